What follows belongs to an exercise in optimizing a design on an open flow for small area, a short achievable clock period and few clock cycles per item; a production flow would make more cautious choices.
Where RTL was checked, it was by simulation tests only, not by an equivalence proof against the original.
Order is by start time. A run may have started before the one above it ended, and the first run may already hold edits.
Not every run is shown, and edits may drop behaviour that the tests do not exercise.
No functional check of the RTL was part of runs 3, 7 and 8.
Power figures rest on the tool's default switching activity, not on a simulated workload.

$ cat flow/constraint.sdc
create_clock -name core_clock -period 6.0 [get_ports {clk}]
set_input_delay 1.2000 -clock core_clock [delete_from_list [all_inputs] [get_ports {clk}]]
set_output_delay 1.2000 -clock core_clock [all_outputs]
set_load 0.01 [all_outputs]
$ cat flow/config.mk
export PLATFORM = sky130hd
export DESIGN_NAME = execute_md
export DESIGN_NICKNAME = execute_md
export VERILOG_FILES = /design/flow/design.v
export SDC_FILE = /design/flow/constraint.sdc
export NUM_CORES = 4
export LEC_CHECK = 0
export CAP_MARGIN = 20
export CORE_MARGIN = 2
export CORE_UTILIZATION = 40
export SLEW_MARGIN = 20
$ cat flow/design.v
module execute_md #(
    parameter int unsigned MUL_STEP = 1
) (
    input  logic        clk,
    input  logic        rst,
    input  logic        valid_id_ex,
    input  logic        flush_id_ex,
    input  logic        mem_stall,
    input  logic [3:0]  alu_op_id_ex,
    input  logic        alu_sel_id_ex,
    input  logic [3:0]  md_op_id_ex,
    input  logic [31:0] imm_id_ex,
    input  logic [31:0] rs_data_id_ex,
    input  logic [31:0] rt_data_id_ex,
    input  logic        mem_en_id_ex,
    input  logic        rd_en_id_ex,
    input  logic        rd_data_sel_id_ex,
    input  logic [4:0]  rd_addr_id_ex,
    output logic        stall_ex_id,
    output logic        valid_ex_mem,
    output logic [31:0] alu_data_ex_mem,
    output logic [31:0] rt_data_ex_mem,
    output logic        rd_en_ex_mem,
    output logic        mem_en_ex_mem,
    output logic        rd_data_sel_ex_mem,
    output logic [4:0]  rd_addr_ex_mem,
    output logic        md_busy
);
    localparam int unsigned N = 32 / MUL_STEP;
    typedef enum logic [3:0] {
        MD_NONE  = 4'd0,
        MD_MULT  = 4'd1,
        MD_MULTU = 4'd2,
        MD_MFHI  = 4'd3,
        MD_MFLO  = 4'd4,
        MD_MTHI  = 4'd5,
        MD_MTLO  = 4'd6,
        MD_DIV   = 4'd8,
        MD_DIVU  = 4'd9
    } md_op_t;
    typedef enum logic [3:0] {
        ALU_ADD  = 4'd0,
        ALU_SUB  = 4'd1,
        ALU_AND  = 4'd2,
        ALU_OR   = 4'd3,
        ALU_XOR  = 4'd4,
        ALU_NOR  = 4'd5,
        ALU_SLT  = 4'd6,
        ALU_SLTU = 4'd7,
        ALU_SLL  = 4'd8,
        ALU_SRL  = 4'd9,
        ALU_SRA  = 4'd10,
        ALU_LUI  = 4'd11
    } alu_op_t;
    typedef enum logic [1:0] {S_IDLE, S_MUL, S_DIV} state_t;
    state_t      r_state;
    logic        r_busy;
    logic [5:0]  r_cnt;
    logic [31:0] r_hi;
    logic [31:0] r_lo;
    logic [63:0] r_acc;
    logic [63:0] r_mcand;
    logic [31:0] r_mplier;
    logic        r_sign;
    logic        r_valid;
    logic [31:0] r_alu_data;
    logic [31:0] r_rt_data;
    logic        r_rd_en;
    logic        r_mem_en;
    logic        r_rd_sel;
    logic [4:0]  r_rd_addr;
    logic        w_is_mul;
    logic        w_is_mul_signed;
    logic        w_is_div;
    logic        w_is_div_signed;
    logic        w_hilo_op;
    logic        w_rd_block;
    logic        w_interlock;
    logic        w_accept;
    logic [31:0] w_alu_b;
    logic [31:0] w_alu_res;
    logic [31:0] w_ex_data;
    logic [31:0] w_rs_abs;
    logic [31:0] w_rt_abs;
    logic        w_mul_sign;
    logic [63:0] w_acc_next;
    logic [63:0] w_product;
    logic [31:0] r_rem;
    logic [31:0] r_quo;
    logic [31:0] r_dvsr;
    logic [31:0] r_dvnd_raw;
    logic        r_div_zero;
    logic        r_q_neg;
    logic        r_r_neg;
    logic [32:0] w_shift;
    logic [32:0] w_sub;
    logic        w_ge;
    logic [31:0] w_rem_next;
    logic [31:0] w_quo_next;
    always_comb begin
        w_is_mul        = (md_op_id_ex == MD_MULT) || (md_op_id_ex == MD_MULTU);
        w_is_mul_signed = (md_op_id_ex == MD_MULT);
        w_is_div        = (md_op_id_ex == MD_DIV) || (md_op_id_ex == MD_DIVU);
        w_is_div_signed = (md_op_id_ex == MD_DIV);
        w_rd_block  = w_is_mul || w_is_div ||
                      (md_op_id_ex == MD_MTHI) || (md_op_id_ex == MD_MTLO);
        w_hilo_op   = w_rd_block ||
                      (md_op_id_ex == MD_MFHI) || (md_op_id_ex == MD_MFLO);
        w_interlock = valid_id_ex & ~flush_id_ex & w_hilo_op & r_busy;
        w_accept    = valid_id_ex & ~flush_id_ex & ~mem_stall & ~w_interlock;
        stall_ex_id = mem_stall | w_interlock;
    end
    always_comb begin
        w_alu_b   = alu_sel_id_ex ? imm_id_ex : rt_data_id_ex;
        w_alu_res = '0;
        case (alu_op_id_ex)
            ALU_ADD:  w_alu_res = rs_data_id_ex + w_alu_b;
            ALU_SUB:  w_alu_res = rs_data_id_ex - w_alu_b;
            ALU_AND:  w_alu_res = rs_data_id_ex & w_alu_b;
            ALU_OR:   w_alu_res = rs_data_id_ex | w_alu_b;
            ALU_XOR:  w_alu_res = rs_data_id_ex ^ w_alu_b;
            ALU_NOR:  w_alu_res = ~(rs_data_id_ex | w_alu_b);
            ALU_SLT:  w_alu_res = {31'd0, $signed(rs_data_id_ex) < $signed(w_alu_b)};
            ALU_SLTU: w_alu_res = {31'd0, rs_data_id_ex < w_alu_b};
            ALU_SLL:  w_alu_res = rs_data_id_ex << w_alu_b[4:0];
            ALU_SRL:  w_alu_res = rs_data_id_ex >> w_alu_b[4:0];
            ALU_SRA:  w_alu_res = $unsigned($signed(rs_data_id_ex) >>> w_alu_b[4:0]);
            ALU_LUI:  w_alu_res = {w_alu_b[15:0], 16'd0};
            default:  w_alu_res = '0;
        endcase
        if (md_op_id_ex == MD_MFHI)
            w_ex_data = r_hi;
        else if (md_op_id_ex == MD_MFLO)
            w_ex_data = r_lo;
        else
            w_ex_data = w_alu_res;
    end
    always_comb begin
        w_rs_abs   = ((w_is_mul_signed || w_is_div_signed) && rs_data_id_ex[31]) ?
                     (~rs_data_id_ex + 32'd1) : rs_data_id_ex;
        w_rt_abs   = ((w_is_mul_signed || w_is_div_signed) && rt_data_id_ex[31]) ?
                     (~rt_data_id_ex + 32'd1) : rt_data_id_ex;
        w_mul_sign = w_is_mul_signed & (rs_data_id_ex[31] ^ rt_data_id_ex[31]);
    end
    always_comb begin
        w_acc_next = r_acc;
        for (int unsigned j = 0; j < MUL_STEP; j++) begin
            if (r_mplier[j[4:0]])
                w_acc_next = w_acc_next + (r_mcand << j);
        end
        w_product = r_sign ? (~w_acc_next + 64'd1) : w_acc_next;
    end
    always_comb begin
        w_shift    = {r_rem, r_quo[31]};
        w_ge       = (w_shift >= {1'b0, r_dvsr});
        w_sub      = w_shift - {1'b0, r_dvsr};
        w_rem_next = w_ge ? w_sub[31:0] : w_shift[31:0];
        w_quo_next = {r_quo[30:0], w_ge};
    end
    always_ff @(posedge clk) begin
        if (rst) begin
            r_state  <= S_IDLE;
            r_busy   <= 1'b0;
            r_cnt    <= '0;
            r_hi     <= '0;
            r_lo     <= '0;
            r_acc    <= '0;
            r_mcand  <= '0;
            r_mplier <= '0;
            r_sign   <= 1'b0;
            r_rem      <= '0;
            r_quo      <= '0;
            r_dvsr     <= '0;
            r_dvnd_raw <= '0;
            r_div_zero <= 1'b0;
            r_q_neg    <= 1'b0;
            r_r_neg    <= 1'b0;
        end else begin
            case (r_state)
                S_IDLE: begin
                    if (w_accept && w_is_mul) begin
                        r_state  <= S_MUL;
                        r_busy   <= 1'b1;
                        r_cnt    <= 6'(N);
                        r_acc    <= '0;
                        r_mcand  <= {32'd0, w_rs_abs};
                        r_mplier <= w_rt_abs;
                        r_sign   <= w_mul_sign;
                    end else if (w_accept && w_is_div) begin
                        r_state    <= S_DIV;
                        r_busy     <= 1'b1;
                        r_cnt      <= 6'd32;
                        r_rem      <= '0;
                        r_quo      <= w_rs_abs;
                        r_dvsr     <= w_rt_abs;
                        r_dvnd_raw <= rs_data_id_ex;
                        r_div_zero <= (rt_data_id_ex == 32'd0);
                        r_q_neg    <= w_is_div_signed & (rs_data_id_ex[31] ^ rt_data_id_ex[31]);
                        r_r_neg    <= w_is_div_signed & rs_data_id_ex[31];
                    end else if (w_accept && (md_op_id_ex == MD_MTHI)) begin
                        r_hi <= rs_data_id_ex;
                    end else if (w_accept && (md_op_id_ex == MD_MTLO)) begin
                        r_lo <= rs_data_id_ex;
                    end
                end
                S_MUL: begin
                    r_cnt    <= r_cnt - 6'd1;
                    r_acc    <= w_acc_next;
                    r_mcand  <= r_mcand << MUL_STEP;
                    r_mplier <= r_mplier >> MUL_STEP;
                    if (r_cnt == 6'd1) begin
                        {r_hi, r_lo} <= w_product;
                        r_busy       <= 1'b0;
                        r_state      <= S_IDLE;
                    end
                end
                S_DIV: begin
                    r_cnt <= r_cnt - 6'd1;
                    r_rem <= w_rem_next;
                    r_quo <= w_quo_next;
                    if (r_cnt == 6'd1) begin
                        if (r_div_zero) begin
                            r_lo <= '1;
                            r_hi <= r_dvnd_raw;
                        end else begin
                            r_lo <= r_q_neg ? (~w_quo_next + 32'd1) : w_quo_next;
                            r_hi <= r_r_neg ? (~w_rem_next + 32'd1) : w_rem_next;
                        end
                        r_busy  <= 1'b0;
                        r_state <= S_IDLE;
                    end
                end
                default: begin
                    r_state <= S_IDLE;
                    r_busy  <= 1'b0;
                end
            endcase
        end
    end
    always_ff @(posedge clk) begin
        if (rst) begin
            r_valid    <= 1'b0;
            r_alu_data <= '0;
            r_rt_data  <= '0;
            r_rd_en    <= 1'b0;
            r_mem_en   <= 1'b0;
            r_rd_sel   <= 1'b0;
            r_rd_addr  <= '0;
        end else if (!mem_stall) begin
            if (w_accept) begin
                r_valid    <= 1'b1;
                r_alu_data <= w_ex_data;
                r_rt_data  <= rt_data_id_ex;
                r_rd_en    <= rd_en_id_ex & ~w_rd_block;
                r_mem_en   <= mem_en_id_ex;
                r_rd_sel   <= rd_data_sel_id_ex;
                r_rd_addr  <= rd_addr_id_ex;
            end else begin
                r_valid  <= 1'b0;
                r_rd_en  <= 1'b0;
                r_mem_en <= 1'b0;
            end
        end
    end
    assign valid_ex_mem       = r_valid;
    assign alu_data_ex_mem    = r_alu_data;
    assign rt_data_ex_mem     = r_rt_data;
    assign rd_en_ex_mem       = r_rd_en;
    assign mem_en_ex_mem      = r_mem_en;
    assign rd_data_sel_ex_mem = r_rd_sel;
    assign rd_addr_ex_mem     = r_rd_addr;
    assign md_busy            = r_busy;
endmodule
$ cat flow/run.sh
#!/bin/bash
# synth_recipe.tcl (not shown) runs the flow's synth.tcl, then flattens the netlist and writes it again
# the make line also repeats each setting of config.mk as NAME=value (left out here)
make -C /OpenROAD-flow-scripts/flow DESIGN_CONFIG=/design/flow/config.mk WORK_HOME=/design/flow/orfs CLKGATE_MAP_FILE= SYNTH_SCRIPT=/design/flow/synth_recipe.tcl finish
==> results.cfg, run 1 <==
[global_routing]
grt_pass1_vias = 41500
antenna_found_initial = 3
grt_pass1_wl_um = 281000
gr-total-overflow = 0
grt.total_usage_pct = 37.3
grt_max_degree = 119

[worst_hold_path]
min_from = r_mplier[20]
hp-class = flip-flop to flip-flop
holdPathEnd = r_mplier[20]
hold_depth = 2

[synthesis]
ys_warn_count = 1
synth.cell_area_mm2 = 0.0392
synth_common_cells = nand2_1, nor2_1, a21oi_1
ys.flop_type = dfxtp_1
synth_top_area_cell = dfxtp_1
synth.avg_cell_area_um2 = 7.01
async_flop_share_pct = 0
synth_edf_count = 0
synth_top_area_share_pct = 22.4
syn_inst = 5591
syn_nets = 5916
synth_cell_type_count = 102
synth.ff_latch_count = 438
synth.area.top_cells = dfxtp_1, a21oi_1, nand2_1
yosysSeqAreaShare_pct = 22.4
yosysMostFrequentCell = nand2_1

[floorplanning]
dieWidth_um = 317
core-area_mm2 = 0.0969
start_util_pct = 40.5
dieArea_mm2 = 0.101
die_h_um = 317
row_count = 114
ios = 193

[placed_design]
port_buffers = 192
hpwl_um = 149000
place.gp.congestion = 1.08
place_area_mm2 = 0.0432

[clock_tree]
clk_path_buf_depth = 3
root_buffer = clkbuf_16
ctsHtreeMaxLevel = 2
clkLatencyLatePin_ns = 0.69
cts_setup_buffers = 0
numCtsBuffers = 56
tritoncts = done
path_clk_slew_ns = 0.06
holdBufCountCts = 0
cts_sinks = 438

[cells_and_area]
fin_util_pct = 46.7
largestRegisters = r_acc x64, r_mcand x64
final_area_mm2 = 0.0452
area_delta_synth_final_pct = 15.3
layout.nets = 5989
drive_above_1_share_pct = 8.39

[setup_path]
critPathMaxStageDelay_ns = 0.63
crit_family = simple AND/OR/NAND/NOR gates
crit_buf_inv = 1
crit_path_start = r_mcand[21]
r2r.worst_path.cells = 15
slowest_stage = a211oi_1
setup.worst_path.start_class = flip-flop
crit_required_ns = 6.58
ff2ff_setup_slack_ns = 0.31
cp_cell_sequence = ha_1 -> nand4_1 -> nor3_1 -> a21oi_1 -> a211oi_1 -> nor3_1 -> o2111ai_1 -> nand4_1 -> buf_4 -> or4_1 -> or3_1 -> o41ai_1 -> xor2_1 -> o2111ai_1 -> a22o_1
critPathKind = flip-flop to flip-flop
end_kind = flip-flop
cp_max_fo = 10
cp.arrival_ns = 6.26
r2r_start = r_mcand[21]
r2r-end = r_hi[22]

[drt]
wl_met3_um = 19100
met2_length_um = 83000
ant_nets = 0
met1Wirelength_um = 76800
drtIter0Drc = 6188
vias_per_cell = 6.52
top_layer = met5
wl_um = 195000
drc = 0
dr.pass1.iters = 9
wl_per_cell_um = 27.9
dr_total_vias = 45500

[power_and_ir_drop]
p_sw_mw = 4.45
p_per_area_mw_per_mm2 = 244
ir_drop_v = 0.000215
p_int_mw = 6.58
clkPwrFrac_pct = 33.1
p_sw_share_pct = 40.3
p_seq_share_pct = 29.9
comb_power_share_pct = 37.0
p_leak_nw = 17.2

[timing]
hold_viol = 0
setup_tns_ns = 0
setup_viol_count_final = 0
slew_viol_final = 0
holdWs_ns = 0.448
fmax_mhz = 176
min_period_over_period_pct = 94.8
relSlewSlack_pct = 19.4
rsz0062_at_grt = no
finalClockSkew_ns = 0.0537
finalCriticalPeriod_ns = 5.69
worst_pin_slew_ns = 1.21

[status]
status = timing/DRC/antenna clean

[job]
cap_violations = 0
kinds of logic (layout without fill, tap and decap cells):
logic type | count (synthesis) | in the layout | synth area share [%]
buffers and inverters | 598 | 716 | 5.85
xor gates and xnor gates | 224 | 224 | 5.00
other | 0 | 2 | 0
muxes | 176 | 176 | 5.31
DFF | 438 | 438 | 22.4
adders and majority gates | 207 | 207 | 6.68
and+or+nand+nor | 2065 | 2065 | 23.4
AOI/OAI and AO/OA | 1883 | 1883 | 31.4
power by group through the flow:
| stage | registers (mW) | logic [mW] | clock network (mW) |
|---|---|---|---|
| floorplan | 3.26 | 2.48 | 0 |
| global placement | 3.35 | 3.93 | 0 |
| detailed placement | 3.35 | 3.93 | 0 |
| CTS | 3.29 | 3.95 | 3.69 |
| global route | 3.31 | 4.33 | 3.80 |
| finish | 3.30 | 4.08 | 3.65 |
layout by cell type (no fill, tap or decap), types with 23 or more instances in the layout:
master	synthesis	final
o21a_1	39	39
a21o_1	70	70
dfxtp_1	438	436
o31ai_1	66	66
xor2_1	77	77
clkdlybuf4s50_1	0	190
and3_1	30	30
a21oi_1	581	578
or3_1	49	48
nand2_1	770	766
nand4_1	71	71
a211oi_1	97	97
nand2b_1	33	33
a22oi_1	95	95
nor2_1	703	702
mux2i_1	136	131
nor2b_1	27	27
xnor2_1	147	147
mux4_2	24	24
o21ai_0	374	373
ha_1	203	201
o21bai_1	28	28
o41ai_1	34	34
nand3b_1	23	23
buf_4	0	248
inv_1	163	162
a221oi_1	94	94
nor3_1	139	135
nand3_1	66	66
nor4_1	46	45
a31oi_1	36	36
clkbuf_16	0	57
o211ai_1	68	68
cell type report:
type,count,area (µm²)
fill,9963,51600
timing repair buffer,445,3880
clock inverter,20,288
antenna,2,5.00
multi-input combinational,4555,28400
tap,1276,1600
clock buffer,83,1680
inverter,168,631
sequential,438,8770
worst reg2reg max path: stages (launching register included):
cell and delay, ns:
dfxtp_1 0.37, ha_1 0.49, nand4_1 0.23, nor3_1 0.59, a21oi_1 0.30, a211oi_1 0.63, nor3_1 0.24, o2111ai_1 0.26
nand4_1 0.11, buf_4 0.17, or4_1 0.52, or3_1 0.53, o41ai_1 0.42, xor2_1 0.26, o2111ai_1 0.20, a22o_1 0.28
metal layers:
metal	up-vias	global-route usage [%]
met5	-	0
met4	4	25.8
met3	633	7.04
met2	2557	56.2
met1	21800	48.2
li1	20600	-
per-stage QoR:
stage,instances,power [mW],setup WS [ns]
final,6987,11.0,0.315
after global routing,6985,11.4,0.0558
after CTS,6985,10.9,0.294
after detailed placement,6882,7.28,-0.113
after global placement,6882,7.28,-0.168
after floorplan,5591,5.75,-0.00236
worst max-delay path by stage:
stage	depth (start not counted)	slack, ns	end
finish	15	0.31	r_hi[22]
detailed placement	20	-0.11	r_alu_data[21]
floorplan	21	-0.002	r_alu_data[28]
global placement	20	-0.17	r_alu_data[21]
global route	17	0.06	r_hi[21]
CTS	17	0.29	r_hi[21]
timing repair:
action	CTS	global route
hold endpoints to repair	0	0
gates resized for setup	0	2
setup endpoints to repair	0	11
Testbench counts, summed over its fixed seeds: cycles 91,735, instrs 18,000.
==> run 2, diff against run 1 <==
==> flow/design.v (replaced) <==
module execute_md #(
    parameter int unsigned MUL_STEP = 4
) (
    input  logic        clk,
    input  logic        rst,
    input  logic        valid_id_ex,
    input  logic        flush_id_ex,
    input  logic        mem_stall,
    input  logic [3:0]  alu_op_id_ex,
    input  logic        alu_sel_id_ex,
    input  logic [3:0]  md_op_id_ex,
    input  logic [31:0] imm_id_ex,
    input  logic [31:0] rs_data_id_ex,
    input  logic [31:0] rt_data_id_ex,
    input  logic        mem_en_id_ex,
    input  logic        rd_en_id_ex,
    input  logic        rd_data_sel_id_ex,
    input  logic [4:0]  rd_addr_id_ex,
    output logic        stall_ex_id,
    output logic        valid_ex_mem,
    output logic [31:0] alu_data_ex_mem,
    output logic [31:0] rt_data_ex_mem,
    output logic        rd_en_ex_mem,
    output logic        mem_en_ex_mem,
    output logic        rd_data_sel_ex_mem,
    output logic [4:0]  rd_addr_ex_mem,
    output logic        md_busy
);
    localparam int unsigned DIV_R = 2;               
    localparam int unsigned DIV_STEPS = 32 / DIV_R;
    logic w_mul, w_mul_s, w_div, w_div_s, w_mthi, w_mtlo, w_mfhi, w_mflo;
    logic w_rd_block, w_hilo_op, w_interlock, w_accept;
    logic r_busy;
    always_comb begin
        w_mul   = (md_op_id_ex == 4'd1) || (md_op_id_ex == 4'd2);
        w_mul_s = (md_op_id_ex == 4'd1);
        w_div   = (md_op_id_ex == 4'd8) || (md_op_id_ex == 4'd9);
        w_div_s = (md_op_id_ex == 4'd8);
        w_mfhi  = (md_op_id_ex == 4'd3);
        w_mflo  = (md_op_id_ex == 4'd4);
        w_mthi  = (md_op_id_ex == 4'd5);
        w_mtlo  = (md_op_id_ex == 4'd6);
        w_rd_block  = w_mul | w_div | w_mthi | w_mtlo;
        w_hilo_op   = w_rd_block | w_mfhi | w_mflo;
        w_interlock = valid_id_ex & ~flush_id_ex & w_hilo_op & r_busy;
        w_accept    = valid_id_ex & ~flush_id_ex & ~mem_stall & ~w_interlock;
        stall_ex_id = mem_stall | w_interlock;
    end
    logic [31:0] w_a, w_b, w_alu_res, w_sh_in, w_sh_out;
    logic [32:0] w_sum, w_sh_wide;
    logic [33:0] w_sum2;
    logic        w_sub, w_sll, w_fill, w_lt, w_ltu;
    function automatic logic [31:0] rev32(input logic [31:0] v);
        for (int i = 0; i < 32; i++) rev32[i] = v[31-i];
    endfunction
    always_comb begin
        w_a    = rs_data_id_ex;
        w_b    = alu_sel_id_ex ? imm_id_ex : rt_data_id_ex;
        w_sub  = (alu_op_id_ex == 4'd1) || (alu_op_id_ex == 4'd6) || (alu_op_id_ex == 4'd7);
        w_sum2 = {1'b0, w_a, 1'b1} + {1'b0, w_b ^ {32{w_sub}}, w_sub};
        w_sum  = w_sum2[33:1];
        w_ltu  = ~w_sum[32];
        w_lt   = (w_a[31] ^ w_b[31]) ? w_a[31] : w_sum[31];
        w_sll  = (alu_op_id_ex == 4'd8);
        w_fill = (alu_op_id_ex == 4'd10) & w_a[31];
        w_sh_in   = w_sll ? rev32(w_a) : w_a;
        w_sh_wide = $signed({w_fill, w_sh_in}) >>> w_b[4:0];
        w_sh_out  = w_sll ? rev32(w_sh_wide[31:0]) : w_sh_wide[31:0];
        case (alu_op_id_ex)
            4'd0, 4'd1:        w_alu_res = w_sum[31:0];
            4'd2:              w_alu_res = w_a & w_b;
            4'd3:              w_alu_res = w_a | w_b;
            4'd4:              w_alu_res = w_a ^ w_b;
            4'd5:              w_alu_res = ~(w_a | w_b);
            4'd6:              w_alu_res = {31'd0, w_lt};
            4'd7:              w_alu_res = {31'd0, w_ltu};
            4'd8, 4'd9, 4'd10: w_alu_res = w_sh_out;
            4'd11:             w_alu_res = {w_b[15:0], 16'd0};
            default:           w_alu_res = '0;
        endcase
    end
    logic [32:0] r_hi;       
    logic [31:0] r_lo;
    logic [32:0] r_op;       
    logic        r_cin;      
    logic [4:0]  r_cnt;      
    logic        r_div;      
    logic        r_setup;    
    logic        r_dzero;    
    logic [1:0]  r_align;    
    logic        r_ep;       
    logic        r_en;       
    logic        r_ylast;    
    logic        r_hi_neg;   
    logic        r_lo_neg;   
    function automatic logic [1:0] mag_class(input logic [31:0] v, input logic sgn);
        logic s, f8, f16;
        s   = sgn & v[31];
        f8  = (v[31:8]  == {24{s}});
        f16 = (v[31:16] == {16{s}});
        mag_class = f8 ? 2'd0 : (f16 ? 2'd1 : 2'd2);
    endfunction
    logic [1:0]  w_cls_rs, w_cls_rt, w_cls;
    logic        w_swap, w_ys, w_ytop;
    logic [31:0] w_mplier, w_mcand;
    always_comb begin
        w_cls_rs = mag_class(rs_data_id_ex, w_mul_s);
        w_cls_rt = mag_class(rt_data_id_ex, w_mul_s);
        w_swap   = (w_cls_rs < w_cls_rt);
        w_cls    = w_swap ? w_cls_rs : w_cls_rt;
        w_mplier = w_swap ? rs_data_id_ex : rt_data_id_ex;
        w_mcand  = w_swap ? rt_data_id_ex : rs_data_id_ex;
        w_ys     = w_mul_s & w_mplier[31];
        w_ytop   = (w_cls == 2'd0) ? w_mplier[7] : (w_cls == 2'd1) ? w_mplier[15] : w_mplier[31];
    end
    logic        w_n_neg, w_d_neg;
    logic [31:0] w_n_abs;
    always_comb begin
        w_n_neg = w_div_s & rs_data_id_ex[31];
        w_d_neg = w_div_s & rt_data_id_ex[31];
        w_n_abs = w_n_neg ? (~rs_data_id_ex + 32'd1) : rs_data_id_ex;
    end
    function automatic logic [34:0] booth_pp(input logic [32:0] x, input logic [2:0] y,
                                             output logic neg);
        logic one, two;
        one = y[1] ^ y[0];
        two = (y[2] & ~y[1] & ~y[0]) | (~y[2] & y[1] & y[0]);
        neg = y[2] & ~(y[1] & y[0]);
        booth_pp = (({35{one}} & {{2{x[32]}}, x}) | ({35{two}} & {x[32], x, 1'b0})) ^ {35{neg}};
    endfunction
    logic [34:0] w_pp0, w_pp1;
    logic        w_neg0, w_neg1, w_extra, w_last;
    logic [37:0] w_macc;
    logic [64:0] w_mul_p;
    logic [63:0] w_mul_fin;
    always_comb begin
        w_pp0   = booth_pp(r_op, {r_lo[1:0], r_ylast}, w_neg0);
        w_pp1   = booth_pp(r_op, r_lo[3:1], w_neg1);
        w_last  = (r_cnt == 5'd0);
        w_extra = (r_ep | r_en) & w_last;
        w_macc  = {{5{r_hi[32]}}, r_hi}
                + {{3{w_pp0[34]}}, w_pp0}
                + {w_pp1[34], w_pp1, 2'b00}
                + ({38{w_extra}} & {({34{r_en}} ^ {r_op[32], r_op}), 4'b0000})
                + {33'd0, r_en & w_last, 1'b0, w_neg1, 1'b0, w_neg0};
        w_mul_p = {w_macc[36:0], r_lo[31:4]};
        case (r_align)
            2'd1:    w_mul_fin = 64'($signed(w_mul_p) >>> 16);
            2'd2:    w_mul_fin = 64'($signed(w_mul_p) >>> 24);
            default: w_mul_fin = w_mul_p[63:0];
        endcase
    end
    function automatic logic [33:0] dsub(input logic [32:0] x, input logic [32:0] op,
                                         input logic cin);
        logic [34:0] t;
        t    = {1'b0, x, 1'b1} + {1'b1, op, cin};
        dsub = t[34:1];
    endfunction
    logic [33:0] w_t1, w_t2;
    logic        w_q1, w_q2;
    logic [31:0] w_r1, w_r2, w_div_hi, w_div_lo;
    always_comb begin
        w_t1 = dsub({r_hi[31:0], r_lo[31]}, r_op, r_cin);
        w_q1 = ~w_t1[33];
        w_r1 = w_q1 ? w_t1[31:0] : {r_hi[30:0], r_lo[31]};
        if (DIV_R == 2) begin
            w_t2 = dsub({w_r1, r_lo[30]}, r_op, r_cin);
            w_q2 = ~w_t2[33];
            w_r2 = w_q2 ? w_t2[31:0] : {w_r1[30:0], r_lo[30]};
            w_div_hi = w_r2;
            w_div_lo = {r_lo[29:0], w_q1, w_q2};
        end else begin
            w_t2 = '0;
            w_q2 = 1'b0;
            w_r2 = '0;
            w_div_hi = w_r1;
            w_div_lo = {r_lo[30:0], w_q1};
        end
    end
    logic        w_lt32, w_lt16;
    logic [33:0] w_c32, w_c16;
    always_comb begin
        w_c32  = dsub({1'b0, r_lo}, r_op, r_cin);
        w_c16  = dsub({17'd0, r_lo[31:16]}, r_op, r_cin);
        w_lt32 = w_c32[33];
        w_lt16 = w_c16[33];
    end
    always_ff @(posedge clk) begin
        if (rst) begin
            r_busy   <= 1'b0;
            r_hi     <= '0;
            r_lo     <= '0;
            r_hi_neg <= 1'b0;
            r_lo_neg <= 1'b0;
        end else if (r_busy) begin
            if (r_div) begin
                r_setup <= 1'b0;
                r_cnt   <= r_cnt - 5'd1;
                if (r_setup && (r_dzero || w_lt32)) begin
                    r_hi   <= {1'b0, r_lo};
                    r_lo   <= r_dzero ? 32'hFFFF_FFFF : 32'd0;
                    r_busy <= 1'b0;
                end else if (r_setup && w_lt16) begin
                    r_hi  <= {17'd0, r_lo[31:16]};
                    r_lo  <= {r_lo[15:0], 16'd0};
                    r_cnt <= 5'(16 / DIV_R - 1);
                end else begin
                    r_hi <= {1'b0, w_div_hi};
                    r_lo <= w_div_lo;
                    if (r_cnt == 5'd0) r_busy <= 1'b0;
                end
            end else begin
                r_cnt   <= r_cnt - 5'd1;
                r_ylast <= r_lo[3];
                if (w_last) begin
                    r_hi   <= {1'b0, w_mul_fin[63:32]};
                    r_lo   <= w_mul_fin[31:0];
                    r_busy <= 1'b0;
                end else begin
                    r_hi <= w_mul_p[64:32];
                    r_lo <= w_mul_p[31:0];
                end
            end
        end else if (w_accept & w_mul) begin
            r_busy   <= 1'b1;
            r_div    <= 1'b0;
            r_hi     <= '0;
            r_lo     <= w_mplier;
            r_op     <= {w_mul_s & w_mcand[31], w_mcand};
            r_ep     <= ~w_ys & w_ytop;
            r_en     <= w_ys & ~w_ytop;
            r_ylast  <= 1'b0;
            r_align  <= (w_cls == 2'd0) ? 2'd2 : (w_cls == 2'd1) ? 2'd1 : 2'd0;
            r_cnt    <= (w_cls == 2'd0) ? 5'd1 : (w_cls == 2'd1) ? 5'd3 : 5'd7;
            r_hi_neg <= 1'b0;
            r_lo_neg <= 1'b0;
        end else if (w_accept & w_div) begin
            r_busy   <= 1'b1;
            r_div    <= 1'b1;
            r_setup  <= 1'b1;
            r_hi     <= '0;
            r_lo     <= w_n_abs;
            r_op     <= {1'b1, w_d_neg ? rt_data_id_ex : ~rt_data_id_ex};
            r_cin    <= ~w_d_neg;
            r_dzero  <= (rt_data_id_ex == 32'd0);
            r_cnt    <= 5'(DIV_STEPS - 1);
            r_hi_neg <= w_n_neg;
            r_lo_neg <= (w_n_neg ^ w_d_neg) & (rt_data_id_ex != 32'd0);
        end else if (w_accept & w_mthi) begin
            r_hi     <= {1'b0, rs_data_id_ex};
            r_hi_neg <= 1'b0;
        end else if (w_accept & w_mtlo) begin
            r_lo     <= rs_data_id_ex;
            r_lo_neg <= 1'b0;
        end
    end
    logic [31:0] w_hl, w_hl_val;
    logic        w_hl_neg;
    always_comb begin
        w_hl     = w_mfhi ? r_hi[31:0] : r_lo;
        w_hl_neg = w_mfhi ? r_hi_neg : r_lo_neg;
        w_hl_val = (w_hl ^ {32{w_hl_neg}}) + {31'd0, w_hl_neg};
    end
    logic        r_valid, r_rd_en, r_mem_en, r_rd_sel;
    logic [31:0] r_alu_data, r_rt_data;
    logic [4:0]  r_rd_addr;
    always_ff @(posedge clk) begin
        if (rst) begin
            r_valid  <= 1'b0;
            r_rd_en  <= 1'b0;
            r_mem_en <= 1'b0;
        end else if (!mem_stall) begin
            r_valid  <= w_accept;
            r_rd_en  <= w_accept & rd_en_id_ex & ~w_rd_block;
            r_mem_en <= w_accept & mem_en_id_ex;
        end
    end
    always_ff @(posedge clk) begin
        if (!mem_stall) begin
            r_alu_data <= (w_mfhi | w_mflo) ? w_hl_val : w_alu_res;
            r_rt_data  <= rt_data_id_ex;
            r_rd_sel   <= rd_data_sel_id_ex;
            r_rd_addr  <= rd_addr_id_ex;
        end
    end
    assign valid_ex_mem       = r_valid;
    assign alu_data_ex_mem    = r_alu_data;
    assign rt_data_ex_mem     = r_rt_data;
    assign rd_en_ex_mem       = r_rd_en;
    assign mem_en_ex_mem      = r_mem_en;
    assign rd_data_sel_ex_mem = r_rd_sel;
    assign rd_addr_ex_mem     = r_rd_addr;
    assign md_busy            = r_busy;
endmodule
==> run 2 against run 1 <==
Net effect:
- area after synthesis is 23% lower
- global-route usage is 3.9 points higher
- utilization is 2.3 points higher
- highest routed layer unchanged
- routed wire length is 16% lower
==> results.cfg, run 2 <==
[status]
status = timing/DRC/antenna clean

[synthesis]
synth_top_area_cell = ha_1
ys_warn_count = 1
synth_edf_count = 117
synth_top_area_share_pct = 12.0
ys.flop_type = edfxtp_1
yosysMostFrequentCell = a21oi_1
synth_compound_area_share_pct = 28.5
synth_adder_area_share_pct = 16.7
synth_common_cells = a21oi_1, nor2_1, nand2_1
synth.area.top_cells = ha_1, edfxtp_1, a21oi_1
async_flop_share_pct = 0
synth.cell_area_mm2 = 0.0303
synth_comb_area_leader = compound AO/OA/AOI/OAI gates
synth_cell_type_count = 101
synth-simple-area-share_pct = 16.7
yosysSeqAreaShare_pct = 16.3
synthMuxAreaShare_pct = 7.75
synthXorXnorAreaFrac_pct = 8.80
synth.avg_cell_area_um2 = 7.87
synth.ff_latch_count = 188
syn_inst = 3846
syn_nets = 4325

[cells_and_area]
layout_commonest_cell = buf_4
mostFrequentLayoutCells = buf_4, a21oi_1, nor2_1
final_area_mm2 = 0.0366
fin_util_pct = 49.0
area_delta_synth_final_pct = 20.9
drive_above_1_share_pct = 14.5
largestRegisters = r_hi x33, r_op x33
n_fill_cell = 7425
layout.nets = 4709

[setup_path]
r2r-end = r_hi[1]
r2r_start = r_ylast
path_common_cell = ha_1
end_kind = flip-flop
cp.arrival_ns = 6.22
crit_required_ns = 6.40
critPathKind = flip-flop to flip-flop
critPathMaxStageDelay_ns = 0.45
cp_cell_sequence = ha_1 -> buf_8 -> a22oi_1 -> xor2_1 -> fa_1 -> fa_1 -> ha_1 -> ha_1 -> a21o_1 -> a21o_1 -> a21oi_1 -> o21ai_0 -> a21oi_1 -> o21ai_0 -> xnor2_1 -> buf_4 -> a221oi_1 -> buf_4 -> o22ai_1 -> or2_2
crit_buf_inv = 3
cp_max_fo = 29
setup.worst_path.start_class = flip-flop
crit_family = compound AO/OA/AOI/OAI gates
slowest_stage = fa_1
r2r.worst_path.cells = 20
ff2ff_setup_slack_ns = 0.18

[timing]
hold_viol = 0
finalClockSkew_ns = 0.0183
holdWs_ns = 0.491
setup_viol_count_final = 0
setup_tns_ns = 0
slew_viol_final = 0
relSlewSlack_pct = 20.2
min_period_over_period_pct = 97.0
rsz0062_at_grt = no
finalCriticalPeriod_ns = 5.82
worst_pin_slew_ns = 1.16
fmax_mhz = 172

[global_routing]
grt.total_usage_pct = 41.2
grt_max_degree = 71
antenna_found_initial = 9
grt_pass1_vias = 33200
gr-total-overflow = 0
grt_pass1_wl_um = 234000

[worst_hold_path]
holdPathEnd = r_rd_en
hp-class = flip-flop to flip-flop
hold_depth = 2
min_from = r_rd_en

[drt]
vias_per_cell = 6.66
ant_nets = 0
wl_um = 165000
drtIter0Drc = 4914
wl_per_cell_um = 31.6
dr.pass1.iters = 10
drc = 0
dr_total_vias = 34700

[job]
cap_violations = 0

[floorplanning]
start_util_pct = 40.5
row_count = 100
dieWidth_um = 279
dieArea_mm2 = 0.0779
die_h_um = 279
ios = 193
core-area_mm2 = 0.0747

[placed_design]
port_buffers = 192
hpwl_um = 131000
place_area_mm2 = 0.0358
place.gp.congestion = 1.08

[clock_tree]
root_buffer = clkbuf_16
numCtsBuffers = 17
clk_path_buf_depth = 2
path_clk_slew_ns = 0.09
cts_sinks = 188
tritoncts = done
ctsHtreeMaxLevel = 4
clkLatencyLatePin_ns = 0.52

[power_and_ir_drop]
p_per_area_mw_per_mm2 = 148
p_leak_nw = 15.1
ir_drop_v = 0.000201
[run 2: cell count changes after synthesis, moves of 37 or more]
cell / change
a21oi_1: -208
a221oi_1: -37
clkbuf_1: -168
dfxtp_1: -367
edfxtp_1: +117
fa_1: +67
ha_1: +87
nand2_1: -433
nor2_1: -345
nor3_1: -70
o21ai_0: -142
o31ai_1: -54
xor2_1: +44
[run 2: final cells by class]
type | instances | area, µm² | area share, %
antenna | 3 | 7.51 | 0.0205
clock buffer | 18 | 439 | 1.20
clock inverter | 14 | 149 | 0.407
inverter | 139 | 522 | 1.43
multi-input combinational | 3255 | 24000 | 65.5
sequential | 188 | 4940 | 13.5
tap | 969 | 1210 | 3.31
timing repair buffer | 629 | 5350 | 14.6
[run 2: worst max-delay path by stage]
stage,startpoint,to,slack [ns],cells after the start
2_1_floorplan,r_lo[2],r_hi[5],0.29,21
6_report,r_ylast,r_hi[1],0.18,20
5_1_grt,r_ylast,r_hi[14],0.006,20
3_5_place_dp,r_ylast,r_hi[5],-0.10,20
3_3_place_gp,r_ylast,r_hi[5],-0.02,20
4_1_cts,r_ylast,r_hi[14],0.02,21
[run 2: cells by family after synthesis]
family | count (synthesis)
XOR/XNOR | 304
flip-flops | 188
multiplexers | 199
AO/OA/AOI/OAI | 1304
buffers and inverters | 403
AND/OR/NAND/NOR | 1087
adder cells (fa/ha/maj) | 361
[run 2: through the flow]
stage | worst slack (ns) | power [mW] | std cells
3_5_place_dp | -0.101 | 4.05 | 5177
6_report | 0.180 | 5.40 | 5215
3_3_place_gp | -0.0174 | 4.06 | 5177
4_1_cts | 0.0194 | 5.26 | 5209
5_1_grt | 0.00577 | 5.57 | 5213
2_1_floorplan | 0.293 | 2.91 | 3846
[run 2: repair_timing]
item,in CTS,in global routing
gates resized for setup,3,36
setup endpoints to repair,1,38
pin swaps,0,2
setup buffers,0,2
endpoints found under the hold margin,0,0
hold buffers,0,0
[run 2: tightest hold or removal path, delay by kind of cell, from the launching register on]
family	cells	cell delay [ns]
simple gates	1	0.07
compound gates	1	0.06
flops	1	0.32
[run 2: report_power, final]
group	internal (mW)	switching (mW)
clock	0.567	0.654
sequential	1.44	0.0579
combinational	1.00	1.68
total	3.02	2.39
[run 2: per-layer routing]
layer	track usage (%)	wire length (µm)
met5	0	42
met4	30.3	14600
met3	12.5	19000
met2	63.1	70400
met1	48.8	60700
Testbench counts for the RTL of run 2, summed over its fixed seeds: cycles 26,383, instrs 18,000.
==> run 3, diff against run 2 <==
--- a/flow/design.v
+++ b/flow/design.v
@@ -79,7 +79,7 @@
             default:           w_alu_res = '0;
         endcase
     end
-    logic [32:0] r_hi;       
+    logic [33:0] r_hi;       
     logic [31:0] r_lo;
     logic [32:0] r_op;       
     logic        r_cin;      
@@ -88,9 +88,12 @@
     logic        r_setup;    
     logic        r_dzero;    
     logic [1:0]  r_align;    
+    logic [1:0]  r_sh;       
     logic        r_ep;       
     logic        r_en;       
-    logic        r_ylast;    
+    logic        r_xp;       
+    logic        r_xn;       
+    logic [5:0]  r_bsel;     
     logic        r_hi_neg;   
     logic        r_lo_neg;   
     function automatic logic [1:0] mag_class(input logic [31:0] v, input logic sgn);
@@ -120,35 +123,30 @@
         w_d_neg = w_div_s & rt_data_id_ex[31];
         w_n_abs = w_n_neg ? (~rs_data_id_ex + 32'd1) : rs_data_id_ex;
     end
-    function automatic logic [34:0] booth_pp(input logic [32:0] x, input logic [2:0] y,
-                                             output logic neg);
-        logic one, two;
-        one = y[1] ^ y[0];
-        two = (y[2] & ~y[1] & ~y[0]) | (~y[2] & y[1] & y[0]);
-        neg = y[2] & ~(y[1] & y[0]);
-        booth_pp = (({35{one}} & {{2{x[32]}}, x}) | ({35{two}} & {x[32], x, 1'b0})) ^ {35{neg}};
+    function automatic logic [2:0] booth_enc(input logic [2:0] y);
+        booth_enc[0] = y[1] ^ y[0];
+        booth_enc[1] = (y[2] & ~y[1] & ~y[0]) | (~y[2] & y[1] & y[0]);
+        booth_enc[2] = y[2] & ~(y[1] & y[0]);
+    endfunction
+    function automatic logic [34:0] booth_pp(input logic [32:0] x, input logic [2:0] e);
+        booth_pp = (({35{e[0]}} & {{2{x[32]}}, x}) | ({35{e[1]}} & {x[32], x, 1'b0})) ^ {35{e[2]}};
     endfunction
     logic [34:0] w_pp0, w_pp1;
-    logic        w_neg0, w_neg1, w_extra, w_last;
     logic [37:0] w_macc;
     logic [64:0] w_mul_p;
     logic [63:0] w_mul_fin;
     always_comb begin
-        w_pp0   = booth_pp(r_op, {r_lo[1:0], r_ylast}, w_neg0);
-        w_pp1   = booth_pp(r_op, r_lo[3:1], w_neg1);
-        w_last  = (r_cnt == 5'd0);
-        w_extra = (r_ep | r_en) & w_last;
-        w_macc  = {{5{r_hi[32]}}, r_hi}
+        w_pp0   = booth_pp(r_op, r_bsel[2:0]);
+        w_pp1   = booth_pp(r_op, r_bsel[5:3]);
+        w_macc  = {{4{r_hi[33]}}, r_hi}
                 + {{3{w_pp0[34]}}, w_pp0}
                 + {w_pp1[34], w_pp1, 2'b00}
-                + ({38{w_extra}} & {({34{r_en}} ^ {r_op[32], r_op}), 4'b0000})
-                + {33'd0, r_en & w_last, 1'b0, w_neg1, 1'b0, w_neg0};
+                + ({38{r_xp | r_xn}} & {({34{r_xn}} ^ {r_op[32], r_op}), 4'b0000})
+                + {33'd0, r_xn, 1'b0, r_bsel[5], 1'b0, r_bsel[2]};
         w_mul_p = {w_macc[36:0], r_lo[31:4]};
-        case (r_align)
-            2'd1:    w_mul_fin = 64'($signed(w_mul_p) >>> 16);
-            2'd2:    w_mul_fin = 64'($signed(w_mul_p) >>> 24);
-            default: w_mul_fin = w_mul_p[63:0];
-        endcase
+        w_mul_fin = ({64{r_sh == 2'd0}} & w_mul_p[63:0])
+                  | ({64{r_sh == 2'd1}} & 64'($signed(w_mul_p) >>> 16))
+                  | ({64{r_sh == 2'd2}} & 64'($signed(w_mul_p) >>> 24));
     end
     function automatic logic [33:0] dsub(input logic [32:0] x, input logic [32:0] op,
                                          input logic cin);
@@ -185,51 +183,78 @@
         w_lt32 = w_c32[33];
         w_lt16 = w_c16[33];
     end
+    logic        w_dfin, w_dskip, w_sel_m, w_sel_d, w_sel_o;
+    logic [33:0] w_hi_o, w_hi_d;
+    logic [31:0] w_lo_o, w_lo_d;
+    always_comb begin
+        w_dfin  = r_setup & (r_dzero | w_lt32);
+        w_dskip = r_setup & ~w_dfin & w_lt16;
+        w_sel_m = ~rst & r_busy & ~r_div;
+        w_sel_d = ~rst & r_busy & r_div & ~w_dfin & ~w_dskip;
+        w_sel_o = ~rst & ~w_sel_m & ~w_sel_d;
+        if (r_busy) begin
+            w_hi_o = w_dfin ? {2'b00, r_lo} : {18'd0, r_lo[31:16]};
+            w_lo_o = w_dfin ? (r_dzero ? 32'hFFFF_FFFF : 32'd0) : {r_lo[15:0], 16'd0};
+        end else begin
+            w_hi_o = r_hi;
+            w_lo_o = r_lo;
+            if (w_accept & w_mul) begin
+                w_hi_o = '0;
+                w_lo_o = w_mplier;
+            end else if (w_accept & w_div) begin
+                w_hi_o = '0;
+                w_lo_o = w_n_abs;
+            end else if (w_accept & w_mthi) begin
+                w_hi_o = {2'b00, rs_data_id_ex};
+            end else if (w_accept & w_mtlo) begin
+                w_lo_o = rs_data_id_ex;
+            end
+        end
+        w_hi_d = ({34{w_sel_m}} & {w_macc[37:36], w_mul_fin[63:32]})
+               | ({34{w_sel_d}} & {2'b00, w_div_hi})
+               | ({34{w_sel_o}} & w_hi_o);
+        w_lo_d = ({32{w_sel_m}} & w_mul_fin[31:0])
+               | ({32{w_sel_d}} & w_div_lo)
+               | ({32{w_sel_o}} & w_lo_o);
+    end
+    always_ff @(posedge clk) begin
+        r_hi <= w_hi_d;
+        r_lo <= w_lo_d;
+    end
     always_ff @(posedge clk) begin
         if (rst) begin
             r_busy   <= 1'b0;
-            r_hi     <= '0;
-            r_lo     <= '0;
             r_hi_neg <= 1'b0;
             r_lo_neg <= 1'b0;
         end else if (r_busy) begin
             if (r_div) begin
                 r_setup <= 1'b0;
                 r_cnt   <= r_cnt - 5'd1;
-                if (r_setup && (r_dzero || w_lt32)) begin
-                    r_hi   <= {1'b0, r_lo};
-                    r_lo   <= r_dzero ? 32'hFFFF_FFFF : 32'd0;
+                if (w_dfin) begin
                     r_busy <= 1'b0;
-                end else if (r_setup && w_lt16) begin
-                    r_hi  <= {17'd0, r_lo[31:16]};
-                    r_lo  <= {r_lo[15:0], 16'd0};
+                end else if (w_dskip) begin
                     r_cnt <= 5'(16 / DIV_R - 1);
-                end else begin
-                    r_hi <= {1'b0, w_div_hi};
-                    r_lo <= w_div_lo;
-                    if (r_cnt == 5'd0) r_busy <= 1'b0;
-                end
-            end else begin
-                r_cnt   <= r_cnt - 5'd1;
-                r_ylast <= r_lo[3];
-                if (w_last) begin
-                    r_hi   <= {1'b0, w_mul_fin[63:32]};
-                    r_lo   <= w_mul_fin[31:0];
+                end else if (r_cnt == 5'd0) begin
                     r_busy <= 1'b0;
-                end else begin
-                    r_hi <= w_mul_p[64:32];
-                    r_lo <= w_mul_p[31:0];
                 end
+            end else begin
+                r_cnt  <= r_cnt - 5'd1;
+                r_bsel <= {booth_enc(r_lo[7:5]), booth_enc(r_lo[5:3])};
+                r_sh   <= (r_cnt == 5'd1) ? r_align : 2'd0;
+                r_xp   <= r_ep & (r_cnt == 5'd1);
+                r_xn   <= r_en & (r_cnt == 5'd1);
+                if (r_cnt == 5'd0) r_busy <= 1'b0;
             end
         end else if (w_accept & w_mul) begin
             r_busy   <= 1'b1;
             r_div    <= 1'b0;
-            r_hi     <= '0;
-            r_lo     <= w_mplier;
             r_op     <= {w_mul_s & w_mcand[31], w_mcand};
             r_ep     <= ~w_ys & w_ytop;
             r_en     <= w_ys & ~w_ytop;
-            r_ylast  <= 1'b0;
+            r_bsel   <= {booth_enc(w_mplier[3:1]), booth_enc({w_mplier[1:0], 1'b0})};
+            r_sh     <= 2'd0;
+            r_xp     <= 1'b0;
+            r_xn     <= 1'b0;
             r_align  <= (w_cls == 2'd0) ? 2'd2 : (w_cls == 2'd1) ? 2'd1 : 2'd0;
             r_cnt    <= (w_cls == 2'd0) ? 5'd1 : (w_cls == 2'd1) ? 5'd3 : 5'd7;
             r_hi_neg <= 1'b0;
@@ -238,8 +263,6 @@
             r_busy   <= 1'b1;
             r_div    <= 1'b1;
             r_setup  <= 1'b1;
-            r_hi     <= '0;
-            r_lo     <= w_n_abs;
             r_op     <= {1'b1, w_d_neg ? rt_data_id_ex : ~rt_data_id_ex};
             r_cin    <= ~w_d_neg;
             r_dzero  <= (rt_data_id_ex == 32'd0);
@@ -247,10 +270,8 @@
             r_hi_neg <= w_n_neg;
             r_lo_neg <= (w_n_neg ^ w_d_neg) & (rt_data_id_ex != 32'd0);
         end else if (w_accept & w_mthi) begin
-            r_hi     <= {1'b0, rs_data_id_ex};
             r_hi_neg <= 1'b0;
         end else if (w_accept & w_mtlo) begin
-            r_lo     <= rs_data_id_ex;
             r_lo_neg <= 1'b0;
         end
     end
--- a/flow/config.mk
+++ b/flow/config.mk
@@ -8,4 +8,5 @@
 export CAP_MARGIN = 20
 export CORE_MARGIN = 2
 export CORE_UTILIZATION = 40
+export GPL_TIMING_DRIVEN = 0
 export SLEW_MARGIN = 20
==> run 3 against run 2 <==
Net effect:
- the layout now fails its checks (setup timing)
- register-to-register slack got worse by 0.21 ns
- clock-buffer cell count is 1 lower
- cell count fell by 2.0%
- non-clock buffer count is 55 lower
- power grew 5.1%
- area after synthesis down 0.11%
- sequential share of layout area increased by 1.1 points
- critical path type is now primary input to flip-flop
- critical endpoint is now r_lo[0]
- largest power group unchanged
- highest routed layer unchanged
==> results.cfg, run 3 <==
[floorplanning]
start_util_pct = 40.5
dieWidth_um = 279
core-area_mm2 = 0.0747
die_h_um = 279
row_count = 100
ios = 193
dieArea_mm2 = 0.0778

[clock_tree]
clk_path_buf_depth = 2
clkLatencyLatePin_ns = 0.52
numCtsBuffers = 17
path_clk_slew_ns = 0.08
root_buffer = clkbuf_16
tritoncts = done
cts_sinks = 198
ctsHtreeMaxLevel = 4
holdBufCountCts = 0

[global_routing]
antenna_found_initial = 12
grt_pass1_wl_um = 240000
grt.total_usage_pct = 43.3
grt_max_degree = 51
grt_pass1_vias = 32100
gr-total-overflow = 0

[power_and_ir_drop]
p_total_mw = 5.68
p_leak_nw = 14.7
ir_drop_v = 0.000167
p_per_area_mw_per_mm2 = 157

[timing]
holdWs_ns = 0.494
setup_viol_count_final = 5
hold_viol = 0
finalCriticalPeriod_ns = 6.03
worst_pin_slew_ns = 1.30
slew_viol_final = 0
setup_ws_ns = -0.0279
rsz0062_at_grt = yes
setup_tns_ns = -0.0909
finalClockSkew_ns = 0.0195
min_period_over_period_pct = 100
fmax_mhz = 166
relSlewSlack_pct = 12.2

[setup_path]
endpoint = r_lo[0]
r2r_start = r_hi[8]
cp_cell_sequence = clkdlybuf4s50_1 -> clkbuf_1 -> inv_1 -> nand3_1 -> or3_1 -> nor3_1 -> a31oi_1 -> ha_1 -> a21oi_4 -> buf_6 -> mux2i_1 -> a221oi_1 -> a21oi_2 -> nand2_1
r2r-end = r_hi[11]
ff2ff_setup_slack_ns = -0.03
critPathKind = primary input to flip-flop
critPathMaxStageDelay_ns = 0.66
r2r.worst_path.cells = 22
crit_required_ns = 6.37
cp_max_fo = 10
cp.arrival_ns = 6.40
setup.worst_path.start_class = primary input
end_kind = flip-flop
crit_cells = 14
crit_path_start = rs_data_id_ex[16]
crit_family = buffers and inverters
slowest_stage = clkdlybuf4s50_1
crit_buf_inv = 4

[status]
status = complete, but fails checks
check.faults = setup timing

[placed_design]
place_area_mm2 = 0.0334
port_buffers = 188
placed_cells = 4951
place.gp.congestion = 1.12
pre_cts_slack_ns = -1.59
hpwl_um = 129000

[synthesis]
synth_cell_type_count = 102
syn_nets = 4272
async_flop_share_pct = 0
synth_top_area_cell = edfxtp_1
yosysMostFrequentCell = nand2_1
synth_edf_count = 126
syn_inst = 3790
synth_common_cells = nand2_1, a21oi_1, nor2_1
ys.flop_type = edfxtp_1
synth.avg_cell_area_um2 = 7.98
yosysSeqAreaShare_pct = 17.3
synth_top_area_share_pct = 12.5
synth.ff_latch_count = 198
synth.cell_area_mm2 = 0.0302
synth.area.top_cells = edfxtp_1, ha_1, mux2i_1
ys_warn_count = 1

[drt]
met1Wirelength_um = 61200
top_layer = met5
met2_length_um = 72000
ant_nets = 0
wl_um = 174000
vias_per_cell = 6.77
drtIter0Drc = 4960
wl_per_cell_um = 34.0
drc = 0
dr.pass1.iters = 7
dr_total_vias = 34600
wl_met3_um = 21000

[cells_and_area]
layout_commonest_cell = nand2_1
layout.nets = 4604
fin_cells = 5111
final_area_mm2 = 0.0361
drive_above_1_share_pct = 10.6
largestRegisters = r_hi x34, r_op x33
mostFrequentLayoutCells = nand2_1, a21oi_1, nor2_1
regMostFlops = r_hi
fin_util_pct = 48.3
largest_reg_flops = 34
area_delta_synth_final_pct = 19.4

[worst_hold_path]
hp-class = flip-flop to flip-flop

[job]
cap_violations = 0
-- run 3: changes by cell type after synthesis, sizes merged, moves of 18 or more --
cell,before,now
a21oi,374,325
a211oi,67,42
mux2i,157,234
a21o,72,94
o21a,41,17
nor2,360,307
xor2,121,69
a221o,22,54
o21ai,242,292
nand4,51,33
-- run 3: what timing repair did --
action / in CTS / in global routing
setup buffers: 85 / 44
pin swaps: 13 / 50
setup endpoints to repair: 62 / 48
gates cloned: 0 / 1
resized for setup: 122 / 122
-- run 3: cells by family after synthesis --
kind of cell               count (synthesis)  synth area share, %
DFF                                      198                 17.3
adders and majority gates                364                 16.8
muxes                                    265                 9.27
buffers and inverters                    418                 5.54
and+or+nand+nor                         1008                 15.6
xor gates and xnor gates                 268                 7.76
AOI/OAI and AO/OA                       1269                 27.7
-- run 3: worst min path at each step --
stage                        start        to  slack [ns]  cells past startpoint
after detailed placement  r_hi[32]  r_hi[32]        0.47                      2
after CTS                 r_hi[32]  r_hi[32]        0.48                      2
after global routing      r_hi[32]  r_hi[32]        0.53                      2
after floorplan           r_hi[32]  r_hi[32]        0.43                      2
final                     r_hi[32]  r_hi[32]        0.49                      2
after global placement    r_hi[32]  r_hi[32]        0.45                      2
-- run 3: layout make-up --
class	count	area, µm²
sequential	198	5270
timing repair buffer	322	3110
inverter	157	593
clock buffer	17	425
clock inverter	15	191
buffer	252	1170
tap	969	1210
fill	7379	38600
multi-input combinational	3174	24100
antenna	7	17.5
-- run 3: per-layer routing --
metal / track usage, % / vias to the layer above
met2: 64.6 / 2649
li1: - / 14800
met5: 0 / -
met3: 14.5 / 858
met4: 37.8 / 10
met1: 49.6 / 16300
-- run 3: power breakdown --
group / total (mW) / internal [mW] / switching, mW
combinational: 2.78 / 0.994 / 1.78
clock: 1.27 / 0.572 / 0.694
sequential: 1.64 / 1.53 / 0.112
-- run 3: worst min-delay path, stage by stage, from the launching register on --
cell	delay [ns]
dfxtp_1	0.33
nand2_1	0.05
o21ai_0	0.06
==> run 4, diff against run 3 <==
--- a/flow/design.v
+++ b/flow/design.v
@@ -116,12 +116,18 @@
         w_ys     = w_mul_s & w_mplier[31];
         w_ytop   = (w_cls == 2'd0) ? w_mplier[7] : (w_cls == 2'd1) ? w_mplier[15] : w_mplier[31];
     end
+    function automatic logic [31:0] neg_if(input logic [31:0] x, input logic neg);
+        logic [31:0] below;
+        below[0] = 1'b0;
+        for (int i = 1; i < 32; i++) below[i] = below[i-1] | x[i-1];
+        neg_if = x ^ ({32{neg}} & below);
+    endfunction
     logic        w_n_neg, w_d_neg;
     logic [31:0] w_n_abs;
     always_comb begin
         w_n_neg = w_div_s & rs_data_id_ex[31];
         w_d_neg = w_div_s & rt_data_id_ex[31];
-        w_n_abs = w_n_neg ? (~rs_data_id_ex + 32'd1) : rs_data_id_ex;
+        w_n_abs = neg_if(rs_data_id_ex, w_n_neg);
     end
     function automatic logic [2:0] booth_enc(input logic [2:0] y);
         booth_enc[0] = y[1] ^ y[0];
@@ -280,7 +286,7 @@
     always_comb begin
         w_hl     = w_mfhi ? r_hi[31:0] : r_lo;
         w_hl_neg = w_mfhi ? r_hi_neg : r_lo_neg;
-        w_hl_val = (w_hl ^ {32{w_hl_neg}}) + {31'd0, w_hl_neg};
+        w_hl_val = neg_if(w_hl, w_hl_neg);
     end
     logic        r_valid, r_rd_en, r_mem_en, r_rd_sel;
     logic [31:0] r_alu_data, r_rt_data;
--- a/flow/config.mk
+++ b/flow/config.mk
@@ -9,4 +9,5 @@
 export CORE_MARGIN = 2
 export CORE_UTILIZATION = 40
 export GPL_TIMING_DRIVEN = 0
+export SETUP_SLACK_MARGIN = 0.7
 export SLEW_MARGIN = 20
==> run 4 against run 3 <==
Net effect:
- the run now finishes clean
- combinational power increased by 6%
- cell count decreased by 1.5%
- power increased by 2.6%
- worst hold slack got worse by 0.0023 ns
- flip-flop and latch count unchanged
- worst setup slack improved by 0.46 ns
- global-route usage increased by 1.4 points
- critical endpoint is now r_hi[26]
==> results.cfg, run 4 <==
[setup_path]
cp.arrival_ns = 5.99
setup.worst_path.start_class = flip-flop
critPathKind = flip-flop to flip-flop
critPathMaxStageDelay_ns = 0.57
cp_max_fo = 5
crit_required_ns = 6.41
r2r.worst_path.cells = 22
cp_cell_sequence = ha_2 -> a21o_1 -> a21o_1 -> a21o_1 -> a221o_1 -> a21oi_4 -> a2111oi_4 -> or3_4 -> buf_8 -> buf_12 -> mux2_4 -> ha_4 -> o21a_4 -> a2111oi_4 -> o31ai_4 -> o311ai_4 -> a21oi_2 -> or3_4 -> a311oi_2 -> nor2_1 -> a22oi_2 -> nand3_1
slowest_stage = edfxtp_1
path_common_cell = a21o_1
end_kind = flip-flop

[synthesis]
yosysMostFrequentCell = nand2_1
ys.flop_type = edfxtp_1
synth.area.top_cells = edfxtp_1, ha_1, mux2i_1
syn_inst = 3680
synth.avg_cell_area_um2 = 8.18
async_flop_share_pct = 0
synth.cell_area_mm2 = 0.0301
synthXorXnorAreaFrac_pct = 6.99
synth_cell_type_count = 109
synth-simple-area-share_pct = 15.3
yosysSeqAreaShare_pct = 17.4
synth_common_cells = nand2_1, ha_1, a21oi_1
synth_top_area_cell = edfxtp_1
synth_compound_area_share_pct = 28.2
synthMuxAreaShare_pct = 9.99
ys_warn_count = 1
synth.ff_latch_count = 198
synth_adder_area_share_pct = 16.9
synth_edf_count = 126
syn_nets = 4160
synth_comb_area_leader = compound AO/OA/AOI/OAI gates
synth_top_area_share_pct = 12.6

[timing]
setup_viol_count_final = 0
finalCriticalPeriod_ns = 5.57
slew_viol_final = 0
rsz0062_at_grt = yes
setup_ws_ns = 0.428
holdWs_ns = 0.492
finalClockSkew_ns = 0.0209
hold_viol = 0
min_period_over_period_pct = 92.9
worst_pin_slew_ns = 1.26
relSlewSlack_pct = 15.9
fmax_mhz = 179

[power_and_ir_drop]
p_per_area_mw_per_mm2 = 156
clkPwrFrac_pct = 22.0
ir_drop_v = 0.000163
p_sw_mw = 2.63
comb_power_share_pct = 50.5
p_leak_nw = 14.8
p_sw_share_pct = 45.1
p_int_mw = 3.20
p_seq_share_pct = 27.4
p_total_mw = 5.83

[global_routing]
antenna_found_initial = 3
gr-total-overflow = 0
grt_max_degree = 51
grt_pass1_wl_um = 247000
grt_pass1_vias = 32700
grt.total_usage_pct = 44.7

[cells_and_area]
regMostFlops = r_hi
largestRegisters = r_hi x34, r_op x33
largest_reg_flops = 34
n_fill_cell = 7177
layout.nets = 4530
fin_cells = 5032
drive_above_1_share_pct = 16.4
area_delta_synth_final_pct = 24.2
layout_commonest_cell = nand2_1
antenna-diode-count = 0
fin_util_pct = 50.2
mostFrequentLayoutCells = nand2_1, a21oi_1, o21ai_0

[clock_tree]
tritoncts = done
path_clk_slew_ns = 0.09
ctsHtreeMaxLevel = 4
clkLatencyLatePin_ns = 0.52
root_buffer = clkbuf_16
numCtsBuffers = 17
holdBufCountCts = 0
clk_path_buf_depth = 2
cts_sinks = 198

[worst_hold_path]
hold_depth = 1
hp-class = flip-flop to flip-flop

[drt]
drc = 0
wl_per_cell_um = 35.5
dr_total_vias = 34500
ant_nets = 0
vias_per_cell = 6.86
dr.pass1.iters = 8
wl_um = 179000
drtIter0Drc = 4769

[job]
cap_violations = 0

[floorplanning]
row_count = 100
start_util_pct = 40.4
die_h_um = 278
dieWidth_um = 278
dieArea_mm2 = 0.0774
core-area_mm2 = 0.0744
ios = 193

[placed_design]
pre_cts_slack_ns = -1.26
port_buffers = 190
hpwl_um = 134000
placed_cells = 4842
place.gp.congestion = 1.09

[status]
status = timing/DRC/antenna clean
## run 4: worst max-delay path, delay by kind of cell (launching register included)
kind	cells	cell delay, ns
DFF	1	0.57
adders and majority gates	2	0.51
muxes	1	0.32
and+or+nand+nor	4	0.94
AOI/OAI and AO/OA	13	2.81
buffers and inverters	2	0.28
## run 4: final timing paths
path	to	slack, ns	start
min reg2reg	r_hi[32]	0.49	r_hi[32]
min	r_hi[32]	0.49	r_hi[32]
max	r_hi[26]	0.43	r_op[15]
max reg2reg	r_hi[26]	0.43	r_op[15]
## run 4: final cells by class
class	count	area [µm²]	area share (%)
sequential	198	5270	14.1
clock buffer	17	425	1.14
clock inverter	15	179	0.479
timing repair buffer	351	3400	9.09
inverter	141	542	1.45
tap	969	1210	3.24
multi-input combinational	3091	25100	67.1
buffer	250	1290	3.46
## run 4: power groups by stage
stage / Clock [mW] / Sequential [mW] / Combinational (mW)
after floorplan: 0 / 1.61 / 1.44
after global placement: 0 / 1.63 / 2.51
after detailed placement: 0 / 1.63 / 2.49
after CTS: 1.28 / 1.59 / 2.69
after global routing: 1.32 / 1.60 / 3.05
final: 1.28 / 1.60 / 2.95
## run 4: timing repair
item	4_1_cts	5_1_grt
gates cloned	2	1
setup buffers	108	47
gates resized for setup	274	215
setup endpoints to repair	126	89
endpoints found under the hold margin	0	0
pin swaps	73	69
## run 4: per-layer routing
metal	GRT usage (%)	part of all wire, %	vias to the layer above
li1	-	-	14700
met1	51.5	36	16500
met2	68.1	43	2461
met3	11.3	10	857
met4	41.0	12	6
met5	0	0.021	-
## run 4: cells by family (layout without fill, tap and decap cells)
family,count (synthesis),in the layout
compound gates,1270,1270
xor+xnor,240,240
fa+ha+maj,363,363
buf+inv,391,774
flops,198,198
mux,253,253
simple gates,965,965
## run 4: metrics by stage
step / TNS, ns / cell area [µm²]
after floorplan: 0 / 30200
after global placement: -173.51 / 33300
after detailed placement: -57.54 / 33400
after CTS: 0 / 36000
after global routing: 0 / 37400
final: 0 / 37400
Testbench counts for the RTL of run 4, summed over its fixed seeds: cycles 26,383, instrs 18,000.
==> run 5, diff against run 4 <==
--- a/flow/config.mk
+++ b/flow/config.mk
@@ -8,6 +8,5 @@
 export CAP_MARGIN = 20
 export CORE_MARGIN = 2
 export CORE_UTILIZATION = 40
-export GPL_TIMING_DRIVEN = 0
-export SETUP_SLACK_MARGIN = 0.7
+export SETUP_SLACK_MARGIN = 1.5
 export SLEW_MARGIN = 20
==> run 5 against run 4 <==
Net effect:
- utilization is 2.1 points higher
- via count is 1.6% lower
- worst hold slack worse by 0.029 ns
==> results.cfg, run 5 <==
[cells_and_area]
largest_reg_flops = 34
layout_commonest_cell = buf_4
regMostFlops = r_hi
drive_above_1_share_pct = 22.0
largestRegisters = r_hi x34, r_op x33
layout.nets = 4548
mostFrequentLayoutCells = buf_4, nand2_1, a21oi_1
area_delta_synth_final_pct = 29.4
fin_util_pct = 52.3

[timing]
relSlewSlack_pct = 41.7
min_period_over_period_pct = 89.7
fmax_mhz = 186
rsz0062_at_grt = yes
finalClockSkew_ns = 0.0200
hold_viol = 0
slew_viol_final = 0
worst_pin_slew_ns = 0.874
setup_tns_ns = 0
setup_viol_count_final = 0
finalCriticalPeriod_ns = 5.38

[power_and_ir_drop]
p_leak_nw = 15.5
comb_power_share_pct = 52.6
p_sw_share_pct = 43.7
p_per_area_mw_per_mm2 = 152
ir_drop_v = 0.000248
p_seq_share_pct = 26.9
clkPwrFrac_pct = 20.6
p_int_mw = 3.34
p_sw_mw = 2.59

[clock_tree]
numCtsBuffers = 17
holdBufCountCts = 0
clk_path_buf_depth = 2
path_clk_slew_ns = 0.09
cts_sinks = 198
ctsHtreeMaxLevel = 4
tritoncts = done
clkLatencyLatePin_ns = 0.53
root_buffer = clkbuf_16

[setup_path]
end_kind = flip-flop
cp_max_fo = 7
crit_required_ns = 6.39
critPathKind = flip-flop to flip-flop
setup.worst_path.start_class = flip-flop
cp.arrival_ns = 5.78
ff2ff_setup_slack_ns = 0.62

[synthesis]
syn_inst = 3680
yosysSeqAreaShare_pct = 17.4
synth_common_cells = nand2_1, ha_1, a21oi_1
ys_warn_count = 1
yosysMostFrequentCell = nand2_1
synth_edf_count = 126
synth_top_area_share_pct = 12.6
ys.flop_type = edfxtp_1
synth.area.top_cells = edfxtp_1, ha_1, mux2i_1
synth_cell_type_count = 109
synth.ff_latch_count = 198
async_flop_share_pct = 0
syn_nets = 4160
synth.cell_area_mm2 = 0.0301
synth.avg_cell_area_um2 = 8.18
synth_top_area_cell = edfxtp_1

[global_routing]
busiest_layer = met2
gr-usage-met3_pct = 8.74
grt_max_degree = 56
grt_pass1_vias = 32000
grt.total_usage_pct = 38.7
antenna_found_initial = 10
grtUsageMet1_pct = 48.5
grt_use_met2_pct = 58.2
grt_pass1_wl_um = 221000
gr-total-overflow = 0

[floorplanning]
row_count = 100
dieWidth_um = 278
die_h_um = 278
start_util_pct = 40.4
core-area_mm2 = 0.0744
ios = 193
dieArea_mm2 = 0.0774

[drt]
drtIter0Drc = 4479
ant_nets = 0
drc = 0
wl_per_cell_um = 30.3
dr.pass1.iters = 9
vias_per_cell = 6.71
wl_um = 153000
dr_total_vias = 33900

[placed_design]
port_buffers = 192
hpwl_um = 117000
place.gp.congestion = 1.04

[worst_hold_path]
hp-class = flip-flop to flip-flop

[job]
cap_violations = 0

[status]
status = timing/DRC/antenna clean
-- run 5: cell counts after synthesis --
Identical to the previous run, type by type.
-- run 5: kinds of logic (layout without fill, tap and decap cells) --
group,count (synthesis),after routing,share of synthesized area [%]
AOI/OAI and AO/OA,1270,1270,28.2
and+or+nand+nor,965,965,15.3
buffers and inverters,391,792,5.19
adders and majority gates,363,363,16.9
muxes,253,253,9.99
xor gates and xnor gates,240,240,6.99
DFF,198,198,17.4
other,0,7,0
-- run 5: through the flow --
| step | instances | hold slack, ns | power [mW] | setup WS (ns) | instance area, µm² |
|---|---|---|---|---|---|
| 4_1_cts | 5015 | 0.464 | 5.72 | 0.692 | 38000 |
| 2_1_floorplan | 3680 | 0.427 | 3.10 | 0.870 | 30700 |
| 3_3_place_gp | 4877 | 0.437 | 4.24 | 0.213 | 34900 |
| 3_5_place_dp | 4877 | 0.447 | 4.24 | 0.225 | 34900 |
| 6_report | 5057 | 0.463 | 5.93 | 0.616 | 38900 |
| 5_1_grt | 5052 | 0.509 | 6.11 | 0.505 | 38900 |
-- run 5: routing by layer --
metal	vias up	part of all wire, %	wire [µm]
li1	14700	-	-
met1	16200	38	57700
met2	2356	42	64800
met3	659	11	16800
met4	6	9.1	14000
met5	-	0.026	40
-- run 5: final timing paths --
path	endpoint	from	cells past startpoint
setup / recovery	r_hi[3]	r_op[10]	22
setup reg to reg	r_hi[3]	r_op[10]	22
hold reg to reg	r_hi[32]	r_hi[32]	1
hold / removal	r_hi[32]	r_hi[32]	1
-- run 5: final cells by class --
cell class,instances,area (µm²)
tap,969,1210
sequential,198,5230
clock buffer,21,440
fill,6993,35500
clock inverter,11,110
multi-input combinational,3091,25700
antenna,7,17.5
inverter,141,544
timing repair buffer,619,5650
-- run 5: timing repair --
action,CTS,global route
pin swaps,157,105
setup endpoints to repair,136,135
resized for setup,309,127
hold endpoints to repair,0,0
setup buffers,100,34
cloned,6,1
-- run 5: power by group through the flow --
stage	clock, mW	sequential, mW	combinational, mW
after floorplan	0	1.61	1.49
after global placement	0	1.62	2.62
after detailed placement	0	1.62	2.62
after CTS	1.22	1.59	2.92
after global routing	1.26	1.60	3.26
final	1.22	1.59	3.12
-- run 5: worst max-delay path: stages (launching register included) --
cell	delay [ns]
edfxtp_1	0.45
ha_4	0.31
nand4_1	0.17
nor2_2	0.21
nand3_2	0.15
nand3_2	0.14
a21oi_4	0.07
a2111oi_4	0.50
or3_4	0.26
buf_6	0.11
buf_6	0.11
buf_16	0.14
mux2_2	0.37
ha_2	0.38
nand4_1	0.13
nor2_2	0.15
nand4_1	0.16
a21oi_4	0.20
nor4_4	0.08
o21bai_4	0.32
buf_6	0.19
mux2_4	0.31
a221o_1	0.34
==> run 6, diff against run 5 <==
--- a/flow/config.mk
+++ b/flow/config.mk
@@ -8,5 +8,5 @@
 export CAP_MARGIN = 20
 export CORE_MARGIN = 2
 export CORE_UTILIZATION = 40
-export SETUP_SLACK_MARGIN = 1.5
+export SETUP_SLACK_MARGIN = 1.0
 export SLEW_MARGIN = 20
==> run 6 against run 5 <==
Net effect:
- routed wire length is 1.0% higher
- highest routed layer unchanged
- sequential share of layout area is 0.14 points higher
- sequential power hardly changed
- non-clock buffer count is 9 lower
- via count is 1.4% lower
- maximum frequency is 0.95% higher
- worst hold slack better by 0.0037 ns
- largest cell class unchanged
- clock-buffer cell count is 4 lower
- utilization is 0.53 points lower
- combinational power hardly changed
- critical endpoint is now r_hi[24]
==> results.cfg, run 6 <==
[synthesis]
synth.avg_cell_area_um2 = 8.18
synth_top_area_cell = edfxtp_1
synth.cell_area_mm2 = 0.0301
yosysMostFrequentCell = nand2_1
async_flop_share_pct = 0
ys.flop_type = edfxtp_1
synth_top_area_share_pct = 12.6
synth_edf_count = 126
ys_warn_count = 1
syn_nets = 4160
syn_inst = 3680
yosysSeqAreaShare_pct = 17.4
synth_cell_type_count = 109
synth.area.top_cells = edfxtp_1, ha_1, mux2i_1
synth.ff_latch_count = 198
synth_common_cells = nand2_1, ha_1, a21oi_1

[setup_path]
cp_cell_sequence = buf_6 -> fa_2 -> a211oi_4 -> o21ai_2 -> nand3_4 -> nand3_4 -> a21oi_4 -> a2111oi_4 -> nor3_4 -> mux2_4 -> ha_4 -> a211o_1 -> a2111oi_4 -> o31ai_4 -> o311ai_2 -> buf_4 -> a21oi_4 -> or3_4 -> buf_4 -> a31oi_4 -> xnor2_1 -> a221o_1
cp_max_fo = 5
cp.arrival_ns = 5.74
critPathMaxStageDelay_ns = 0.46
critPathKind = flip-flop to flip-flop
end_kind = flip-flop
r2r_start = r_op[0]
slowest_stage = a2111oi_4
crit_required_ns = 6.40
crit_buf_inv = 3
crit_family = compound AO/OA/AOI/OAI gates
setup.worst_path.start_class = flip-flop
crit_path_start = r_op[0]

[power_and_ir_drop]
p_per_area_mw_per_mm2 = 154
p_leak_nw = 15.4
ir_drop_v = 0.000227
p_total_mw = 5.94

[timing]
setup_tns_ns = 0
finalClockSkew_ns = 0.0221
worst_pin_slew_ns = 1.14
hold_viol = 0
finalCriticalPeriod_ns = 5.33
slew_viol_final = 0
fmax_mhz = 188
rsz0062_at_grt = yes
min_period_over_period_pct = 88.9
relSlewSlack_pct = 22.9
setup_viol_count_final = 0

[cells_and_area]
regMostFlops = r_hi
multiInputGateArea_mm2 = 0.0256
mostFrequentLayoutCells = buf_4, nand2_1, a21oi_1
largest_reg_flops = 34
area_delta_synth_final_pct = 28.1
regArea_mm2 = 0.00523
largestRegisters = r_hi x34, r_op x33
layout.nets = 4539
layout_commonest_cell = buf_4
n_fill_cell = 7032
drive_above_1_share_pct = 20.9

[floorplanning]
ios = 193
die_h_um = 278
core-area_mm2 = 0.0744
row_count = 100
dieArea_mm2 = 0.0774
start_util_pct = 40.4
dieWidth_um = 278

[drt]
vias_per_cell = 6.63
dr_total_vias = 33500
drc = 0
wl_um = 155000
drtIter0Drc = 3872
ant_nets = 0
dr.pass1.iters = 7
wl_per_cell_um = 30.7

[placed_design]
hpwl_um = 119000
place.gp.congestion = 1.04
port_buffers = 192

[global_routing]
gr-usage-met3_pct = 8.44
grt.total_usage_pct = 38.7
grt_pass1_vias = 32000
grt_pass1_wl_um = 220000
busiest_layer = met2
grt_use_met2_pct = 59.4
gr-total-overflow = 0
grtUsageMet1_pct = 47.1
antenna_found_initial = 7
grt_max_degree = 51

[job]
cap_violations = 0

[clock_tree]
clk_path_buf_depth = 2
path_clk_slew_ns = 0.09
clkLatencyLatePin_ns = 0.53
ctsHtreeMaxLevel = 4
tritoncts = done
cts_sinks = 198
numCtsBuffers = 17
root_buffer = clkbuf_16

[worst_hold_path]
hp-class = flip-flop to flip-flop
min_from = r_hi[32]

[status]
status = timing/DRC/antenna clean
[run 6: logic make-up after synthesis]
logic type | after synthesis | synth area share [%]
flops | 198 | 17.4
buf+inv | 391 | 5.19
mux | 253 | 9.99
compound gates | 1270 | 28.2
fa+ha+maj | 363 | 16.9
simple gates | 965 | 15.3
xor+xnor | 240 | 6.99
[run 6: final timing paths]
check | end | slack, ns | cells after the start
max | r_hi[24] | 0.67 | 22
min | r_hi[32] | 0.47 | 1
max reg2reg | r_hi[24] | 0.67 | 22
min reg2reg | r_hi[32] | 0.47 | 1
[run 6: through the flow]
| stage | cells | worst slack [ns] | util, % | instance area (µm²) | hold WS, ns |
|---|---|---|---|---|---|
| final | 5045 | 0.667 | 51.8 | 38500 | 0.466 |
| after floorplan | 3680 | 0.870 | - | 30400 | 0.427 |
| after detailed placement | 4892 | 0.0695 | 46.9 | 34900 | 0.450 |
| after CTS | 4995 | 0.680 | 50.1 | 37300 | 0.469 |
| after global placement | 4892 | 0.175 | 46.9 | 34900 | 0.449 |
| after global routing | 5042 | 0.596 | 51.7 | 38500 | 0.528 |
[run 6: cell type report]
| type | count | share of cell area, % |
|---|---|---|
| well taps | 969 | 3.15 |
| multi-input cells | 3091 | 66.4 |
| diodes | 4 | 0.0260 |
| repair buffers | 610 | 14.0 |
| clock buffers | 17 | 1.10 |
| inverters | 141 | 1.39 |
| flip-flops and latches | 198 | 13.6 |
| clock inverters | 15 | 0.451 |
[run 6: routing by layer]
metal | wire [µm] | vias to the layer above | part of all wire [%]
li1 | - | 14700 | -
met2 | 66900 | 2051 | 43
met1 | 58700 | 16100 | 38
met3 | 15100 | 589 | 9.7
met4 | 14200 | 8 | 9.2
met5 | 47 | - | 0.030
[run 6: worst reg2reg max path, stage by stage, from the launching register on]
cell and delay, ns:
edfxtp_1 0.41, buf_6 0.15, fa_2 0.40, a211oi_4 0.29, o21ai_2 0.13, nand3_4 0.12, nand3_4 0.11, a21oi_4 0.17
a2111oi_4 0.11, nor3_4 0.30, mux2_4 0.39, ha_4 0.19, a211o_1 0.30, a2111oi_4 0.46, o31ai_4 0.13, o311ai_2 0.23
buf_4 0.19, a21oi_4 0.06, or3_4 0.41, buf_4 0.16, a31oi_4 0.12, xnor2_1 0.08, a221o_1 0.30
[run 6: power breakdown]
part | internal [mW] | leakage (nW) | switching (mW)
clock network | 0.565 | 0.295 | 0.695
registers | 1.52 | 1.79 | 0.0682
logic | 1.24 | 13.4 | 1.86
[run 6: repair_timing]
action                                  CTS  global route
setup buffers                            68            46
hold buffers                              0             0
pin swaps                               107            91
gates resized for setup                 234           167
hold endpoints to repair                  0             0
gates cloned                              3             0
endpoints found under the setup margin   59            65
==> run 7, diff against run 6 <==
--- a/flow/design.v
+++ b/flow/design.v
@@ -90,17 +90,15 @@
     logic [1:0]  r_align;    
     logic [1:0]  r_sh;       
     logic        r_ep;       
-    logic        r_en;       
     logic        r_xp;       
-    logic        r_xn;       
     logic [5:0]  r_bsel;     
     logic        r_hi_neg;   
     logic        r_lo_neg;   
     function automatic logic [1:0] mag_class(input logic [31:0] v, input logic sgn);
         logic s, f8, f16;
         s   = sgn & v[31];
-        f8  = (v[31:8]  == {24{s}});
-        f16 = (v[31:16] == {16{s}});
+        f8  = s ? (&v[31:7])  : ~|v[31:8];
+        f16 = s ? (&v[31:15]) : ~|v[31:16];
         mag_class = f8 ? 2'd0 : (f16 ? 2'd1 : 2'd2);
     endfunction
     logic [1:0]  w_cls_rs, w_cls_rt, w_cls;
@@ -146,9 +144,8 @@
         w_pp1   = booth_pp(r_op, r_bsel[5:3]);
         w_macc  = {{4{r_hi[33]}}, r_hi}
                 + {{3{w_pp0[34]}}, w_pp0}
-                + {w_pp1[34], w_pp1, 2'b00}
-                + ({38{r_xp | r_xn}} & {({34{r_xn}} ^ {r_op[32], r_op}), 4'b0000})
-                + {33'd0, r_xn, 1'b0, r_bsel[5], 1'b0, r_bsel[2]};
+                + {w_pp1[34], w_pp1, 1'b0, r_bsel[2]}
+                + (({38{r_xp}} & {r_op[32], r_op, 4'b0000}) | {35'd0, r_bsel[5], 2'b00});
         w_mul_p = {w_macc[36:0], r_lo[31:4]};
         w_mul_fin = ({64{r_sh == 2'd0}} & w_mul_p[63:0])
                   | ({64{r_sh == 2'd1}} & 64'($signed(w_mul_p) >>> 16))
@@ -248,7 +245,6 @@
                 r_bsel <= {booth_enc(r_lo[7:5]), booth_enc(r_lo[5:3])};
                 r_sh   <= (r_cnt == 5'd1) ? r_align : 2'd0;
                 r_xp   <= r_ep & (r_cnt == 5'd1);
-                r_xn   <= r_en & (r_cnt == 5'd1);
                 if (r_cnt == 5'd0) r_busy <= 1'b0;
             end
         end else if (w_accept & w_mul) begin
@@ -256,11 +252,9 @@
             r_div    <= 1'b0;
             r_op     <= {w_mul_s & w_mcand[31], w_mcand};
             r_ep     <= ~w_ys & w_ytop;
-            r_en     <= w_ys & ~w_ytop;
             r_bsel   <= {booth_enc(w_mplier[3:1]), booth_enc({w_mplier[1:0], 1'b0})};
             r_sh     <= 2'd0;
             r_xp     <= 1'b0;
-            r_xn     <= 1'b0;
             r_align  <= (w_cls == 2'd0) ? 2'd2 : (w_cls == 2'd1) ? 2'd1 : 2'd0;
             r_cnt    <= (w_cls == 2'd0) ? 5'd1 : (w_cls == 2'd1) ? 5'd3 : 5'd7;
             r_hi_neg <= 1'b0;
==> run 7 against run 6 <==
Net effect:
- synthesized cell count is 1.7% lower
- global-route usage rose by 1.5 points
- first-iteration DRC count is 3.0% higher
- utilization is 1.5 points lower
- sequential power is essentially flat
- largest power group unchanged
- area after synthesis down 2.4%
- critical path type unchanged
- critical path depth up 1
- sequential share of layout area up 0.55 points
- cell count down 1.7%
- final area decreased by 5.0%
- die area decreased by 2.3%
- power fell by 3.3%
==> results.cfg, run 7 <==
[status]
status = timing/DRC/antenna clean

[setup_path]
cp.arrival_ns = 6.01
setup.worst_path.start_class = flip-flop
end_kind = flip-flop
critPathKind = flip-flop to flip-flop
cp_max_fo = 19
r2r.worst_path.cells = 23
crit_required_ns = 6.42

[cells_and_area]
largestRegisters = r_hi x34, r_op x33
layout_commonest_cell = buf_4
layout.nets = 4426
regMostFlops = r_hi
fin_util_pct = 50.2
drive_above_1_share_pct = 18.0
mostFrequentLayoutCells = buf_4, a21oi_1, nor2_1
area_delta_synth_final_pct = 24.6
largest_reg_flops = 34

[timing]
fmax_mhz = 179
finalCriticalPeriod_ns = 5.59
finalClockSkew_ns = 0.0250
slew_viol_final = 0
min_period_over_period_pct = 93.1
setup_viol_count_final = 0
hold_viol = 0
relSlewSlack_pct = 30.5
rsz0062_at_grt = yes
setup_tns_ns = 0
worst_pin_slew_ns = 1.01

[synthesis]
synth_cell_type_count = 103
ys_warn_count = 1
syn_nets = 4062
yosysSeqAreaShare_pct = 17.6
synth_common_cells = a21oi_1, nor2_1, ha_1, nand2_1, o21ai_0
async_flop_share_pct = 0
synth_top_area_cell = edfxtp_1
synth.ff_latch_count = 196
synth.avg_cell_area_um2 = 8.12
ys.flop_type = edfxtp_1
synth.area.top_cells = edfxtp_1, ha_1, mux2i_1
syn_inst = 3616
synth_edf_count = 124
yosysMostFrequentCell = a21oi_1
synth_top_area_share_pct = 12.7
synth.cell_area_mm2 = 0.0294

[floorplanning]
start_util_pct = 40.3
dieWidth_um = 275
row_count = 99
ios = 193
dieArea_mm2 = 0.0756
die_h_um = 275
core-area_mm2 = 0.0728

[power_and_ir_drop]
p_sw_mw = 2.55
comb_power_share_pct = 50.5
p_per_area_mw_per_mm2 = 157
p_int_mw = 3.20
ir_drop_v = 0.000193
p_seq_share_pct = 27.4
clkPwrFrac_pct = 22.2
p_leak_nw = 14.9
p_sw_share_pct = 44.4

[global_routing]
grt_max_degree = 58
antenna_found_initial = 9
grt_pass1_vias = 31000
grt.total_usage_pct = 40.2
grt_pass1_wl_um = 220000
gr-total-overflow = 0

[clock_tree]
holdBufCountCts = 0
clkLatencyLatePin_ns = 0.53
clk_path_buf_depth = 2
numCtsBuffers = 17
tritoncts = done
root_buffer = clkbuf_16
cts_sinks = 196
ctsHtreeMaxLevel = 4
path_clk_slew_ns = 0.10

[drt]
wl_per_cell_um = 31.5
drtIter0Drc = 3988
dr_total_vias = 32900
wl_um = 156000
vias_per_cell = 6.64
ant_nets = 0
drc = 0
dr.pass1.iters = 9

[worst_hold_path]
hp-class = flip-flop to flip-flop
hold_depth = 2

[placed_design]
place.gp.congestion = 1.08
port_buffers = 192
hpwl_um = 122000

[job]
cap_violations = 0
[run 7: final timing paths]
kind,from,to,slack (ns)
setup / recovery,r_cin,r_hi[1],0.41
hold / removal,r_hi_neg,r_hi_neg,0.50
setup reg to reg,r_cin,r_hi[1],0.41
hold reg to reg,r_hi_neg,r_hi_neg,0.50
[run 7: power by group through the flow]
stage               combinational, mW  clock [mW]  sequential [mW]
global route                     3.02        1.32             1.58
finish                           2.90        1.27             1.57
global placement                 2.60           0             1.60
floorplan                        1.42           0             1.61
detailed placement               2.59           0             1.60
CTS                              2.66        1.28             1.57
[run 7: final cells by class]
cell class              count  area (µm²)
flip-flops and latches    196        5160
diodes                      6        15.0
fillers                  7082       36200
well taps                 959        1200
clock inverters            15         161
repair buffers            595        5280
multi-input cells        3031       23800
inverters                 139         526
clock buffers              17         425
[run 7: cell families (layout without fill, tap and decap cells)]
family / count (synthesis) / after routing / synth area share (%)
AO/OA/AOI/OAI: 1243 / 1243 / 28.1
XOR/XNOR: 248 / 248 / 7.39
adder cells (fa/ha/maj): 328 / 328 / 15.8
buffers and inverters: 390 / 766 / 5.38
flip-flops: 196 / 196 / 17.6
multiplexers: 264 / 264 / 10.3
other: 0 / 6 / 0
AND/OR/NAND/NOR: 947 / 948 / 15.4
[run 7: per-layer routing]
metal  vias to the layer above  track usage (%)  share of wire [%]  routed length, µm
li1                      14300                -                  -                  -
met5                         -                0             0.0083                 13
met1                     15700             49.1                 38              58900
met2                      2193             60.3                 42              65600
met3                       656             9.65                 10              16100
met4                         2             32.5                 10              15700
[run 7: what timing repair did]
item	CTS	global route
cloned	0	3
pin swaps	34	70
setup buffers	21	40
resized for setup	60	164
setup endpoints to repair	54	62
[run 7: critical path: stages (launching register included)]
cell and delay [ns]:
edfxtp_1 0.43, fa_2 0.42, a211oi_4 0.26, o21ai_2 0.11, a21oi_2 0.20, a211oi_2 0.09, buf_4 0.17, o211ai_1 0.21
a31o_1 0.24, buf_6 0.16, nand2_8 0.09, buf_4 0.16, buf_6 0.16, a31o_2 0.25, ha_4 0.16, and2_1 0.15
a311oi_1 0.27, o211ai_1 0.25, o2111ai_2 0.34, a31oi_4 0.16, a221oi_4 0.42, buf_12 0.20, mux2_4 0.30, a221o_1 0.29
[run 7: stage by stage]
stage | power (mW) | setup WS (ns) | hold WS [ns] | instance area, µm² | cells
after floorplan | 3.03 | 0.866 | 0.461 | 29600 | 3616
after global placement | 4.20 | 0.250 | 0.478 | 34400 | 4855
after detailed placement | 4.19 | 0.184 | 0.486 | 34400 | 4855
after CTS | 5.51 | 0.510 | 0.503 | 35500 | 4908
after global routing | 5.91 | 0.279 | 0.545 | 36600 | 4953
final | 5.75 | 0.412 | 0.504 | 36600 | 4958
==> run 8, diff against run 7 <==
--- a/flow/config.mk
+++ b/flow/config.mk
@@ -8,5 +8,6 @@
 export CAP_MARGIN = 20
 export CORE_MARGIN = 2
 export CORE_UTILIZATION = 40
+export GPL_TIMING_DRIVEN = 0
 export SETUP_SLACK_MARGIN = 1.0
 export SLEW_MARGIN = 20
==> run 8 against run 7 <==
Net effect:
- largest power group unchanged
- routed wire length is 11% higher
- critical endpoint unchanged
- area after synthesis stayed put
- combinational power is 5% lower
- critical path type unchanged
- final area is 0.18% lower
==> results.cfg, run 8 <==
[drt]
drtIter0Drc = 5429
dr.pass1.iters = 6
drc = 0
wl_per_cell_um = 35.1
dr_total_vias = 33900
wl_um = 173000
vias_per_cell = 6.85
ant_nets = 0

[global_routing]
grt_pass1_vias = 31400
grt_pass1_wl_um = 238000
antenna_found_initial = 6
grt.total_usage_pct = 44.7
gr-total-overflow = 0
grt_max_degree = 54

[timing]
relSlewSlack_pct = 15.7
setup_viol_count_final = 0
worst_pin_slew_ns = 1.26
hold_viol = 0
finalClockSkew_ns = 0.0272
fmax_mhz = 171
min_period_over_period_pct = 97.5
setup_ws_ns = 0.147
holdWs_ns = 0.524
slew_viol_final = 0
finalCriticalPeriod_ns = 5.85
rsz0062_at_grt = yes

[power_and_ir_drop]
ir_drop_v = 0.000175
p_leak_nw = 14.5
p_per_area_mw_per_mm2 = 156

[cells_and_area]
layout_commonest_cell = a21oi_1
drive_above_1_share_pct = 14.6
largestRegisters = r_hi x34, r_op x33
fin_cells = 4946
layout.nets = 4416
fin_util_pct = 50.2
area_delta_synth_final_pct = 24.4
mostFrequentLayoutCells = a21oi_1, nor2_1, nand2_1
largest_reg_flops = 34
regMostFlops = r_hi

[synthesis]
synth.ff_latch_count = 196
yosysSeqAreaShare_pct = 17.6
synth.area.top_cells = edfxtp_1, ha_1, mux2i_1
ys_warn_count = 1
synth.avg_cell_area_um2 = 8.12
synth_top_area_cell = edfxtp_1
ys.flop_type = edfxtp_1
synth_cell_type_count = 103
synth_top_area_share_pct = 12.7
async_flop_share_pct = 0
synth_common_cells = a21oi_1, nor2_1, ha_1, nand2_1, o21ai_0
syn_nets = 4062
synth_edf_count = 124
synth.cell_area_mm2 = 0.0294
syn_inst = 3616
yosysMostFrequentCell = a21oi_1

[floorplanning]
core-area_mm2 = 0.0728
ios = 193
die_h_um = 275
dieArea_mm2 = 0.0756
start_util_pct = 40.3
dieWidth_um = 275
row_count = 99

[setup_path]
crit_required_ns = 6.40
cp.arrival_ns = 6.26
critPathKind = flip-flop to flip-flop
cp_max_fo = 6
end_kind = flip-flop
setup.worst_path.start_class = flip-flop

[clock_tree]
ctsHtreeMaxLevel = 4
root_buffer = clkbuf_16
path_clk_slew_ns = 0.09
numCtsBuffers = 17
cts_sinks = 196
tritoncts = done
clk_path_buf_depth = 2
clkLatencyLatePin_ns = 0.54
holdBufCountCts = 0

[job]
cap_violations = 0

[placed_design]
placed_cells = 4768
place.gp.congestion = 1.09
pre_cts_slack_ns = -0.851
port_buffers = 190
hpwl_um = 130000

[worst_hold_path]
hp-class = flip-flop to flip-flop

[status]
status = timing/DRC/antenna clean
run 8: cell counts after synthesis:
Identical to the previous run, type by type.
run 8: cells by family after synthesis:
logic type / share of synthesized area (%)
adders and majority gates: 15.8
and+or+nand+nor: 15.4
muxes: 10.3
xor gates and xnor gates: 7.39
AOI/OAI and AO/OA: 28.1
DFF: 17.6
buffers and inverters: 5.38
run 8: final timing paths:
kind	startpoint	endpoint	slack, ns	cells past startpoint
min	r_rd_en	r_rd_en	0.52	2
min reg2reg	r_rd_en	r_rd_en	0.52	2
max	r_hi[20]	r_hi[1]	0.15	23
max reg2reg	r_hi[20]	r_hi[1]	0.15	23
run 8: area by class of cell:
class | count | area, µm²
clock buffers | 17 | 425
fillers | 7070 | 36300
multi-input cells | 3030 | 24100
plain buffers | 251 | 1420
clock inverters | 15 | 239
inverters | 139 | 527
diodes | 4 | 10.0
repair buffers | 335 | 3450
well taps | 959 | 1200
flip-flops and latches | 196 | 5200
run 8: what timing repair did:
action	in CTS	in global routing
setup endpoints to repair	87	81
setup buffers	101	37
cloned	2	2
pin swaps	49	82
gates resized for setup	229	178
run 8: critical path: stages, from the launching register on:
cell,delay (ns)
dfxtp_1,0.86
ha_1,0.32
a211oi_1,0.12
o21ai_0,0.18
o311ai_0,0.18
o211ai_1,0.20
inv_1,0.07
a31o_1,0.23
buf_6,0.14
nand2_8,0.10
buf_12,0.15
mux2_4,0.33
ha_4,0.28
a21oi_4,0.18
a21oi_2,0.10
o311ai_2,0.29
o211ai_1,0.28
o2111ai_2,0.36
a31oi_4,0.16
a221oi_4,0.33
buf_6,0.15
buf_6,0.12
mux2_4,0.32
a221o_1,0.29
run 8: metal layers:
metal	vias up	wire length (µm)	track usage (%)
met5	-	21	0
met4	4	18900	38.5
met3	761	20900	12.1
met2	2659	71300	65.8
met1	16100	62500	53.9
li1	14300	-	-
run 8: stage by stage:
step / area (µm²) / power [mW] / setup TNS [ns]
floorplan: 29600 / 3.03 / 0
global placement: 32700 / 4.03 / -30.59
detailed placement: 32800 / 4.02 / -28.45
CTS: 35300 / 5.46 / 0
global route: 36500 / 5.86 / 0
finish: 36500 / 5.71 / 0
run 8: power breakdown:
part	internal [mW]	switching (mW)
registers	1.51	0.0979
clock network	0.625	0.717
logic	1.03	1.73

==> static timing again, ports no longer ideal <==
How much do the figures lean on ideal ports? The routed layouts below were timed once more, with nothing changed but the port constraints.
Step 1, drivers: a clkbuf_16 drives clk and a buf_2 each remaining input, both assumed.
Step 2 times the ports against the registers' clock, not the clock port: input delays grow and output delays shrink by t, the midpoint of the rising clock arrivals with the driver on.
Slacks: no drivers / after step 1 / after step 2; pairs: no drivers / after step 1.
run | t, ns | setup WS [ns] | worst setup path at the end | worst register clock-pin slew, ns | worst slew at a driven data input, ns
run 1 | 0.734 | 0.315 / 0.315 / -0.345 | input to register | 0.08 / 0.08 | 0.08
run 2 | 0.571 | 0.180 / 0.180 / 0.059 | input to register | 0.09 / 0.09 | 0.12
run 3 | 0.577 | -0.028 / -0.026 / -0.566 | input to register | 0.10 / 0.10 | 0.10
run 4 | 0.575 | 0.428 / 0.428 / 0.100 | input to register | 0.09 / 0.09 | 0.05
run 5 | 0.573 | 0.616 / 0.616 / 0.616 | register to register | 0.10 / 0.10 | 0.09
run 6 | 0.589 | 0.667 / 0.667 / 0.428 | input to register | 0.10 / 0.10 | 0.12
run 7 | 0.591 | 0.412 / 0.412 / 0.412 | register to register | 0.10 / 0.10 | 0.10
run 8 | 0.587 | 0.147 / 0.147 / 0.147 | register to register | 0.11 / 0.11 | 0.09
With both steps, setup timing fails in run 1, where it was met with ideal ports. For run 1, which loses most, drivers alone change the setup slack by 0.000 ns; drivers and shift together by -0.660 ns.
